Background: an optimization exercise with open tools, aiming at small area. Do not read the settings as production practice.
At most, simulation tests tie the RTL to the original design; equivalence was not proved.
Runs are listed by start time; runs that overlapped did not see each other's results, and the first one shown may already differ from the original design.
Not every run is shown, and edits may drop behaviour that the tests do not exercise.
Function not checked in runs 5, 7, 9 and 12: the RTL went through the layout flow alone.
No activity file was given, so power comes from the tool's default toggle rates. No driver is modelled on the clock port, so clocking that relies on it looks cheaper here than on a real chip.

<file path="design.v">
package eeprom_cfg_pkg;
    localparam int DEV_W     = 3;
    localparam int BUS_DEV_W = 7;
    localparam logic [BUS_DEV_W-DEV_W-1:0] DEV_PREFIX = '0;
    localparam int ADDR_W = 16;
    localparam int LEN_W  = 8;
    localparam int DATA_W = 8;
    localparam int FIFO_DEPTH = 256;
    typedef logic [DATA_W-1:0] data_t;
    typedef logic [ADDR_W-1:0] addr_t;
    typedef logic [LEN_W-1:0]  len_t;
endpackage
package eeprom_op_pkg;
    typedef enum logic [1:0] {
        OP_WRITE = 2'd1,
        OP_READ  = 2'd2
    } op_type_e;
    typedef enum logic [2:0] {
        ST_IDLE       = 3'd0,
        ST_ISSUE      = 3'd1,
        ST_WRITE_WAIT = 3'd2,
        ST_READ_WAIT  = 3'd3,
        ST_READ_NEXT  = 3'd4,
        ST_SETTLE     = 3'd5,
        ST_DRAIN      = 3'd6
    } seq_state_e;
endpackage
`timescale 1ns/100ps
module sync_fifo #(
    parameter int  WIDTH = eeprom_cfg_pkg::DATA_W,
    parameter int  DEPTH = eeprom_cfg_pkg::FIFO_DEPTH
) (
    input  logic i_clk,
    input  logic i_rst,
    input  logic i_push,
    input  logic [WIDTH-1:0] i_din,
    input  logic i_pop,
    output logic [WIDTH-1:0] o_dout,
    output logic o_empty,
    output logic o_full
);
    localparam int PTR_W = $clog2(DEPTH);
    localparam int CNT_W = $clog2(DEPTH + 1);
    logic [WIDTH-1:0] mem [DEPTH];
    logic [PTR_W-1:0] wr_ptr;
    logic [PTR_W-1:0] rd_ptr;
    logic [CNT_W-1:0] count;
    logic           wr_en;
    logic           rd_en;
    assign o_empty = (count == '0);
    assign o_full  = (count == CNT_W'(DEPTH));
    assign wr_en   = i_push && !o_full;
    assign rd_en   = i_pop && !o_empty;
    always_ff @(posedge i_clk or posedge i_rst)
    begin
        if (i_rst)
        begin
            wr_ptr <= '0;
            rd_ptr <= '0;
            count  <= '0;
        end
        else
        begin
            if (wr_en)
                wr_ptr <= (wr_ptr == PTR_W'(DEPTH - 1)) ? '0 : wr_ptr + 1'b1;
            if (rd_en)
                rd_ptr <= (rd_ptr == PTR_W'(DEPTH - 1)) ? '0 : rd_ptr + 1'b1;
            if (wr_en && !rd_en)
                count <= count + 1'b1;
            else if (rd_en && !wr_en)
                count <= count - 1'b1;
        end
    end
    always_ff @(posedge i_clk)
    begin
        if (wr_en)
            mem[wr_ptr] <= i_din;
        if (rd_en)
            o_dout <= mem[rd_ptr];
    end
endmodule
`timescale 1ns/100ps
module eeprom_op_sequencer (
    input  logic                                i_clk,
    input  logic                                i_rst,
    input  logic [eeprom_cfg_pkg::DEV_W-1:0]     i_req_dev,
    input  eeprom_cfg_pkg::addr_t                i_req_addr,
    input  eeprom_cfg_pkg::len_t                 i_req_len,
    input  eeprom_op_pkg::op_type_e              i_req_type,
    input  logic                                i_req_valid,
    output logic                                o_req_ready,
    output logic [eeprom_cfg_pkg::BUS_DEV_W-1:0] o_op_dev,
    output eeprom_cfg_pkg::addr_t                o_op_addr,
    output eeprom_cfg_pkg::len_t                 o_op_len,
    output eeprom_op_pkg::op_type_e              o_op_type,
    output logic                                o_op_valid,
    input  logic                                i_op_ready,
    output logic                                o_drain_start,
    output eeprom_cfg_pkg::len_t                 o_drain_len,
    input  logic                                i_drain_done
);
    eeprom_op_pkg::seq_state_e state;
    eeprom_op_pkg::seq_state_e state_nxt;
    eeprom_cfg_pkg::len_t len_q;
    eeprom_cfg_pkg::len_t done_cnt;
    logic                 ready_d;
    logic                 settle_cnt;
    logic                 accept;
    logic                 take;
    logic                 ready_rise;
    assign accept     = i_req_valid && o_req_ready;
    assign take       = o_op_valid && i_op_ready;
    assign ready_rise = i_op_ready && !ready_d;
    assign o_drain_len = len_q;
    always_comb
    begin
        state_nxt = state;
        case (state)
            eeprom_op_pkg::ST_IDLE:
                if (accept)
                    state_nxt = eeprom_op_pkg::ST_ISSUE;
            eeprom_op_pkg::ST_ISSUE:
                if (take)
                    state_nxt = (o_op_type == eeprom_op_pkg::OP_WRITE) ?
                                eeprom_op_pkg::ST_WRITE_WAIT : eeprom_op_pkg::ST_READ_WAIT;
            eeprom_op_pkg::ST_WRITE_WAIT:
                if (ready_rise)
                    state_nxt = eeprom_op_pkg::ST_IDLE;
            eeprom_op_pkg::ST_READ_WAIT:
                if (ready_rise)
                    state_nxt = (done_cnt == len_q - 1'b1) ?
                                eeprom_op_pkg::ST_SETTLE : eeprom_op_pkg::ST_READ_NEXT;
            eeprom_op_pkg::ST_READ_NEXT:
                state_nxt = eeprom_op_pkg::ST_ISSUE;
            eeprom_op_pkg::ST_SETTLE:
                if (settle_cnt)
                    state_nxt = eeprom_op_pkg::ST_DRAIN;
            eeprom_op_pkg::ST_DRAIN:
                if (i_drain_done)
                    state_nxt = eeprom_op_pkg::ST_IDLE;
            default:
                state_nxt = eeprom_op_pkg::ST_IDLE;
        endcase
    end
    always_ff @(posedge i_clk or posedge i_rst)
    begin
        if (i_rst)
        begin
            state         <= eeprom_op_pkg::ST_IDLE;
            ready_d       <= 1'b1;
            o_req_ready   <= 1'b1;
            o_op_valid    <= 1'b0;
            done_cnt      <= '0;
            settle_cnt    <= 1'b0;
            o_drain_start <= 1'b0;
        end
        else
        begin
            state      <= state_nxt;
            ready_d    <= i_op_ready;
            settle_cnt <= (state == eeprom_op_pkg::ST_SETTLE) ? !settle_cnt : 1'b0;
            o_drain_start <= (state == eeprom_op_pkg::ST_SETTLE) && settle_cnt;
            if (accept)
                o_req_ready <= 1'b0;
            else if (state == eeprom_op_pkg::ST_IDLE)
                o_req_ready <= 1'b1;
            if (accept || state == eeprom_op_pkg::ST_READ_NEXT)
                o_op_valid <= 1'b1;
            else if (take)
                o_op_valid <= 1'b0;
            if (state == eeprom_op_pkg::ST_IDLE)
                done_cnt <= '0;
            else if (state == eeprom_op_pkg::ST_READ_WAIT && ready_rise)
                done_cnt <= done_cnt + 1'b1;
        end
    end
    always_ff @(posedge i_clk)
    begin
        if (accept)
        begin
            len_q     <= i_req_len;
            o_op_dev  <= {eeprom_cfg_pkg::DEV_PREFIX, i_req_dev};
            o_op_addr <= i_req_addr;
            o_op_type <= i_req_type;
            o_op_len  <= (i_req_type == eeprom_op_pkg::OP_READ) ?
                         eeprom_cfg_pkg::len_t'(1) : i_req_len;
        end
        else if (state == eeprom_op_pkg::ST_READ_NEXT)
            o_op_addr <= o_op_addr + 1'b1;
    end
endmodule
`timescale 1ns/100ps
module read_stream_framer (
    input  logic                 i_clk,
    input  logic                 i_rst,
    input  logic                 i_start,
    input  eeprom_cfg_pkg::len_t i_len,
    input  eeprom_cfg_pkg::data_t i_fifo_data,
    output logic                 o_fifo_pop,
    output eeprom_cfg_pkg::data_t o_data,
    output logic                 o_sop,
    output logic                 o_eop,
    output logic                 o_valid,
    output logic                 o_done
);
    eeprom_cfg_pkg::len_t pop_left;
    logic                 last_pop;
    logic                 pop_d;
    logic                 first_d;
    logic                 last_d;
    assign o_fifo_pop = i_start || (pop_left != '0);
    assign last_pop   = i_start ? (i_len == eeprom_cfg_pkg::len_t'(1)) :
                                  (pop_left == eeprom_cfg_pkg::len_t'(1));
    assign o_done     = o_eop;
    always_ff @(posedge i_clk or posedge i_rst)
    begin
        if (i_rst)
        begin
            pop_left <= '0;
            pop_d    <= 1'b0;
            first_d  <= 1'b0;
            last_d   <= 1'b0;
            o_valid  <= 1'b0;
            o_sop    <= 1'b0;
            o_eop    <= 1'b0;
        end
        else
        begin
            if (i_start)
                pop_left <= i_len - 1'b1;
            else if (pop_left != '0)
                pop_left <= pop_left - 1'b1;
            pop_d   <= o_fifo_pop;
            first_d <= i_start;
            last_d  <= o_fifo_pop && last_pop;
            o_valid <= pop_d;
            o_sop   <= first_d;
            o_eop   <= last_d;
        end
    end
    always_ff @(posedge i_clk)
    begin
        if (pop_d)
            o_data <= i_fifo_data;
    end
endmodule
`timescale 1ns/100ps
module eeprom_ctrl (
    input  logic                                i_clk,
    input  logic                                i_rst,
    output logic [eeprom_cfg_pkg::BUS_DEV_W-1:0] o_operation_device,
    output eeprom_cfg_pkg::addr_t                o_operation_addr,
    output eeprom_cfg_pkg::len_t                 o_operation_len,
    output logic [1:0]                          o_operation_type,
    output logic                                o_operation_valid,
    input  logic                                i_operation_ready,
    output eeprom_cfg_pkg::data_t                o_write_data,
    input  logic                                i_write_req,
    input  eeprom_cfg_pkg::data_t                i_read_data,
    input  logic                                i_read_valid,
    input  logic [eeprom_cfg_pkg::DEV_W-1:0]     i_user_device_addr,
    input  eeprom_cfg_pkg::addr_t                i_user_operate_addr,
    input  eeprom_cfg_pkg::len_t                 i_user_operate_len,
    input  logic [1:0]                          i_user_operate_type,
    input  logic                                i_user_operate_valid,
    output logic                                o_user_operate_ready,
    input  eeprom_cfg_pkg::data_t                i_user_write_data,
    input  logic                                i_user_write_valid,
    output eeprom_cfg_pkg::data_t                o_user_read_data,
    output logic                                o_user_read_sop,
    output logic                                o_user_read_eop,
    output logic                                o_user_read_valid
);
    eeprom_cfg_pkg::data_t wr_data_q;
    logic                  wr_valid_q;
    eeprom_cfg_pkg::data_t rd_data_q;
    logic                  rd_valid_q;
    eeprom_cfg_pkg::data_t rd_fifo_dout;
    logic                  rd_fifo_pop;
    logic                  drain_start;
    eeprom_cfg_pkg::len_t  drain_len;
    logic                  drain_done;
    always_ff @(posedge i_clk or posedge i_rst)
    begin
        if (i_rst)
        begin
            wr_valid_q <= 1'b0;
            rd_valid_q <= 1'b0;
        end
        else
        begin
            wr_valid_q <= i_user_write_valid;
            rd_valid_q <= i_read_valid;
        end
    end
    always_ff @(posedge i_clk)
    begin
        wr_data_q <= i_user_write_data;
        rd_data_q <= i_read_data;
    end
    sync_fifo #(
        .WIDTH (eeprom_cfg_pkg::DATA_W),
        .DEPTH (eeprom_cfg_pkg::FIFO_DEPTH)
    ) u_write_fifo (
        .i_clk   (i_clk),
        .i_rst   (i_rst),
        .i_push  (wr_valid_q),
        .i_din   (wr_data_q),
        .i_pop   (i_write_req),
        .o_dout  (o_write_data),
        .o_empty (),
        .o_full  ()
    );
    sync_fifo #(
        .WIDTH (eeprom_cfg_pkg::DATA_W),
        .DEPTH (eeprom_cfg_pkg::FIFO_DEPTH)
    ) u_read_fifo (
        .i_clk   (i_clk),
        .i_rst   (i_rst),
        .i_push  (rd_valid_q),
        .i_din   (rd_data_q),
        .i_pop   (rd_fifo_pop),
        .o_dout  (rd_fifo_dout),
        .o_empty (),
        .o_full  ()
    );
    eeprom_op_sequencer u_sequencer (
        .i_clk         (i_clk),
        .i_rst         (i_rst),
        .i_req_dev     (i_user_device_addr),
        .i_req_addr    (i_user_operate_addr),
        .i_req_len     (i_user_operate_len),
        .i_req_type    (eeprom_op_pkg::op_type_e'(i_user_operate_type)),
        .i_req_valid   (i_user_operate_valid),
        .o_req_ready   (o_user_operate_ready),
        .o_op_dev      (o_operation_device),
        .o_op_addr     (o_operation_addr),
        .o_op_len      (o_operation_len),
        .o_op_type     (o_operation_type),
        .o_op_valid    (o_operation_valid),
        .i_op_ready    (i_operation_ready),
        .o_drain_start (drain_start),
        .o_drain_len   (drain_len),
        .i_drain_done  (drain_done)
    );
    read_stream_framer u_framer (
        .i_clk       (i_clk),
        .i_rst       (i_rst),
        .i_start     (drain_start),
        .i_len       (drain_len),
        .i_fifo_data (rd_fifo_dout),
        .o_fifo_pop  (rd_fifo_pop),
        .o_data      (o_user_read_data),
        .o_sop       (o_user_read_sop),
        .o_eop       (o_user_read_eop),
        .o_valid     (o_user_read_valid),
        .o_done      (drain_done)
    );
endmodule
</file>
<file path="run.sh">
#!/bin/bash
# synth_recipe.tcl (not shown) runs the flow's synth.tcl, then flattens the netlist and writes it again
# the make line also repeats each setting of config.mk as NAME=value (left out here)
make -C /OpenROAD-flow-scripts/flow DESIGN_CONFIG=/design/flow/config.mk WORK_HOME=/design/flow/orfs CLKGATE_MAP_FILE= SYNTH_SCRIPT=/design/flow/synth_recipe.tcl finish
</file>
<file path="config.mk">
export PLATFORM = sky130hd
export DESIGN_NAME = eeprom_ctrl
export DESIGN_NICKNAME = eeprom_ctrl
export VERILOG_FILES = /design/flow/design.v
export SDC_FILE = /design/flow/constraint.sdc
export NUM_CORES = 4
export LEC_CHECK = 0
export CAP_MARGIN = 20
export CORE_MARGIN = 2
export CORE_UTILIZATION = 40
export SLEW_MARGIN = 20
</file>
<file path="constraint.sdc">
create_clock -name core_clock -period 5.0 [get_ports {i_clk}]
set_input_delay 1.0000 -clock core_clock [delete_from_list [all_inputs] [get_ports {i_clk}]]
set_output_delay 1.0000 -clock core_clock [all_outputs]
set_load 0.01 [all_outputs]
</file>
==> results of run 1 <==
==> kinds of logic after synthesis <==
kind of cell    Yosys count  synth area share
flops                  4255             0.774
mux                    1128             0.142
simple gates           1073            0.0288
compound gates          805            0.0337
buf+inv                 497            0.0152
xor+xnor                 63           0.00336
fa+ha+maj                35           0.00276
other cells               1         0.0000228
==> stage by stage <==
step / hold WS, ns / cell area, um^2
finish: 0.326 / 186000
global route: 0.355 / 186000
CTS: 0.328 / 186000
detailed placement: 0.345 / 172000
global placement: 0.342 / 172000
floorplan: 0.331 / 164000
==> routing by layer <==
layer	wire length [um]	up-vias	global-route usage
met5	12	-	0
met4	11800	2	0.0548
met3	26200	609	0.0292
met2	194000	2943	0.306
met1	165000	42800	0.260
li1	-	33300	-
==> final cells by class <==
type | instances | area, um^2 | share of cell area
clock buffers | 523 | 11100 | 0.0595
repair buffers | 335 | 3520 | 0.0189
diodes | 4 | 10.0 | 0.0000538
multi-input cells | 3108 | 34700 | 0.187
well taps | 5451 | 6820 | 0.0367
clock inverters | 256 | 2520 | 0.0135
inverters | 25 | 96.3 | 0.000518
flip-flops and latches | 4255 | 127000 | 0.684
==> cell usage after synthesis (25+ instances only) <==
library cell  instances  area, um^2
nand3_1              42         210
xnor2_1              31         272
nand2_1             218         818
mux4_2              960       21600
a22o_1               37         324
o21ai_0              59         295
a211oi_1             79         593
nor3_1               60         300
edfxtp_1           4157      125000
a31oi_1              29         181
dfrtp_1              80        2000
a22oi_1             209        1570
buf_2               116         581
nor2_1              567        2130
buf_6                30         338
ha_1                 33         413
a221oi_1             41         359
mux2i_1             157        1570
buf_4                70         526
clkbuf_1            237         890
o22ai_1             209        1310
nor4_1               25         156
a21oi_1              77         385
xor2_1               32         280
==> sequential cells by signal, summed over array words and instances, names as in the netlist, 9 cells and up <==
signal,flops
u_sequencer.o_op_addr,16
u_read_fifo.count,9
u_write_fifo.count,9
u_read_fifo.mem,2048
u_write_fifo.mem,2048
==> worst max-delay path, stage by stage (launching register included) <==
cell and delay, ns:
dfrtp_1 0.42, nor4_2 0.38, nand2b_1 0.12, nor3b_1 0.27
nand2b_1 0.20, o21ai_2 0.32, ha_1 0.43, inv_1 0.22
ha_1 0.33, a21o_1 0.19, a21oi_1 0.22, o21ai_0 0.17
a211o_1 0.34, a31oi_1 0.25, xor2_1 0.17, o21ai_0 0.08
==> power breakdown <==
part | switching, mW | internal, mW | leakage (nW)
clock network | 13.5 | 17.6 | 6.60
logic | 13.2 | 9.52 | 11.8
registers | 1.07 | 40.0 | 38.6
==> path summary, 6_finish.rpt <==
check                                      from                      end  depth (start not counted)
hold reg to reg                u_framer.first_d           u_framer.o_sop                          0
setup reg to reg           u_framer.pop_left[2]     u_read_fifo.count[7]                         15
max in group asynchronous                 i_rst  u_sequencer.o_req_ready                          3
hold / removal                 u_framer.first_d           u_framer.o_sop                          0
min in group asynchronous                 i_rst   u_sequencer.o_op_valid                          2
setup / recovery           u_framer.pop_left[2]     u_read_fifo.count[7]                         15
==> results.ini, run 1 <==
[run_status]
status=complete, no violations

[run]
max-cap-violations=0

[global_route]
grt_max_degree=221
grtUsageTotal=0.187
antenna_found_initial=5
grt_pass1_wl_um=577000
grt_pass1_vias=81500
overflow=0

[pwr]
leakagePower_nw=57.0
ir_drop_v=0.000341
power_mw=95.0
cellPowerDensity_nw_per_um2=511

[critical_path]
cp.required_ns=5.79
rrSetupSlack_ns=0.75
crit_arrival_ns=5.04
crit_type=flop to flop
critPathLaunchType=flop
critPathMaxFanout=10
cp-end-kind=flop

[sta]
max_freq_mhz=236
relSlewSlack=0.192
grt_setup_unrepaired=false
worst_slack_ns=0.754
setup-violations-final=0
period_share=0.849
finalMaxSlewViolations=0
fin_skew_ns=0.0896
hold_violations=0
tightestPinTransition_ns=1.21
fin_crit_ns=4.25
tns_ns=0

[clocking]
cts_buffers=423
clk_pin_slew_ns=0.06
cts_sinks=4255
cts-root-buf=clkbuf_16
holdBufCountCts=0
cts_tree=built
clkLatencyLatePin_ns=0.98
cts.path.max_buffers=4
postCtsResizedCells=0
cts_setup_buffers=0
htree_num_levels=5

[synthesis]
syn_avg_cell_area_um2=20.9
syn_area_um2=164000
netlist_instances=7857
synthFlopType=edfxtp_1
synth-seq-area-share=0.774
ys_seq_elements=4255
yosysWarnings=4
synth_edf_count=4157
synthDistinctLibCells=71
ys_async_sr_fraction=0.0193

[placement]
dp_hpwl_um=239000
dpl.cell_count=13200
io_buffers=101
gp_congestion=0.828
preCtsSetupSlack_ns=0.776

[cells_and_area]
final_common_cell=edfxtp_1
area_growth_pct=13.2
fin_nets=8235
finalNonFillerCells=14000
fill_cells=33900
postLayoutCoreUtil=0.455
final_cell_mix=edfxtp_1, mux4_2, nor2_1, clkbuf_16, nand2_1
drive_gt1_frac=0.219

[die]
initial_core_util=0.401
core_area_um2=409000
io-pin-count=106
die_h_um=645
die_x_um=645
fp-row-count=235
dieArea_um2=416000

[min_path]
min_path_type=flop to flop

[detailed_routing]
drc=0
via_count=79700
first_pass_iters=6
drt_iter0_drc=8371
via_per_inst=5.71
totalWireLength_um=397000
antenna_left=0
post_drt_wl_per_cell_um=28.4

==> run 2: changes to the inputs <==
==> design.v (replaced) <==
package eeprom_cfg_pkg;
    localparam int DEV_W     = 3;
    localparam int BUS_DEV_W = 7;
    localparam logic [BUS_DEV_W-DEV_W-1:0] DEV_PREFIX = '0;
    localparam int ADDR_W = 16;
    localparam int LEN_W  = 8;
    localparam int DATA_W = 8;
    localparam int FIFO_DEPTH = 256;
    typedef logic [DATA_W-1:0] data_t;
    typedef logic [ADDR_W-1:0] addr_t;
    typedef logic [LEN_W-1:0]  len_t;
endpackage
package eeprom_op_pkg;
    typedef enum logic [1:0] {
        OP_WRITE = 2'd1,
        OP_READ  = 2'd2
    } op_type_e;
    typedef enum logic [3:0] {
        ST_IDLE   = 4'd0,    
        ST_REST   = 4'd1,    
        ST_ISSUE  = 4'd2,    
        ST_WAIT   = 4'd3,    
        ST_NEXT   = 4'd4,    
        ST_SET0   = 4'd5,    
        ST_SET1   = 4'd6,
        ST_SET2   = 4'd7,
        ST_SET3   = 4'd8,
        ST_FIRST  = 4'd9,    
        ST_DRAIN  = 4'd10    
    } seq_state_e;
endpackage
`timescale 1ns/100ps
module sync_fifo #(
    parameter int WIDTH = eeprom_cfg_pkg::DATA_W,
    parameter int DEPTH = eeprom_cfg_pkg::FIFO_DEPTH - 1
) (
    input  logic             i_clk,
    input  logic             i_push,
    input  logic [WIDTH-1:0] i_din,
    input  logic [7:0]       i_sel,
    input  logic             i_take,
    output logic [WIDTH-1:0] o_dout
);
    logic [DEPTH*WIDTH-1:0]     mem;
    logic [(DEPTH+1)*WIDTH-1:0] rd;
    always_ff @(posedge i_clk)
    begin
        if (i_push)
            mem <= {mem[(DEPTH-1)*WIDTH-1:0], i_din};
    end
    assign rd     = {mem[DEPTH*WIDTH-1 -: WIDTH], mem};
    always_ff @(posedge i_clk)
    begin
        if (i_take)
            o_dout <= rd[i_sel*WIDTH +: WIDTH];
    end
endmodule
`timescale 1ns/100ps
module eeprom_op_sequencer (
    input  logic                                i_clk,
    input  logic                                i_rst,
    input  logic [eeprom_cfg_pkg::DEV_W-1:0]     i_req_dev,
    input  eeprom_cfg_pkg::addr_t                i_req_addr,
    input  eeprom_cfg_pkg::len_t                 i_req_len,
    input  logic [1:0]                          i_req_type,
    input  logic                                i_req_valid,
    output logic                                o_req_ready,
    output logic [eeprom_cfg_pkg::BUS_DEV_W-1:0] o_op_dev,
    output eeprom_cfg_pkg::addr_t                o_op_addr,
    output eeprom_cfg_pkg::len_t                 o_op_len,
    output logic [1:0]                          o_op_type,
    output logic                                o_op_valid,
    input  logic                                i_op_ready,
    input  logic                                i_push,
    input  logic                                i_pull,
    output logic [7:0]                          o_cnt,
    output logic                                o_take,
    output logic                                o_sop,
    output logic                                o_eop,
    output logic                                o_valid
);
    eeprom_op_pkg::seq_state_e state;
    eeprom_op_pkg::seq_state_e state_nxt;
    logic [eeprom_cfg_pkg::DEV_W-1:0] dev_q;
    eeprom_cfg_pkg::len_t              len_q;
    logic                              is_read;
    logic                              ready_d;
    logic                              accept;
    logic                              take;
    logic                              ready_rise;
    logic                              drain;
    logic                              cnt_last;
    assign o_req_ready = (state == eeprom_op_pkg::ST_IDLE);
    assign o_op_valid  = (state == eeprom_op_pkg::ST_ISSUE);
    assign o_sop       = (state == eeprom_op_pkg::ST_FIRST);
    assign o_valid     = (state == eeprom_op_pkg::ST_FIRST) || (state == eeprom_op_pkg::ST_DRAIN);
    assign cnt_last    = (o_cnt == 8'hff);
    assign o_eop       = o_valid && cnt_last;
    assign accept     = i_req_valid && o_req_ready;
    assign take       = o_op_valid && i_op_ready;
    assign ready_rise = i_op_ready && !ready_d;
    assign drain      = (state == eeprom_op_pkg::ST_SET3) || (o_valid && !cnt_last);
    assign o_take     = i_pull || drain;
    assign o_op_dev  = {eeprom_cfg_pkg::DEV_PREFIX, dev_q};
    assign o_op_type = is_read ? eeprom_op_pkg::OP_READ : eeprom_op_pkg::OP_WRITE;
    assign o_op_len  = is_read ? eeprom_cfg_pkg::len_t'(1) : len_q;
    always_comb
    begin
        state_nxt = state;
        case (state)
            eeprom_op_pkg::ST_IDLE:
                if (accept)
                    state_nxt = eeprom_op_pkg::ST_ISSUE;
            eeprom_op_pkg::ST_REST:
                state_nxt = eeprom_op_pkg::ST_IDLE;
            eeprom_op_pkg::ST_ISSUE:
                if (take)
                    state_nxt = eeprom_op_pkg::ST_WAIT;
            eeprom_op_pkg::ST_WAIT:
                if (ready_rise)
                begin
                    if (!is_read)
                        state_nxt = eeprom_op_pkg::ST_REST;
                    else if (o_cnt == len_q - 1'b1)
                        state_nxt = eeprom_op_pkg::ST_SET0;
                    else
                        state_nxt = eeprom_op_pkg::ST_NEXT;
                end
            eeprom_op_pkg::ST_NEXT:
                state_nxt = eeprom_op_pkg::ST_ISSUE;
            eeprom_op_pkg::ST_SET0:
                state_nxt = eeprom_op_pkg::ST_SET1;
            eeprom_op_pkg::ST_SET1:
                state_nxt = eeprom_op_pkg::ST_SET2;
            eeprom_op_pkg::ST_SET2:
                state_nxt = eeprom_op_pkg::ST_SET3;
            eeprom_op_pkg::ST_SET3:
                state_nxt = eeprom_op_pkg::ST_FIRST;
            eeprom_op_pkg::ST_FIRST, eeprom_op_pkg::ST_DRAIN:
                state_nxt = cnt_last ? eeprom_op_pkg::ST_REST : eeprom_op_pkg::ST_DRAIN;
            default:
                state_nxt = eeprom_op_pkg::ST_IDLE;
        endcase
    end
    always_ff @(posedge i_clk or posedge i_rst)
    begin
        if (i_rst)
        begin
            state   <= eeprom_op_pkg::ST_IDLE;
            ready_d <= 1'b1;
            o_cnt   <= '1;
        end
        else
        begin
            state   <= state_nxt;
            ready_d <= i_op_ready;
            if (i_push)
                o_cnt <= o_cnt + 1'b1;
            else if (o_take)
                o_cnt <= o_cnt - 1'b1;
        end
    end
    always_ff @(posedge i_clk)
    begin
        if (accept)
        begin
            len_q     <= i_req_len;
            dev_q     <= i_req_dev;
            o_op_addr <= i_req_addr;
            is_read   <= (i_req_type == eeprom_op_pkg::OP_READ);
        end
        else if (state == eeprom_op_pkg::ST_NEXT)
            o_op_addr <= o_op_addr + 1'b1;
    end
endmodule
`timescale 1ns/100ps
module eeprom_ctrl (
    input  logic                                i_clk,
    input  logic                                i_rst,
    output logic [eeprom_cfg_pkg::BUS_DEV_W-1:0] o_operation_device,
    output eeprom_cfg_pkg::addr_t                o_operation_addr,
    output eeprom_cfg_pkg::len_t                 o_operation_len,
    output logic [1:0]                          o_operation_type,
    output logic                                o_operation_valid,
    input  logic                                i_operation_ready,
    output eeprom_cfg_pkg::data_t                o_write_data,
    input  logic                                i_write_req,
    input  eeprom_cfg_pkg::data_t                i_read_data,
    input  logic                                i_read_valid,
    input  logic [eeprom_cfg_pkg::DEV_W-1:0]     i_user_device_addr,
    input  eeprom_cfg_pkg::addr_t                i_user_operate_addr,
    input  eeprom_cfg_pkg::len_t                 i_user_operate_len,
    input  logic [1:0]                          i_user_operate_type,
    input  logic                                i_user_operate_valid,
    output logic                                o_user_operate_ready,
    input  eeprom_cfg_pkg::data_t                i_user_write_data,
    input  logic                                i_user_write_valid,
    output eeprom_cfg_pkg::data_t                o_user_read_data,
    output logic                                o_user_read_sop,
    output logic                                o_user_read_eop,
    output logic                                o_user_read_valid
);
    logic                  push;
    eeprom_cfg_pkg::data_t din;
    eeprom_cfg_pkg::data_t dout;
    logic [7:0]            cnt;
    logic                  take;
    assign push = i_user_write_valid || i_read_valid;
    assign din  = i_read_valid ? i_read_data : i_user_write_data;
    sync_fifo u_store (
        .i_clk  (i_clk),
        .i_push (push),
        .i_din  (din),
        .i_sel  (cnt),
        .i_take (take),
        .o_dout (dout)
    );
    assign o_write_data     = dout;
    assign o_user_read_data = dout;
    eeprom_op_sequencer u_sequencer (
        .i_clk       (i_clk),
        .i_rst       (i_rst),
        .i_req_dev   (i_user_device_addr),
        .i_req_addr  (i_user_operate_addr),
        .i_req_len   (i_user_operate_len),
        .i_req_type  (i_user_operate_type),
        .i_req_valid (i_user_operate_valid),
        .o_req_ready (o_user_operate_ready),
        .o_op_dev    (o_operation_device),
        .o_op_addr   (o_operation_addr),
        .o_op_len    (o_operation_len),
        .o_op_type   (o_operation_type),
        .o_op_valid  (o_operation_valid),
        .i_op_ready  (i_operation_ready),
        .i_push      (push),
        .i_pull      (i_write_req),
        .o_cnt       (cnt),
        .o_take      (take),
        .o_sop       (o_user_read_sop),
        .o_eop       (o_user_read_eop),
        .o_valid     (o_user_read_valid)
    );
endmodule
==> run 2 against run 1 <==
  * Flip-flop and latch count is 2166 lower
  * Non-clock buffer count is 98 lower
  * Fmax is 5.1% lower
  * Synthesized cell count is 52% lower
  * Global-route usage is 2.1 points lower
  * Cell area is 51% lower
  * Final cell count is 51% lower
  * Hold slack better by 0.083 ns
==> results.ini, run 2 <==
[critical_path]
critPathLaunchType=flop
critPathMaxFanout=21
cp-end-kind=output pin
crit_arrival_ns=3.47
crit_type=flop to output pin
cp.required_ns=4.00

[global_route]
overflow=0
antenna_found_initial=2
grt_pass1_vias=38600
grt_pass1_wl_um=259000
grt_max_degree=192
grtUsageTotal=0.166

[cells_and_area]
finalNonFillerCells=6836
regMostFlops=u_store.mem
fill_cells=16700
largest_register_ffs=2040
final_cell_mix=edfxtp_1, mux4_2, clkbuf_16, mux2i_1, nand2_1
final_common_cell=edfxtp_1
drive_gt1_frac=0.219
fin_nets=4069
reg.largest.list=u_store.mem: 2040 flops, u_sequencer.o_op_addr: 16 flops
area_growth_pct=13.9

[die]
fp-row-count=164
initial_core_util=0.404
dieArea_um2=206000
die_h_um=453
die_x_um=453
io-pin-count=106
core_area_um2=200000

[min_path]
min_path_type=flop to flop

[synthesis]
synth.area.top_cells=edfxtp_1, mux4_2, mux2i_1, a22oi_1, nand2_1
syn_avg_cell_area_um2=21.4
synth_edf_count=2076
netlist_instances=3777
yosysWarnings=2
syn_area_um2=80800
synthDistinctLibCells=70
synthFlopType=edfxtp_1
ys_async_sr_fraction=0.00622
synth_top_area_frac=0.771
ys_seq_elements=2089
yosys.area.top_type=edfxtp_1
ys_top_cells_by_count=edfxtp_1, mux4_2, mux2i_1, nand2_1, a22oi_1
synth.most_common_cell=edfxtp_1
synth-seq-area-share=0.776

[detailed_routing]
drc=0
via_count=38900
totalWireLength_um=174000
antenna_left=0
first_pass_iters=6
drt_iter0_drc=4638
post_drt_wl_per_cell_um=25.4
via_per_inst=5.69

[run]
max-cap-violations=0

[sta]
fin_skew_ns=0.0430
fin_crit_ns=4.47
tightestPinTransition_ns=1.13
grt_setup_unrepaired=false
period_share=0.895
max_freq_mhz=224
tns_ns=0
setup-violations-final=0
relSlewSlack=0.244
worst_slack_ns=0.527
hold_violations=0
finalMaxSlewViolations=0

[placement]
io_buffers=101
gp_congestion=0.765
dp_hpwl_um=102000
preCtsSetupSlack_ns=1.03
dpl.cell_count=6456

[clocking]
cts_sinks=2089
postCtsResizedCells=0
cts.path.max_buffers=3
cts_buffers=206
clk_pin_slew_ns=0.06
cts-root-buf=clkbuf_16
clkLatencyLatePin_ns=0.85
htree_num_levels=4
cts_setup_buffers=0
cts_tree=built
holdBufCountCts=0

[pwr]
leakagePower_nw=31.4
ir_drop_v=0.000448
cellPowerDensity_nw_per_um2=580

[run_status]
status=complete, no violations

-- run 2: changes by cell type in the layout (fill, tap and decap cells not counted), moves of 65 or more --
cell	before	now
mux4_2	960	415
o22ai_1	209	44
nor2_1	563	62
a22oi_1	209	95
clkbuf_16	427	207
clkinv_1	106	41
nand2_1	212	131
dfrtp_1	74	4
buf_4	176	101
edfxtp_1	4157	2076
-- run 2: worst max-delay path, cell delays in order, from the launching register on --
cell and delay (ns):
dfstp_4 0.95, inv_2 0.12, or4_1 0.76, nor3_1 0.24, clkdlybuf4s50_1 0.57
-- run 2: cells by family (layout without fill, tap and decap cells) --
| family | after synthesis | in the layout | synth area share |
|---|---|---|---|
| buf+inv | 239 | 638 | 0.0181 |
| xor+xnor | 33 | 33 | 0.00358 |
| fa+ha+maj | 10 | 10 | 0.00163 |
| flops | 2089 | 2089 | 0.776 |
| mux | 643 | 643 | 0.144 |
| compound gates | 445 | 445 | 0.0386 |
| simple gates | 317 | 317 | 0.0181 |
| other cells | 1 | 5 | 0.0000464 |
-- run 2: layout make-up --
class | instances | area, um^2 | area share
multi-input combinational | 1452 | 16800 | 0.182
clock inverter | 127 | 1330 | 0.0145
sequential | 2089 | 62700 | 0.681
tap | 2656 | 3320 | 0.0361
clock buffer | 252 | 5370 | 0.0583
antenna | 1 | 2.50 | 0.0000272
inverter | 22 | 82.6 | 0.000897
timing repair buffer | 237 | 2460 | 0.0267
-- run 2: path summary, 6_finish.rpt --
check	endpoint	startpoint	slack, ns	depth (start not counted)
max	o_user_read_eop	u_sequencer.o_cnt[0]	0.53	4
min	u_store.mem[1981]	u_store.mem[1973]	0.41	0
max reg2reg	u_store.o_dout[6]	u_sequencer.o_cnt[0]	1.12	6
min reg2reg	u_store.mem[1981]	u_store.mem[1973]	0.41	0
max in group asynchronous	u_sequencer.state[0]	i_rst	4.02	2
min in group asynchronous	u_sequencer.state[2]	i_rst	0.56	2
-- run 2: per-stage QoR --
stage | total power [mW] | utilization | instance area [um^2] | hold slack [ns]
after floorplan | 33.5 | - | 80900 | 0.418
after global placement | 38.5 | 0.426 | 85300 | 0.423
after detailed placement | 38.5 | 0.426 | 85300 | 0.427
after CTS | 54.1 | 0.459 | 92000 | 0.400
after global routing | 55.7 | 0.459 | 92000 | 0.405
final | 53.4 | 0.459 | 92000 | 0.409
-- run 2: metal layers --
layer / wire length (um) / up-vias / global-route usage
li1: - / 16400 / -
met1: 80800 / 21000 / 0.255
met2: 80100 / 1317 / 0.249
met3: 9970 / 218 / 0.0280
met4: 2860 / 0 / 0.0370
met5: 0 / - / 0
-- run 2: where the power goes --
part	total, mW	switching [mW]	internal [mW]	leakage [nW]
clock	15.3	6.73	8.62	3.25
sequential	23.5	1.54	21.9	21.3
combinational	14.6	8.06	6.51	6.82
total	53.4	16.3	37.1	31.4
==> run 3: changes to the inputs <==
--- a/design.v
+++ b/design.v
@@ -42,17 +42,37 @@
     output logic [WIDTH-1:0] o_dout
 );
     logic [DEPTH*WIDTH-1:0]     mem;
-    logic [(DEPTH+1)*WIDTH-1:0] rd;
     always_ff @(posedge i_clk)
     begin
         if (i_push)
             mem <= {mem[(DEPTH-1)*WIDTH-1:0], i_din};
     end
-    assign rd     = {mem[DEPTH*WIDTH-1 -: WIDTH], mem};
+    logic [15:0]      lo_hit;
+    logic [15:0]      hi_hit;
+    logic [WIDTH-1:0] grp [16];
+    logic [WIDTH-1:0] pick;
+    always_comb
+    begin
+        for (int i = 0; i < 16; i++)
+        begin
+            lo_hit[i] = (i_sel[3:0] == 4'(i));
+            hi_hit[i] = (i_sel[7:4] == 4'(i));
+        end
+        for (int g = 0; g < 16; g++)
+        begin
+            grp[g] = '0;
+            for (int i = 0; i < 16; i++)
+                if (g*16 + i < DEPTH)
+                    grp[g] = grp[g] | ({WIDTH{lo_hit[i]}} & mem[(g*16 + i)*WIDTH +: WIDTH]);
+        end
+        pick = '0;
+        for (int g = 0; g < 16; g++)
+            pick = pick | ({WIDTH{hi_hit[g]}} & grp[g]);
+    end
     always_ff @(posedge i_clk)
     begin
         if (i_take)
-            o_dout <= rd[i_sel*WIDTH +: WIDTH];
+            o_dout <= pick;
     end
 endmodule
 `timescale 1ns/100ps
==> flow/run.sh (new file) <==
#!/bin/bash
# Layout flow: the standard layout, with three changes
#  - synthesis maps the logic with an area-oriented ABC script (flow/area.abc);
#    the Yosys steps, and so the registers and their names, are the standard ones
#  - the port buffers are the smallest buffer
#  - the clock tree uses bigger sink clusters and no dummy loads
# Each make run writes its full output to a log of its own here.
set -euo pipefail
W=$(pwd)
export MY_ABC_SCRIPT="$W/flow/area.abc"
ARGS=(
  "SYNTH_SCRIPT=$W/flow/synth.tcl"
  "BUFFER_PORTS_ARGS=-buffer_cell sky130_fd_sc_hd__buf_1"
  "CTS_ARGS=-sink_clustering_enable -repair_clock_nets -sink_clustering_size 30 -sink_clustering_max_diameter 100 -buf_list sky130_fd_sc_hd__clkbuf_16 -dont_use_dummy_load"
)
bash standard.sh "${ARGS[@]}" synth > "$W/synth.log" 2>&1
bash standard.sh "${ARGS[@]}" finish > "$W/layout.log" 2>&1
test -s "$W/out/final.def"
==> flow/area.abc (new file) <==
&get -n
&st
&dch
&nf -R 1000
&put
==> flow/synth.tcl (new file) <==
proc synth {args} { yosys synth -nofsm -noshare {*}$args }
proc abc {args} {
  set i [lsearch -exact $args -script]
  if { $i >= 0 } { lset args [expr {$i + 1}] $::env(MY_ABC_SCRIPT) }
  yosys abc {*}$args
}
source $::env(SCRIPTS_DIR)/synth.tcl
# left out here: clear keep_hierarchy, flatten, clean up, hide names made inside functions, write 1_2_yosys.v
==> standard.sh (new file) <==
#!/bin/bash
# synth_recipe.tcl (not shown) runs the flow's synth.tcl, then flattens the netlist and writes it again
# the make line also repeats each setting of config.mk as NAME=value (left out here)
make -C /OpenROAD-flow-scripts/flow DESIGN_CONFIG=/design/flow/config.mk WORK_HOME=/design/flow/orfs CLKGATE_MAP_FILE= SYNTH_SCRIPT=/design/flow/synth_recipe.tcl "${@:-finish}"
--- a/config.mk
+++ b/config.mk
@@ -7,5 +7,5 @@
 export LEC_CHECK = 0
 export CAP_MARGIN = 20
 export CORE_MARGIN = 2
-export CORE_UTILIZATION = 40
+export CORE_UTILIZATION = 50
 export SLEW_MARGIN = 20
removed: run.sh
==> run 3 against run 2 <==
  * Hold slack got worse by 0.028 ns
  * Flip-flop and latch count did not move
  * Global-route usage rose by 6.8 points
  * Synthesized area fell by 8.6%
  * Count of clock-buffer cells in the layout fell by 172
  * Synthesized cell count fell by 3.3%
  * First-iteration DRC count rose by 53%
  * Register-to-register slack got worse by 0.44 ns
  * Final cell count fell by 14%
  * Clock skew rose by 0.024 ns
  * Critical path depth rose by 9
  * Non-clock buffer count rose by 7
==> results.ini, run 3 <==
[run_status]
status=complete, no violations

[clocking]
clk_pin_slew_ns=0.11
cts_tree=built
cts_sinks=2089
postCtsResizedCells=0
cts_buffers=80
cts-root-buf=clkbuf_16
htree_num_levels=3
cts_setup_buffers=0
holdBufCountCts=0
clkLatencyLatePin_ns=0.75
cts.path.max_buffers=3

[synthesis]
netlist_instances=3654
synth-seq-area-share=0.848
synth_top_area_frac=0.844
syn_avg_cell_area_um2=20.2
synth.area.top_cells=edfxtp_1, a222oi_1, a22oi_1, nand2_1, a221o_1
yosysWarnings=3
synthDistinctLibCells=45
syn_area_um2=73900
synth.most_common_cell=edfxtp_1
synthFlopType=edfxtp_1
ys_top_cells_by_count=edfxtp_1, a222oi_1, a22oi_1, nand2_1, nand4_1
synth_edf_count=2076
yosys.area.top_type=edfxtp_1
ys_seq_elements=2089
ys_async_sr_fraction=0.00622

[cells_and_area]
fill_cells=11300
final_common_cell=edfxtp_1
multi_input_area_um2=11300
regMostFlops=u_store.mem
drive_gt1_frac=0.0660
final_cell_mix=edfxtp_1, a222oi_1, a22oi_1, nand2_1, buf_4
regArea_um2=62700
reg.largest.list=u_store.mem: 2040 flops, u_sequencer.o_op_addr: 16 flops
largest_register_ffs=2040
fin_nets=4031
area_growth_pct=8.72

[die]
io-pin-count=106
initial_core_util=0.502
core_area_um2=147000
die_x_um=388
dieArea_um2=151000
fp-row-count=141
die_h_um=388

[sta]
setup-violations-final=0
fin_crit_ns=4.32
fin_hold_ws_ns=0.381
fin_skew_ns=0.0667
hold_violations=0
finalMaxSlewViolations=0
grt_setup_unrepaired=false
relSlewSlack=0.202
tns_ns=0
period_share=0.864
tightestPinTransition_ns=1.20
max_freq_mhz=231

[critical_path]
crit_type=flop to flop
cp-end-kind=flop
cp.required_ns=5.45
critPathMaxFanout=16
critPathLaunchType=flop
crit_arrival_ns=4.77

[detailed_routing]
first_pass_iters=11
drt_iter0_drc=7081
via_count=40100
totalWireLength_um=181000
drc=0
post_drt_wl_per_cell_um=30.6
via_per_inst=6.79
antenna_left=0

[pwr]
ir_drop_v=0.000304
leakagePower_nw=26.6
cellPowerDensity_nw_per_um2=500

[global_route]
overflow=0
grt_pass1_wl_um=264000
grt_max_degree=201
grtUsageTotal=0.234
grt_pass1_vias=38400
antenna_found_initial=6

[run]
max-cap-violations=0

[placement]
dp_hpwl_um=103000
gp_congestion=0.787
io_buffers=101

[min_path]
min_path_type=input pin to asynchronous set/reset pin

## run 3: per-layer routing
metal | routed length, um | part of all wire | track usage | up-vias
met5 | 0 | 0 | 0 | -
met2 | 83700 | 0.46 | 0.359 | 1975
met3 | 14700 | 0.081 | 0.0274 | 169
met1 | 78900 | 0.44 | 0.366 | 21200
li1 | - | - | - | 16800
met4 | 3460 | 0.019 | 0.0494 | 0
## run 3: report_power, final
part / total [mW] / internal, mW / switching, mW
combinational: 8.95 / 3.27 / 5.69
clock: 7.84 / 2.90 / 4.94
sequential: 23.3 / 21.9 / 1.44
## run 3: cell families (layout without fill, tap and decap cells)
| logic type | Yosys count | count (layout) | synth area share |
|---|---|---|---|
| compound gates | 925 | 925 | 0.107 |
| simple gates | 562 | 562 | 0.0362 |
| flops | 2089 | 2089 | 0.848 |
| xor+xnor | 34 | 34 | 0.00403 |
| mux | 8 | 8 | 0.00122 |
| other cells | 1 | 7 | 0.0000508 |
| buf+inv | 26 | 337 | 0.00198 |
| fa+ha+maj | 9 | 9 | 0.00163 |
## run 3: cell type report
class | count | area share
sequential | 2089 | 0.780
tap | 1930 | 0.0301
inverter | 13 | 0.000935
multi-input combinational | 1542 | 0.141
clock buffer | 80 | 0.0249
timing repair buffer | 244 | 0.0232
antenna | 3 | 0.0000935
## run 3: stage by stage
| stage | cell area [um^2] | worst slack [ns] | total power [mW] | instances | utilization |
|---|---|---|---|---|---|
| 6_report | 80300 | 0.680 | 40.1 | 5901 | 0.545 |
| 5_1_grt | 80300 | 0.375 | 41.8 | 5898 | 0.545 |
| 4_1_cts | 80300 | 0.610 | 40.4 | 5897 | 0.545 |
| 3_5_place_dp | 78300 | 0.654 | 32.6 | 5817 | 0.531 |
| 3_3_place_gp | 78300 | 0.725 | 32.5 | 5816 | 0.531 |
| 2_1_floorplan | 74000 | -2.03 | 28.5 | 3657 | - |
## run 3: worst max-delay path, cell delays in order (launching register included)
cell,delay [ns]
dfstp_2,0.75
clkinv_1,0.17
nand2_1,0.33
nor3_4,0.12
buf_4,0.25
a222oi_1,0.33
nand3_1,0.12
a221o_1,0.27
a221o_1,0.26
a221o_1,0.26
a221oi_1,0.53
o21ai_0,0.32
nor4_1,0.24
nand2_1,0.08
## run 3: path summary, 6_finish.rpt
path	to	startpoint	depth (start not counted)	slack (ns)
setup / recovery	u_store.o_dout[4]	u_sequencer.o_cnt[1]	13	0.68
hold / removal	u_sequencer.state[3]	i_rst	2	0.38
setup reg to reg	u_store.o_dout[4]	u_sequencer.o_cnt[1]	13	0.68
hold reg to reg	u_store.mem[1197]	u_store.mem[1189]	0	0.39
max in group asynchronous	u_sequencer.ready_d	i_rst	2	4.28
min in group core_clock	u_store.mem[1197]	u_store.mem[1189]	0	0.39
==> run 4: changes to the inputs <==
--- a/flow/run.sh
+++ b/flow/run.sh
@@ -11,7 +11,7 @@
 ARGS=(
   "SYNTH_SCRIPT=$W/flow/synth.tcl"
   "BUFFER_PORTS_ARGS=-buffer_cell sky130_fd_sc_hd__buf_1"
-  "CTS_ARGS=-sink_clustering_enable -repair_clock_nets -sink_clustering_size 30 -sink_clustering_max_diameter 100 -buf_list sky130_fd_sc_hd__clkbuf_16 -dont_use_dummy_load"
+  "CTS_ARGS=-sink_clustering_enable -repair_clock_nets -sink_clustering_size 24 -sink_clustering_max_diameter 80 -buf_list sky130_fd_sc_hd__clkbuf_16 -dont_use_dummy_load"
 )
 bash standard.sh "${ARGS[@]}" synth > "$W/synth.log" 2>&1
 bash standard.sh "${ARGS[@]}" finish > "$W/layout.log" 2>&1
==> run 4 against run 3 <==
  * Still clean on timing, DRC and antenna
  * Hold slack got worse by 0.0015 ns
  * Flip-flop and latch count did not move
  * Non-clock buffer count did not move
  * Power rose by 2.4%
  * Via count rose by 0.15%
  * Wire length rose by 0.42%
  * Register-to-register slack got worse by 0.02 ns
  * Largest power group unchanged
==> results.ini, run 4 <==
[pwr]
leakagePower_nw=26.9
comb_power_share=0.218
power_mw=41.1
ir_drop_v=0.000310
switchingPower_mw=12.3
cellPowerDensity_nw_per_um2=508
clockPowerShare=0.214
power_frac_seq=0.568
intPower_mw=28.9
swShare=0.298

[global_route]
grtUsageMet1=0.368
grt_pass1_vias=38500
grt_pass1_wl_um=265000
antenna_found_initial=7
met3_usage=0.0284
overflow=0
grt_busiest_layer=met1
grtUsageTotal=0.236
use_met2=0.360
grt_max_degree=201

[detailed_routing]
via_per_inst=6.77
totalWireLength_um=181000
drc=0
antenna_left=0
first_pass_iters=7
drt_iter0_drc=7185
post_drt_wl_per_cell_um=30.6
via_count=40200

[synthesis]
synthDistinctLibCells=45
synth_top_area_frac=0.844
synth-seq-area-share=0.848
synth.area.top_cells=edfxtp_1, a222oi_1, a22oi_1, nand2_1, a221o_1
synthFlopType=edfxtp_1
yosys.area.top_type=edfxtp_1
netlist_instances=3654
syn_avg_cell_area_um2=20.2
syn_area_um2=73900
ys_async_sr_fraction=0.00622
synth_edf_count=2076
ys_seq_elements=2089
yosysWarnings=3
ys_top_cells_by_count=edfxtp_1, a222oi_1, a22oi_1, nand2_1, nand4_1
synth.most_common_cell=edfxtp_1

[critical_path]
critPathLaunchType=flop
cp_slowest_cell=dfstp_2
cp-end-kind=flop
r2r-start=u_sequencer.o_cnt[1]
cp-startpoint=u_sequencer.o_cnt[1]
crit_type=flop to flop
crit_arrival_ns=4.78
max_stage_delay_ns=0.73
path_cells=clkinv_1, nand2_1, nor2_4, buf_4, a222oi_1, and3_1, nand3_1, a221o_1, a221oi_1, o221ai_1, or3_1
cp.required_ns=5.44
critPathMaxFanout=16

[sta]
finalMaxSlewViolations=0
setup-violations-final=0
max_freq_mhz=230
tns_ns=0
hold_violations=0
worst_slack_ns=0.655
grt_setup_unrepaired=false
relSlewSlack=0.226
tightestPinTransition_ns=1.16
period_share=0.869
fin_crit_ns=4.34
fin_skew_ns=0.0926

[clocking]
cts_sinks=2089
cts_buffers=103
cts_setup_buffers=0
cts-root-buf=clkbuf_16
htree_num_levels=3
cts.path.max_buffers=3
clkLatencyLatePin_ns=0.77
cts_tree=built
postCtsResizedCells=0
clk_pin_slew_ns=0.09
holdBufCountCts=0

[cells_and_area]
fill_cells=11200
reg.largest.list=u_store.mem: 2040 flops, u_sequencer.o_op_addr: 16 flops
largest_register_ffs=2040
final_common_cell=edfxtp_1
area_growth_pct=9.52
fin_nets=4054
drive_gt1_frac=0.0714
regMostFlops=u_store.mem
postLayoutCoreUtil=0.549
finalNonFillerCells=5928
final_cell_mix=edfxtp_1, a222oi_1, a22oi_1, nand2_1, buf_4

[placement]
dpl.cell_count=5817
preCtsSetupSlack_ns=0.654
io_buffers=101
dp_hpwl_um=103000
gp_congestion=0.787

[die]
dieArea_um2=151000
die_h_um=388
initial_core_util=0.502
fp-row-count=141
die_x_um=388
core_area_um2=147000
io-pin-count=106

[run]
max-cap-violations=0

[run_status]
status=complete, no violations

[min_path]
min_path_type=input pin to asynchronous set/reset pin

[run 4: through the flow]
stage          cell area, um^2  hold slack (ns)
2_1_floorplan            74000            0.425
3_3_place_gp             78300            0.427
3_5_place_dp             78300            0.431
4_1_cts                  80900            0.319
5_1_grt                  80900            0.375
6_report                 80900            0.379
[run 4: layout make-up]
type	count	area, um^2	area share
multi-input combinational	1542	11300	0.140
sequential	2089	62700	0.775
timing repair buffer	244	1860	0.0230
tap	1930	2410	0.0298
antenna	7	17.5	0.000216
inverter	13	75.1	0.000928
clock buffer	103	2580	0.0319
[run 4: logic make-up (layout without fill, tap and decap cells)]
group                    Yosys count  count (layout)  synth area share
AO/OA/AOI/OAI                    925             925             0.107
XOR/XNOR                          34              34           0.00403
adder cells (fa/ha/maj)            9               9           0.00163
buffers and inverters             26             360           0.00198
flip-flops                      2089            2089             0.848
multiplexers                       8               8           0.00122
other                              1              11         0.0000508
AND/OR/NAND/NOR                  562             562            0.0362
[run 4: routing by layer]
layer | up-vias | share of wire
li1 | 16800 | -
met4 | 0 | 0.019
met5 | - | 0
met1 | 21000 | 0.43
met2 | 2090 | 0.46
met3 | 183 | 0.086
[run 4: worst max-delay path, delay by kind of cell (launching register included)]
family                 cells  cell delay [ns]
flip-flops                 1             0.73
buffers and inverters      2             0.42
AND/OR/NAND/NOR            5             1.32
AO/OA/AOI/OAI              4             1.59
[run 4: final timing paths]
kind                       slack [ns]              endpoint  cells after the start
setup / recovery                 0.66     u_store.o_dout[6]                     11
hold / removal                   0.38  u_sequencer.state[3]                      2
setup reg to reg                 0.66     u_store.o_dout[6]                     11
hold reg to reg                  0.40       u_store.mem[36]                      0
max in group asynchronous        4.27  u_sequencer.o_cnt[3]                      2
min in group core_clock          0.40       u_store.mem[36]                      0
[run 4: power groups by stage]
stage          logic (mW)  clock network (mW)  registers, mW
2_1_floorplan        5.33                   0           23.2
3_3_place_gp         8.94                   0           23.6
3_5_place_dp         8.99                   0           23.7
4_1_cts              9.02                9.02           23.3
5_1_grt              9.67                9.54           23.6
6_report             8.97                8.80           23.3
==> run 5: changes to the inputs <==
--- a/design.v
+++ b/design.v
@@ -47,26 +47,25 @@
         if (i_push)
             mem <= {mem[(DEPTH-1)*WIDTH-1:0], i_din};
     end
-    logic [15:0]      lo_hit;
-    logic [15:0]      hi_hit;
-    logic [WIDTH-1:0] grp [16];
+    logic [31:0]      lo_hit;
+    logic [7:0]      hi_hit;
+    logic [WIDTH-1:0] grp [8];
     logic [WIDTH-1:0] pick;
     always_comb
     begin
-        for (int i = 0; i < 16; i++)
-        begin
-            lo_hit[i] = (i_sel[3:0] == 4'(i));
-            hi_hit[i] = (i_sel[7:4] == 4'(i));
-        end
-        for (int g = 0; g < 16; g++)
+        for (int i = 0; i < 32; i++)
+            lo_hit[i] = (i_sel[4:0] == 5'(i));
+        for (int i = 0; i < 8; i++)
+            hi_hit[i] = (i_sel[7:5] == 3'(i));
+        for (int g = 0; g < 8; g++)
         begin
             grp[g] = '0;
-            for (int i = 0; i < 16; i++)
-                if (g*16 + i < DEPTH)
-                    grp[g] = grp[g] | ({WIDTH{lo_hit[i]}} & mem[(g*16 + i)*WIDTH +: WIDTH]);
+            for (int i = 0; i < 32; i++)
+                if (g*32 + i < DEPTH)
+                    grp[g] = grp[g] | ({WIDTH{lo_hit[i]}} & mem[(g*32 + i)*WIDTH +: WIDTH]);
         end
         pick = '0;
-        for (int g = 0; g < 16; g++)
+        for (int g = 0; g < 8; g++)
             pick = pick | ({WIDTH{hi_hit[g]}} & grp[g]);
     end
     always_ff @(posedge i_clk)
--- a/flow/run.sh
+++ b/flow/run.sh
@@ -11,7 +11,7 @@
 ARGS=(
   "SYNTH_SCRIPT=$W/flow/synth.tcl"
   "BUFFER_PORTS_ARGS=-buffer_cell sky130_fd_sc_hd__buf_1"
-  "CTS_ARGS=-sink_clustering_enable -repair_clock_nets -sink_clustering_size 24 -sink_clustering_max_diameter 80 -buf_list sky130_fd_sc_hd__clkbuf_16 -dont_use_dummy_load"
+  "CTS_ARGS=-sink_clustering_enable -repair_clock_nets -sink_clustering_size 27 -sink_clustering_max_diameter 90 -buf_list sky130_fd_sc_hd__clkbuf_16 -dont_use_dummy_load"
 )
 bash standard.sh "${ARGS[@]}" synth > "$W/synth.log" 2>&1
 bash standard.sh "${ARGS[@]}" finish > "$W/layout.log" 2>&1
--- a/config.mk
+++ b/config.mk
@@ -5,7 +5,7 @@
 export SDC_FILE = /design/flow/constraint.sdc
 export NUM_CORES = 4
 export LEC_CHECK = 0
-export CAP_MARGIN = 20
+export CAP_MARGIN = 0
 export CORE_MARGIN = 2
 export CORE_UTILIZATION = 50
-export SLEW_MARGIN = 20
+export SLEW_MARGIN = 0
==> run 5 against run 4 <==
  * Register-to-register slack better by 0.30 ns
  * Power down 7.3%
  * Final cell count about the same
  * Synthesized area about the same
  * Fmax up 5.4%
  * Die area about the same
  * Flip-flop and latch count unchanged
  * Sequential share of layout area up 0.69 points
  * Critical path type is now flop to output pin
  * Via count about the same
  * Still clean on timing, DRC and antenna
  * Count of clock-buffer cells in the layout down 15
==> results.ini, run 5 <==
[critical_path]
cp-end-kind=output pin
cp.required_ns=4.00
critPathLaunchType=flop
crit_arrival_ns=3.12
critPathMaxFanout=26
crit_type=flop to output pin

[detailed_routing]
via_count=40100
drt_iter0_drc=7475
drc=0
via_per_inst=6.77
first_pass_iters=10
antenna_left=0
totalWireLength_um=182000
post_drt_wl_per_cell_um=30.7

[sta]
relSlewSlack=0.230
fin_skew_ns=0.0571
fin_hold_ws_ns=0.183
hold_violations=0
setup-violations-final=0
tightestPinTransition_ns=1.15
grt_setup_unrepaired=false
period_share=0.824
fin_crit_ns=4.12
finalMaxSlewViolations=0
max_freq_mhz=243
worst_slack_ns=0.880

[pwr]
leakagePower_nw=26.5
ir_drop_v=0.000276
power_mw=38.1
cellPowerDensity_nw_per_um2=475

[global_route]
grt_max_degree=208
antenna_found_initial=2
overflow=0
grt_pass1_vias=37900
grtUsageTotal=0.235
grt_pass1_wl_um=263000

[die]
dieArea_um2=151000
io-pin-count=106
die_x_um=388
die_h_um=388
initial_core_util=0.502
fp-row-count=141
core_area_um2=147000

[cells_and_area]
regArea_um2=62700
final_common_cell=edfxtp_1
fill_cells=11300
area_growth_pct=8.60
regMostFlops=u_store.mem
antenna_cells=0
multi_input_area_um2=11300
drive_gt1_frac=0.0669
fin_nets=4057
largest_register_ffs=2040
final_cell_mix=edfxtp_1, a222oi_1, a22oi_1, nand2_1, nand4_1
reg.largest.list=u_store.mem: 2040 flops, u_sequencer.o_op_addr: 16 flops
postLayoutCoreUtil=0.545

[synthesis]
ys_top_cells_by_count=edfxtp_1, a222oi_1, a22oi_1, nand2_1, nand4_1
ys_async_sr_fraction=0.00622
netlist_instances=3685
syn_area_um2=73800
synth-seq-area-share=0.849
synth.area.top_cells=edfxtp_1, a222oi_1, a22oi_1, nand4_1, nand2_1
syn_avg_cell_area_um2=20.0
synth_top_area_frac=0.844
synthFlopType=edfxtp_1
yosysWarnings=3
yosys.area.top_type=edfxtp_1
ys_seq_elements=2089
synthDistinctLibCells=44
synth.most_common_cell=edfxtp_1
synth_edf_count=2076

[placement]
dp_hpwl_um=103000
gp_congestion=0.793
io_buffers=101
preCtsSetupSlack_ns=1.05

[run]
max-cap-violations=0

[clocking]
cts.path.max_buffers=3
holdBufCountCts=0
cts_setup_buffers=0
cts_sinks=2089
postCtsResizedCells=0
cts_tree=built
htree_num_levels=3
cts-root-buf=clkbuf_16
cts_buffers=88
clk_pin_slew_ns=0.10
clkLatencyLatePin_ns=0.74

[run_status]
status=complete, no violations

[min_path]
min_path_type=input pin to asynchronous set/reset pin

==> run 5: cell type report <==
cell class	count	area share
Sequential cell	2089	0.782
Multi-Input combinational cell	1574	0.140
Tap cell	1930	0.0301
Clock buffer	88	0.0275
Timing Repair Buffer	231	0.0197
Inverter	12	0.000889
==> run 5: critical path, stage by stage (launching register included) <==
cell and delay, ns:
dfstp_2 0.69, clkinv_1 0.20, nor2_1 0.31, and3_4 0.67, and3_1 0.33, buf_1 0.16
==> run 5: kinds of logic (layout without fill, tap and decap cells) <==
| family | after synthesis | after routing | synth area share |
|---|---|---|---|
| DFF | 2089 | 2089 | 0.849 |
| AOI/OAI and AO/OA | 867 | 867 | 0.0990 |
| and+or+nand+nor | 655 | 655 | 0.0438 |
| xor gates and xnor gates | 30 | 30 | 0.00356 |
| buffers and inverters | 25 | 331 | 0.00193 |
| adders and majority gates | 9 | 9 | 0.00163 |
| muxes | 9 | 9 | 0.00137 |
| other | 1 | 4 | 0.0000508 |
==> run 5: metal layers <==
metal,up-vias,global-route usage,wire [um]
li1,16800,-,-
met1,21000,0.360,77500
met2,2097,0.360,84300
met3,215,0.0373,16400
met4,0,0.0504,3880
met5,-,0,0
==> run 5: power by group <==
part	total, mW	internal [mW]	switching [mW]
Sequential	23.3	21.9	1.40
Clock	8.18	3.17	5.01
Combinational	6.63	2.17	4.46
Total	38.1	27.3	10.9
==> run 5: worst paths after layout <==
kind	cells past startpoint	to	start	slack, ns
min reg2reg	0	u_store.mem[70]	u_store.mem[62]	0.41
max	5	o_user_read_eop	u_sequencer.o_cnt[0]	0.88
max reg2reg	13	u_store.o_dout[4]	u_sequencer.o_cnt[1]	0.96
max in group asynchronous	2	u_sequencer.o_cnt[0]	i_rst	4.49
min in group core_clock	1	u_sequencer.ready_d	i_operation_ready	0.37
min	2	u_sequencer.state[2]	i_rst	0.18
==> run 5: through the flow <==
stage               TNS (ns)  cells  cell area [um^2]
floorplan           -1791.01   3688             73900
global placement           0   5836             78000
detailed placement         0   5836             78000
CTS                        0   5924             80200
global route               0   5924             80200
finish                     0   5924             80200
==> run 6: changes to the inputs <==
--- a/design.v
+++ b/design.v
@@ -47,25 +47,26 @@
         if (i_push)
             mem <= {mem[(DEPTH-1)*WIDTH-1:0], i_din};
     end
-    logic [31:0]      lo_hit;
-    logic [7:0]      hi_hit;
-    logic [WIDTH-1:0] grp [8];
+    logic [15:0]      lo_hit;
+    logic [15:0]      hi_hit;
+    logic [WIDTH-1:0] grp [16];
     logic [WIDTH-1:0] pick;
     always_comb
     begin
-        for (int i = 0; i < 32; i++)
-            lo_hit[i] = (i_sel[4:0] == 5'(i));
-        for (int i = 0; i < 8; i++)
-            hi_hit[i] = (i_sel[7:5] == 3'(i));
-        for (int g = 0; g < 8; g++)
+        for (int i = 0; i < 16; i++)
+        begin
+            lo_hit[i] = (i_sel[3:0] == 4'(i));
+            hi_hit[i] = (i_sel[7:4] == 4'(i));
+        end
+        for (int g = 0; g < 16; g++)
         begin
             grp[g] = '0;
-            for (int i = 0; i < 32; i++)
-                if (g*32 + i < DEPTH)
-                    grp[g] = grp[g] | ({WIDTH{lo_hit[i]}} & mem[(g*32 + i)*WIDTH +: WIDTH]);
+            for (int i = 0; i < 16; i++)
+                if (g*16 + i < DEPTH)
+                    grp[g] = grp[g] | ({WIDTH{lo_hit[i]}} & mem[(g*16 + i)*WIDTH +: WIDTH]);
         end
         pick = '0;
-        for (int g = 0; g < 8; g++)
+        for (int g = 0; g < 16; g++)
             pick = pick | ({WIDTH{hi_hit[g]}} & grp[g]);
     end
     always_ff @(posedge i_clk)
==> run 6 against run 5 <==
  * Worst setup slack got worse by 0.24 ns
  * Non-clock buffer count up 12
  * Cell area is 0.42% higher
  * Count of clock-buffer cells in the layout rose by 1
  * Die area is essentially flat
  * Combinational power increased by 35%
  * Register-to-register slack got worse by 0.32 ns
  * Largest power group unchanged
  * Sequential share of layout area down 0.33 points
  * Sequential power barely moved
  * Final cell count down 0.22%
==> results.ini, run 6 <==
[run_status]
status=complete, no violations

[sta]
max_freq_mhz=229
finalMaxSlewViolations=0
fin_crit_ns=4.36
fin_skew_ns=0.0659
relSlewSlack=0.227
tightestPinTransition_ns=1.16
period_share=0.873
tns_ns=0
hold_violations=0
setup-violations-final=0
grt_setup_unrepaired=false

[die]
initial_core_util=0.502
dieArea_um2=151000
io-pin-count=106
core_area_um2=147000
die_h_um=388
fp-row-count=141
die_x_um=388

[min_path]
hold_depth=0
worstHoldEndpoint=u_store.mem[1197]
hp-start=u_store.mem[1189]
min_path_type=flop to flop

[cells_and_area]
fin_nets=4039
finalNonFillerCells=5911
area_growth_pct=9.00
final_cell_mix=edfxtp_1, a222oi_1, a22oi_1, nand2_1, buf_4
regMostFlops=u_store.mem
final_common_cell=edfxtp_1
drive_gt1_frac=0.0679
postLayoutCoreUtil=0.547
reg.largest.list=u_store.mem: 2040 flops, u_sequencer.o_op_addr: 16 flops
fill_cells=11300
largest_register_ffs=2040

[detailed_routing]
drc=0
via_count=40200
antenna_left=0
first_pass_iters=11
totalWireLength_um=181000
post_drt_wl_per_cell_um=30.6
drt_iter0_drc=7457
via_per_inst=6.80

[synthesis]
muxShareOfSynthArea=0.00122
ys_seq_elements=2089
synthFlopType=edfxtp_1
synth_compound_area_frac=0.107
netlist_instances=3654
yosys.area_share.simple=0.0362
yosys.area.top_type=edfxtp_1
synth.most_common_cell=edfxtp_1
synthDistinctLibCells=45
synth.area.top_cells=edfxtp_1, a222oi_1, a22oi_1, nand2_1, a221o_1
synth_fa_ha_area_frac=0.00163
ys_async_sr_fraction=0.00622
synthXorXnorAreaFrac=0.00403
yosysWarnings=3
syn_area_um2=73900
syn_avg_cell_area_um2=20.2
synth-seq-area-share=0.848
synth_edf_count=2076
ys_top_cells_by_count=edfxtp_1, a222oi_1, a22oi_1, nand2_1, nand4_1
synth_top_area_frac=0.844
synth_comb_area_leader=compound AO/OA/AOI/OAI gates

[clocking]
cts_sinks=2089
clkLatencyLatePin_ns=0.73
cts-root-buf=clkbuf_16
htree_num_levels=3
cts.path.max_buffers=3
holdBufCountCts=0
cts_setup_buffers=0
clk_pin_slew_ns=0.11
cts_tree=built
cts_buffers=89
postCtsResizedCells=0

[global_route]
overflow=0
grt_pass1_wl_um=264000
met3_usage=0.0272
use_met2=0.360
grt_busiest_layer=met1
grtUsageMet1=0.367
antenna_found_initial=7
grtUsageTotal=0.235
grt_pass1_vias=38500
grt_max_degree=201

[critical_path]
critPathLaunchType=flop
path_cells=clkinv_1, nand2_1, nor2_4, buf_4, a222oi_1, and3_1, nand3_1, a221o_1, a221oi_1, o221ai_1, or3_1
critPathTopFamily=compound AO/OA/AOI/OAI gates
rrSetupSlack_ns=0.64
cp_slowest_cell=dfstp_2
max_stage_delay_ns=0.74
path_buf_inv=2
crit_type=flop to flop
crit_arrival_ns=4.81
reg2reg_depth=11
critPathMaxFanout=16
cp.required_ns=5.45
r2r-start=u_sequencer.o_cnt[1]
cp-end-kind=flop
r2r-end=u_store.o_dout[6]

[placement]
dpl.cell_count=5817
dp_hpwl_um=103000
io_buffers=101
gp_congestion=0.787

[run]
max-cap-violations=0

[pwr]
ir_drop_v=0.000338
cellPowerDensity_nw_per_um2=503
leakagePower_nw=26.7

==> run 6: area by class of cell <==
type / count / area (um^2) / area share
Antenna cell: 5 / 12.5 / 0.000155
Clock buffer: 89 / 2230 / 0.0277
Inverter: 13 / 75.1 / 0.000932
Multi-Input combinational cell: 1542 / 11300 / 0.140
Sequential cell: 2089 / 62700 / 0.778
Tap cell: 1930 / 2410 / 0.0300
Timing Repair Buffer: 243 / 1840 / 0.0228
==> run 6: metal layers <==
metal / vias to the layer above / routed length (um)
met5: - / 0
met4: 0 / 3420
met3: 186 / 15300
met2: 2062 / 83700
met1: 21200 / 78500
li1: 16800 / -
==> run 6: through the flow <==
stage	hold WS (ns)	instance area, um^2	worst slack [ns]	total power [mW]
after global routing	0.350	80500	0.360	42.2
after detailed placement	0.431	78300	0.654	32.6
after CTS	0.334	80500	0.602	40.8
final	0.385	80500	0.636	40.5
after global placement	0.427	78300	0.725	32.5
after floorplan	0.425	74000	-2.03	28.5
==> run 6: logic make-up after synthesis <==
logic type,count (synthesis)
AO/OA/AOI/OAI,925
XOR/XNOR,34
adder cells (fa/ha/maj),9
buffers and inverters,26
flip-flops,2089
multiplexers,8
other,1
AND/OR/NAND/NOR,562
==> run 6: worst max path at each step <==
stage | from | endpoint | slack, ns | cells after the start
floorplan | i_read_valid | u_sequencer.o_cnt[6] | -2.03 | 8
global placement | u_sequencer.o_cnt[0] | u_store.o_dout[6] | 0.72 | 11
detailed placement | u_sequencer.o_cnt[0] | u_store.o_dout[6] | 0.65 | 11
CTS | u_sequencer.o_cnt[0] | u_store.o_dout[6] | 0.60 | 11
global route | u_sequencer.o_cnt[1] | u_store.o_dout[4] | 0.36 | 13
finish | u_sequencer.o_cnt[1] | u_store.o_dout[6] | 0.64 | 11
==> run 6: power by group <==
part           leakage [nW]  switching (mW)  internal, mW  total [mW]
combinational          4.25            5.70          3.26        8.96
sequential             21.4            1.43          21.9        23.3
clock                  1.10            4.99          3.20        8.20
total                  26.7            12.1          28.4        40.5
==> run 6: worst reg2reg max path: stages, from the launching register on <==
cell	delay, ns
dfstp_2	0.74
clkinv_1	0.18
nand2_1	0.33
nor2_4	0.24
buf_4	0.24
a222oi_1	0.29
and3_1	0.23
nand3_1	0.08
a221o_1	0.27
a221oi_1	0.58
o221ai_1	0.45
or3_1	0.45
==> run 7: changes to the inputs <==
--- a/design.v
+++ b/design.v
@@ -47,26 +47,36 @@
         if (i_push)
             mem <= {mem[(DEPTH-1)*WIDTH-1:0], i_din};
     end
-    logic [15:0]      lo_hit;
-    logic [15:0]      hi_hit;
-    logic [WIDTH-1:0] grp [16];
+    logic [63:0]      lo_hit;
+    logic [3:0]       hi_hit;
+    logic [WIDTH-1:0] trip [4][22];
+    logic [WIDTH-1:0] grp [4];
     logic [WIDTH-1:0] pick;
+    function automatic logic [WIDTH-1:0] term(input int p, input logic s);
+        term = (p < DEPTH) ? ({WIDTH{s}} & mem[p*WIDTH +: WIDTH]) : '0;
+    endfunction
     always_comb
     begin
-        for (int i = 0; i < 16; i++)
-        begin
-            lo_hit[i] = (i_sel[3:0] == 4'(i));
-            hi_hit[i] = (i_sel[7:4] == 4'(i));
-        end
-        for (int g = 0; g < 16; g++)
-        begin
+        for (int i = 0; i < 64; i++)
+            lo_hit[i] = (i_sel[5:0] == 6'(i));
+        for (int i = 0; i < 4; i++)
+            hi_hit[i] = (i_sel[7:6] == 2'(i));
+        for (int g = 0; g < 4; g++)
+        begin
+            for (int t = 0; t < 22; t++)
+            begin
+                trip[g][t] = term(g*64 + 3*t, lo_hit[3*t]);
+                if (3*t + 1 < 64)
+                    trip[g][t] = trip[g][t] | term(g*64 + 3*t + 1, lo_hit[(3*t + 1) % 64]);
+                if (3*t + 2 < 64)
+                    trip[g][t] = trip[g][t] | term(g*64 + 3*t + 2, lo_hit[(3*t + 2) % 64]);
+            end
             grp[g] = '0;
-            for (int i = 0; i < 16; i++)
-                if (g*16 + i < DEPTH)
-                    grp[g] = grp[g] | ({WIDTH{lo_hit[i]}} & mem[(g*16 + i)*WIDTH +: WIDTH]);
+            for (int t = 0; t < 22; t++)
+                grp[g] = grp[g] | trip[g][t];
         end
         pick = '0;
-        for (int g = 0; g < 16; g++)
+        for (int g = 0; g < 4; g++)
             pick = pick | ({WIDTH{hi_hit[g]}} & grp[g]);
     end
     always_ff @(posedge i_clk)
==> run 7 against run 6 <==
  * Still clean on timing, DRC and antenna
  * Critical path depth grew 4
  * Sequential share of layout area grew 0.36 points
  * Clock power about the same
  * Hold slack worse by 0.13 ns
  * Clock skew shrank 0.0032 ns
  * Worst setup slack worse by 0.47 ns
  * Power fell by 5.0%
  * Critical endpoint is now u_store.o_dout[0]
  * Highest routed layer is now met5
==> results.ini, run 7 <==
[clocking]
cts_tree=built
holdBufCountCts=0
clkLatencyLatePin_ns=0.74
cts_sinks=2089
clk_pin_slew_ns=0.11
cts.path.max_buffers=3
cts_buffers=89
cts-root-buf=clkbuf_16
htree_num_levels=3

[cells_and_area]
fin_nets=3793
drive_gt1_frac=0.0952
largest_register_ffs=2040
area_growth_pct=9.49
final_common_cell=edfxtp_1
regMostFlops=u_store.mem
postLayoutCoreUtil=0.551
reg.largest.list=u_store.mem: 2040 flops, u_sequencer.o_op_addr: 16 flops
antenna_cells=0
fill_cells=11000
final_cell_mix=edfxtp_1, a222oi_1, buf_4, nand4_1, buf_1

[sta]
fin_skew_ns=0.0626
setup-violations-final=0
grt_setup_unrepaired=false
tns_ns=0
period_share=0.967
fin_hold_ws_ns=0.254
finalMaxSlewViolations=0
worst_slack_ns=0.164
max_freq_mhz=207
hold_violations=0
fin_crit_ns=4.84
tightestPinTransition_ns=1.20
relSlewSlack=0.200

[synthesis]
syn_area_um2=73200
yosys.area_share.simple=0.0337
netlist_instances=3376
synth.most_common_cell=edfxtp_1
synthDistinctLibCells=39
synthXorXnorAreaFrac=0.00407
yosys.area.top_type=edfxtp_1
synth_compound_area_frac=0.101
synth_top_area_frac=0.852
synth_edf_count=2076
synth.area.top_cells=edfxtp_1, a222oi_1, nand4_1, and4b_1, a22o_1
syn_avg_cell_area_um2=21.7
muxShareOfSynthArea=0.00138
synth_fa_ha_area_frac=0.00164
ys_top_cells_by_count=edfxtp_1, a222oi_1, nand4_1, nor2_1, nand2_1
synthFlopType=edfxtp_1
synth-seq-area-share=0.856
ys_seq_elements=2089
ys_async_sr_fraction=0.00622
yosysWarnings=4
synth_comb_area_leader=compound AO/OA/AOI/OAI gates

[critical_path]
cp.required_ns=5.47
crit_arrival_ns=5.31
reg2reg_depth=15
critPathLaunchType=flop
path_cells=or2_2, buf_12, nor2_4, buf_4, a222oi_1, nand4_1, a211oi_2, nand4_1, a211oi_1, nand4_1, and4b_1, nand3_1, and4b_1, a31oi_1, or4_1
critPathMaxFanout=22
cp-end-kind=flop
crit_type=flop to flop
crit_top_cell=nand4_1
max_stage_delay_ns=0.55
cp_slowest_cell=dfstp_2

[global_route]
grt_pass1_vias=36000
met3_usage=0.0444
grtUsageTotal=0.214
overflow=0
antenna_found_initial=9
grt_busiest_layer=met2
grt_max_degree=184
grt_pass1_wl_um=241000
use_met2=0.328
grtUsageMet1=0.316

[pwr]
leakagePower_nw=26.1
ir_drop_v=0.000269
cellPowerDensity_nw_per_um2=480
power_mw=38.5

[die]
initial_core_util=0.503
dieArea_um2=149000
io-pin-count=106
die_x_um=387
core_area_um2=146000
die_h_um=387
fp-row-count=140

[detailed_routing]
antenna_left=0
drc=0
totalWireLength_um=164000
via_per_inst=6.70
first_pass_iters=9
via_count=37800
post_drt_wl_per_cell_um=29.1
drt_iter0_drc=7783

[placement]
preCtsSetupSlack_ns=-0.0140
io_buffers=101
dp_hpwl_um=108000
gp_congestion=0.811

[run_status]
status=complete, no violations

[min_path]
min_path_type=input pin to asynchronous set/reset pin

[run]
max-cap-violations=0

==> run 7: path summary, 6_finish.rpt <==
kind	start	end	slack, ns
min in group core_clock	i_operation_ready	u_sequencer.ready_d	0.37
min reg2reg	u_store.mem[620]	u_store.mem[628]	0.39
min	i_rst	u_sequencer.state[3]	0.25
max in group asynchronous	i_rst	u_sequencer.o_cnt[3]	4.35
max	u_sequencer.o_cnt[5]	u_store.o_dout[0]	0.16
max reg2reg	u_sequencer.o_cnt[5]	u_store.o_dout[0]	0.16
==> run 7: logic make-up (layout without fill, tap and decap cells) <==
logic type / Yosys count / count (layout)
AO/OA/AOI/OAI: 789 / 789
XOR/XNOR: 34 / 34
adder cells (fa/ha/maj): 9 / 9
buffers and inverters: 22 / 373
flip-flops: 2089 / 2089
multiplexers: 9 / 9
other: 1 / 4
AND/OR/NAND/NOR: 423 / 423
==> run 7: layout make-up <==
type	instances	area (um^2)	area share
Tap cell	1917	2400	0.0299
Clock buffer	89	2230	0.0278
Timing Repair Buffer	275	2040	0.0254
Sequential cell	2089	62700	0.782
Inverter	9	60.1	0.000749
Multi-Input combinational cell	1268	10800	0.134
==> run 7: layer usage <==
| layer | up-vias | routed length, um |
|---|---|---|
| met5 | - | 12 |
| met4 | 2 | 3950 |
| met3 | 175 | 14700 |
| met2 | 1665 | 76100 |
| met1 | 19800 | 69600 |
| li1 | 16200 | - |
==> run 7: power by group <==
| group | internal, mW | switching, mW |
|---|---|---|
| registers | 21.9 | 1.33 |
| logic | 2.46 | 4.63 |
| clock network | 3.20 | 4.97 |
==> run 7: per-stage QoR <==
stage | instance area, um^2 | cells
2_1_floorplan | 73300 | 3379
3_3_place_gp | 77900 | 5556
3_5_place_dp | 77900 | 5556
4_1_cts | 80100 | 5645
5_1_grt | 80200 | 5647
6_report | 80200 | 5647
==> run 7: what timing repair did <==
action / in CTS / in global routing
pin swaps: 0 / 7
setup endpoints to repair: 1 / 5
gates resized for setup: 1 / 12
setup buffers: 0 / 2
==> run 7: critical path, delay by kind of cell (launching register included) <==
family | cells | cell delay, ns
and+or+nand+nor | 9 | 2.27
buffers and inverters | 2 | 0.46
DFF | 1 | 0.55
AOI/OAI and AO/OA | 4 | 1.27
==> run 8: changes to the inputs <==
--- a/design.v
+++ b/design.v
@@ -47,36 +47,36 @@
         if (i_push)
             mem <= {mem[(DEPTH-1)*WIDTH-1:0], i_din};
     end
-    logic [63:0]      lo_hit;
-    logic [3:0]       hi_hit;
-    logic [WIDTH-1:0] trip [4][22];
-    logic [WIDTH-1:0] grp [4];
+    logic [31:0]      lo_hit;
+    logic [7:0]       hi_hit;
+    logic [WIDTH-1:0] trip [8][11];
+    logic [WIDTH-1:0] grp [8];
     logic [WIDTH-1:0] pick;
     function automatic logic [WIDTH-1:0] term(input int p, input logic s);
         term = (p < DEPTH) ? ({WIDTH{s}} & mem[p*WIDTH +: WIDTH]) : '0;
     endfunction
     always_comb
     begin
-        for (int i = 0; i < 64; i++)
-            lo_hit[i] = (i_sel[5:0] == 6'(i));
-        for (int i = 0; i < 4; i++)
-            hi_hit[i] = (i_sel[7:6] == 2'(i));
-        for (int g = 0; g < 4; g++)
-        begin
-            for (int t = 0; t < 22; t++)
+        for (int i = 0; i < 32; i++)
+            lo_hit[i] = (i_sel[4:0] == 5'(i));
+        for (int i = 0; i < 8; i++)
+            hi_hit[i] = (i_sel[7:5] == 3'(i));
+        for (int g = 0; g < 8; g++)
+        begin
+            for (int t = 0; t < 11; t++)
             begin
-                trip[g][t] = term(g*64 + 3*t, lo_hit[3*t]);
-                if (3*t + 1 < 64)
-                    trip[g][t] = trip[g][t] | term(g*64 + 3*t + 1, lo_hit[(3*t + 1) % 64]);
-                if (3*t + 2 < 64)
-                    trip[g][t] = trip[g][t] | term(g*64 + 3*t + 2, lo_hit[(3*t + 2) % 64]);
+                trip[g][t] = term(g*32 + 3*t, lo_hit[3*t]);
+                if (3*t + 1 < 32)
+                    trip[g][t] = trip[g][t] | term(g*32 + 3*t + 1, lo_hit[(3*t + 1) % 32]);
+                if (3*t + 2 < 32)
+                    trip[g][t] = trip[g][t] | term(g*32 + 3*t + 2, lo_hit[(3*t + 2) % 32]);
             end
             grp[g] = '0;
-            for (int t = 0; t < 22; t++)
+            for (int t = 0; t < 11; t++)
                 grp[g] = grp[g] | trip[g][t];
         end
         pick = '0;
-        for (int g = 0; g < 4; g++)
+        for (int g = 0; g < 8; g++)
             pick = pick | ({WIDTH{hi_hit[g]}} & grp[g]);
     end
     always_ff @(posedge i_clk)
==> run 8 against run 7 <==
  * Synthesized area down 0.19%
  * Hold slack got worse by 0.032 ns
  * Critical endpoint is now u_store.o_dout[4]
  * Power up 0.26%
  * Via count is 3.0% higher
  * Global-route usage up 2.1 points
  * Clock power decreased by 1%
  * Clock skew up 0.010 ns
  * Synthesized cell count down 1.6%
  * Combinational power increased by 2%
  * Largest power group unchanged
  * Largest cell class unchanged
==> results.ini, run 8 <==
[run_status]
status=complete, no violations

[pwr]
leakagePower_nw=25.5
ir_drop_v=0.000284
cellPowerDensity_nw_per_um2=487

[synthesis]
yosysWarnings=4
synth_top_area_frac=0.853
ys_top_cells_by_count=edfxtp_1, a222oi_1, nand4_1, and4b_1, and3_1
netlist_instances=3323
synth.area.top_cells=edfxtp_1, a222oi_1, and4b_1, nand4_1, and3_1
ys_seq_elements=2089
synth_edf_count=2076
syn_area_um2=73100
synth-seq-area-share=0.858
yosys.area.top_type=edfxtp_1
synth.most_common_cell=edfxtp_1
ys_async_sr_fraction=0.00622
synthFlopType=edfxtp_1
synthDistinctLibCells=42
syn_avg_cell_area_um2=22.0

[critical_path]
crit_type=flop to flop
r2r-start=u_sequencer.o_cnt[3]
crit_arrival_ns=4.82
path_buf_inv=2
crit_top_cell=buf_4
cp_slowest_cell=dfstp_2
cp-startpoint=u_sequencer.o_cnt[3]
critPathTopFamily=simple AND/OR/NAND/NOR gates
cp.required_ns=5.43
critPathMaxFanout=33
critPathCapture=u_store.o_dout[4]
rrSetupSlack_ns=0.61
path_cells=nand2b_1, nor3_2, buf_4, buf_4, a222oi_1, nand4_1, and4b_1, and3_1, a31oi_1, or4_1, nor4_1, o21ai_0
cp-end-kind=flop
r2r-end=u_store.o_dout[4]
reg2reg_depth=12
critPathLaunchType=flop
max_stage_delay_ns=0.73
path_depth=12

[detailed_routing]
via_per_inst=7.06
first_pass_iters=10
drc=0
post_drt_wl_per_cell_um=32.5
totalWireLength_um=179000
via_count=39000
drt_iter0_drc=8547
antenna_left=0

[cells_and_area]
reg.largest.list=u_store.mem: 2040 flops, u_sequencer.o_op_addr: 16 flops
final_common_cell=edfxtp_1
regMostFlops=u_store.mem
fill_cells=11100
drive_gt1_frac=0.0647
fin_nets=3664
area_growth_pct=8.42
multi_input_area_um2=10500
regArea_um2=62700
largest_register_ffs=2040
postLayoutCoreUtil=0.545
finalNonFillerCells=5519
final_cell_mix=edfxtp_1, a222oi_1, buf_1, nand4_1, clkbuf_16

[clocking]
cts-root-buf=clkbuf_16
clkLatencyLatePin_ns=0.72
cts_setup_buffers=0
cts.path.max_buffers=3
holdBufCountCts=0
htree_num_levels=3
postCtsResizedCells=0
clk_pin_slew_ns=0.11
cts_buffers=87
cts_sinks=2089
cts_tree=built

[sta]
max_freq_mhz=228
tightestPinTransition_ns=1.28
period_share=0.878
setup-violations-final=0
fin_hold_ws_ns=0.221
tns_ns=0
grt_setup_unrepaired=false
relSlewSlack=0.144
finalMaxSlewViolations=0
fin_skew_ns=0.0731
hold_violations=0
fin_crit_ns=4.39

[global_route]
grt_pass1_vias=36500
grt_pass1_wl_um=257000
antenna_found_initial=4
grt_max_degree=217
overflow=0
grtUsageTotal=0.235

[placement]
dpl.cell_count=5431
io_buffers=101
dp_hpwl_um=96800
gp_congestion=0.777

[die]
io-pin-count=106
die_h_um=386
core_area_um2=145000
dieArea_um2=149000
initial_core_util=0.503
fp-row-count=140
die_x_um=386

[run]
max-cap-violations=0

[min_path]
min_path_type=input pin to asynchronous set/reset pin

## run 8: cell types whose count changed after synthesis, sizes merged, moves of 21 or more
cell,delta
a22oi,+28
a211oi,-44
nand2,-30
a221oi,+21
and3,+45
a22o,-44
nor2,-56
nand4,-25
## run 8: area by class of cell
type / instances / area share
flip-flops and latches: 2089 / 0.791
multi-input cells: 1212 / 0.132
well taps: 1917 / 0.0303
clock buffers: 87 / 0.0275
repair buffers: 201 / 0.0182
inverters: 12 / 0.000900
diodes: 1 / 0.0000316
## run 8: how the worst min path moves through the flow
stage	slack, ns	endpoint	depth (start not counted)
6_report	0.22	u_sequencer.state[2]	2
5_1_grt	0.20	u_sequencer.state[3]	2
4_1_cts	0.18	u_sequencer.state[2]	2
3_5_place_dp	0.43	u_store.mem[480]	0
3_3_place_gp	0.43	u_store.mem[802]	0
2_1_floorplan	0.43	u_store.mem[1040]	0
## run 8: through the flow
stage	setup WS (ns)	power (mW)	cell area, um^2
floorplan	-2.03	27.3	73100
global placement	0.730	30.7	77000
detailed placement	0.736	30.8	77000
CTS	0.718	38.8	79200
global route	0.530	40.0	79200
finish	0.609	38.6	79200
## run 8: layer usage
metal | track usage | vias up | share of wire
li1 | - | 16000 | -
met1 | 0.363 | 20500 | 0.42
met2 | 0.357 | 2310 | 0.46
met3 | 0.0360 | 206 | 0.098
met4 | 0.0490 | 2 | 0.020
met5 | 0 | - | 0.000073
## run 8: worst register-to-register path, stage by stage, from the launching register on
cell,delay (ns)
dfstp_2,0.73
nand2b_1,0.29
nor3_2,0.07
buf_4,0.38
buf_4,0.38
a222oi_1,0.41
nand4_1,0.17
and4b_1,0.28
and3_1,0.18
a31oi_1,0.10
or4_1,0.56
nor4_1,0.38
o21ai_0,0.20
## run 8: cells by family (layout without fill, tap and decap cells)
family	count (synthesis)	count (layout)	share of synthesized area
flops	2089	2089	0.858
compound gates	798	798	0.102
simple gates	361	361	0.0315
xor+xnor	31	31	0.00372
buf+inv	25	300	0.00195
fa+ha+maj	9	9	0.00164
mux	9	9	0.00139
other cells	1	5	0.0000513
## run 8: power by group
group          switching, mW  leakage, nW  internal (mW)
clock network           4.93         1.07           3.14
registers               1.39         21.3           21.9
logic                   4.63         3.12           2.59
total                   10.9         25.5           27.6
==> run 9: changes to the inputs <==
--- a/design.v
+++ b/design.v
@@ -236,7 +236,8 @@
     logic [7:0]            cnt;
     logic                  take;
     assign push = i_user_write_valid || i_read_valid;
-    assign din  = i_read_valid ? i_read_data : i_user_write_data;
+    assign din  = ({8{i_read_valid}} & i_read_data)
+                | ({8{i_user_write_valid}} & i_user_write_data);
     sync_fifo u_store (
         .i_clk  (i_clk),
         .i_push (push),
--- a/config.mk
+++ b/config.mk
@@ -7,5 +7,5 @@
 export LEC_CHECK = 0
 export CAP_MARGIN = 0
 export CORE_MARGIN = 2
-export CORE_UTILIZATION = 50
+export CORE_UTILIZATION = 58
 export SLEW_MARGIN = 0
==> run 9 against run 8 <==
  * Fmax grew 4.8%
  * Critical path depth fell by 4
  * Largest power group unchanged
  * Core utilization is 8.5 points higher
  * First-iteration DRC count rose by 5.3%
  * Register-to-register slack improved by 0.20 ns
  * Synthesized area barely moved
  * Hold slack improved by 0.0078 ns
  * Cell area shrank 0.49%
  * Non-clock buffer count fell by 5
==> results.ini, run 9 <==
[critical_path]
crit_arrival_ns=4.77
path_buf_inv=1
reg2reg_depth=8
critPathMaxFanout=42
cp-end-kind=flop
path_depth=8
critPathLaunchType=flop
path_cells=and3_4, buf_4, a222oi_1, and4b_1, and3_1, a31oi_1, or3_1, or3_1
critPathTopFamily=simple AND/OR/NAND/NOR gates
cp_slowest_cell=dfstp_2
crit_top_cell=or3_1
crit_type=flop to flop
cp.required_ns=5.58
max_stage_delay_ns=1.06

[sta]
period_share=0.838
fin_crit_ns=4.19
finalMaxSlewViolations=0
fin_skew_ns=0.0345
grt_setup_unrepaired=false
max_freq_mhz=239
hold_violations=0
tns_ns=0
setup-violations-final=0
tightestPinTransition_ns=1.17
relSlewSlack=0.219

[clocking]
cts_tree=built
cts_setup_buffers=0
holdBufCountCts=0
htree_num_levels=3
cts.path.max_buffers=3
cts_buffers=87
postCtsResizedCells=0
clkLatencyLatePin_ns=0.71
cts_sinks=2089
cts-root-buf=clkbuf_16
clk_pin_slew_ns=0.10

[detailed_routing]
totalWireLength_um=181000
drt_iter0_drc=9003
via_count=39400
first_pass_iters=8
antenna_left=0
via_per_inst=7.52
drc=0
post_drt_wl_per_cell_um=34.6

[pwr]
ir_drop_v=0.000313
leakagePower_nw=25.5
cellPowerDensity_nw_per_um2=490

[synthesis]
synthXorXnorAreaFrac=0.00384
synth.area.top_cells=edfxtp_1, a222oi_1, and4b_1, nand4_1, and3_1
muxShareOfSynthArea=0.000154
yosys.area_share.simple=0.0315
synth.most_common_cell=edfxtp_1
ys_seq_elements=2089
synth-seq-area-share=0.858
synth_fa_ha_area_frac=0.00164
synthFlopType=edfxtp_1
synth_comb_area_leader=compound AO/OA/AOI/OAI gates
synth_top_area_frac=0.853
yosysWarnings=4
ys_async_sr_fraction=0.00622
synthDistinctLibCells=42
ys_top_cells_by_count=edfxtp_1, a222oi_1, nand4_1, and4b_1, and3_1
synth_edf_count=2076
syn_avg_cell_area_um2=22.0
syn_area_um2=73100
yosys.area.top_type=edfxtp_1
netlist_instances=3320
synth_compound_area_frac=0.103

[die]
core_area_um2=125000
io-pin-count=106
die_x_um=359
fp-row-count=130
die_h_um=359
dieArea_um2=129000
initial_core_util=0.583

[cells_and_area]
postLayoutCoreUtil=0.629
regMostFlops=u_store.mem
fill_cells=8554
final_common_cell=edfxtp_1
largest_register_ffs=2040
reg.largest.list=u_store.mem: 2040 flops, u_sequencer.o_op_addr: 16 flops
area_growth_pct=7.92
final_cell_mix=edfxtp_1, a222oi_1, buf_1, nand4_1, clkbuf_16
drive_gt1_frac=0.0635
fin_nets=3656

[run]
max-cap-violations=0

[global_route]
grt_pass1_wl_um=262000
overflow=0
grtUsageTotal=0.275
antenna_found_initial=0
grt_pass1_vias=38100
grt_max_degree=155

[placement]
dp_hpwl_um=96900
io_buffers=101
gp_congestion=0.813

[min_path]
min_path_type=input pin to asynchronous set/reset pin

[run_status]
status=complete, no violations

run 9: power breakdown:
part           internal [mW]  switching [mW]  leakage (nW)
clock                   3.13            4.93          1.07
combinational           2.59            4.66          3.09
sequential              21.9            1.41          21.4
run 9: worst register-to-register path: stages (launching register included):
cell	delay, ns
dfstp_2	1.06
and3_4	1.01
buf_4	0.44
a222oi_1	0.16
and4b_1	0.23
and3_1	0.16
a31oi_1	0.68
or3_1	0.23
or3_1	0.10
run 9: final cells by class:
class	instances	area, um^2	share of cell area
Antenna cell	1	2.50	0.0000317
Clock buffer	87	2180	0.0276
Inverter	11	67.6	0.000857
Multi-Input combinational cell	1210	10400	0.132
Sequential cell	2089	62700	0.795
Tap cell	1650	2060	0.0262
Timing Repair Buffer	196	1420	0.0180
run 9: routing by layer:
| layer | global-route usage | up-vias | wire, um |
|---|---|---|---|
| met3 | 0.0433 | 253 | 18500 |
| met5 | 0 | - | 0 |
| met1 | 0.400 | 20600 | 70600 |
| met4 | 0.0867 | 0 | 5320 |
| met2 | 0.434 | 2638 | 87000 |
| li1 | - | 16000 | - |
run 9: cell families (layout without fill, tap and decap cells):
group                      Yosys count  count (layout)
and+or+nand+nor                    359             359
AOI/OAI and AO/OA                  805             805
xor gates and xnor gates            32              32
buffers and inverters               24             294
other                                1               5
DFF                               2089            2089
muxes                                1               1
adders and majority gates            9               9
run 9: worst paths after layout:
path	startpoint	end	slack (ns)
setup / recovery	u_sequencer.o_cnt[4]	u_store.o_dout[7]	0.81
hold / removal	i_rst	u_sequencer.state[3]	0.23
setup reg to reg	u_sequencer.o_cnt[4]	u_store.o_dout[7]	0.81
hold reg to reg	u_store.mem[739]	u_store.mem[747]	0.42
max in group asynchronous	i_rst	u_sequencer.o_cnt[6]	4.45
min in group core_clock	u_store.mem[739]	u_store.mem[747]	0.42
run 9: metrics by stage:
step	power, mW	instances	cell area (um^2)	setup slack, ns	hold slack [ns]
4_1_cts	38.8	5243	78800	0.877	0.195
2_1_floorplan	27.3	3323	73100	-2.03	0.425
3_5_place_dp	30.9	5156	76700	0.828	0.432
3_3_place_gp	30.6	5156	76700	0.929	0.430
6_report	38.6	5244	78800	0.811	0.229
5_1_grt	40.0	5243	78800	0.611	0.238
==> run 10: changes to the inputs <==
--- a/design.v
+++ b/design.v
@@ -47,8 +47,8 @@
         if (i_push)
             mem <= {mem[(DEPTH-1)*WIDTH-1:0], i_din};
     end
-    logic [31:0]      lo_hit;
-    logic [7:0]       hi_hit;
+    logic [31:0]      row_hit;
+    logic [7:0]       col_hit;
     logic [WIDTH-1:0] trip [8][11];
     logic [WIDTH-1:0] grp [8];
     logic [WIDTH-1:0] pick;
@@ -58,18 +58,18 @@
     always_comb
     begin
         for (int i = 0; i < 32; i++)
-            lo_hit[i] = (i_sel[4:0] == 5'(i));
+            row_hit[i] = (i_sel[7:3] == 5'(i));
         for (int i = 0; i < 8; i++)
-            hi_hit[i] = (i_sel[7:5] == 3'(i));
+            col_hit[i] = (i_sel[2:0] == 3'(i));
         for (int g = 0; g < 8; g++)
         begin
             for (int t = 0; t < 11; t++)
             begin
-                trip[g][t] = term(g*32 + 3*t, lo_hit[3*t]);
+                trip[g][t] = term(8*(3*t) + g, row_hit[3*t]);
                 if (3*t + 1 < 32)
-                    trip[g][t] = trip[g][t] | term(g*32 + 3*t + 1, lo_hit[(3*t + 1) % 32]);
+                    trip[g][t] = trip[g][t] | term(8*(3*t + 1) + g, row_hit[(3*t + 1) % 32]);
                 if (3*t + 2 < 32)
-                    trip[g][t] = trip[g][t] | term(g*32 + 3*t + 2, lo_hit[(3*t + 2) % 32]);
+                    trip[g][t] = trip[g][t] | term(8*(3*t + 2) + g, row_hit[(3*t + 2) % 32]);
             end
             grp[g] = '0;
             for (int t = 0; t < 11; t++)
@@ -77,7 +77,7 @@
         end
         pick = '0;
         for (int g = 0; g < 8; g++)
-            pick = pick | ({WIDTH{hi_hit[g]}} & grp[g]);
+            pick = pick | ({WIDTH{col_hit[g]}} & grp[g]);
     end
     always_ff @(posedge i_clk)
     begin
==> run 10 against run 9 <==
  * Sequential share of layout area grew 0.40 points
  * Synthesized area about the same
  * Critical path type unchanged
  * Clock power shrank 0.6%
  * Worst setup slack worse by 0.15 ns
  * Count of clock-buffer cells in the layout unchanged
  * Power increased by 0.87%
  * First-iteration DRC count up 7.2%
  * Cell area decreased by 0.50%
  * Still clean
  * Hold slack improved by 0.063 ns
  * Wire length fell by 9.0%
  * Die area about the same
==> results.ini, run 10 <==
[run_status]
status=complete, no violations

[cells_and_area]
area_growth_pct=7.34
multi_input_area_um2=10400
final_cell_mix=edfxtp_1, a222oi_1, buf_1, clkbuf_16, nand4_1
drive_gt1_frac=0.0552
regArea_um2=62700
final_common_cell=edfxtp_1
fill_cells=8619
largest_register_ffs=2040
reg.largest.list=u_store.mem: 2040 flops, u_sequencer.o_op_addr: 16 flops
regMostFlops=u_store.mem
fin_nets=3631

[global_route]
grtUsageTotal=0.249
grt_pass1_wl_um=240000
antenna_found_initial=19
grt_pass1_vias=35800
grt_max_degree=201
overflow=0

[synthesis]
synth.area.top_cells=edfxtp_1, a222oi_1, and4b_1, nand4_1, and3_1
synthFlopType=edfxtp_1
ys_async_sr_fraction=0.00622
yosys.area.top_type=edfxtp_1
netlist_instances=3326
ys_top_cells_by_count=edfxtp_1, a222oi_1, nand4_1, and3_1, and4b_1
synth_edf_count=2076
synth-seq-area-share=0.858
synth.most_common_cell=edfxtp_1
synth_top_area_frac=0.853
synthDistinctLibCells=37
ys_seq_elements=2089
yosysWarnings=4
syn_avg_cell_area_um2=22.0
syn_area_um2=73100

[placement]
dp_hpwl_um=105000
gp_congestion=0.887
preCtsSetupSlack_ns=0.745
io_buffers=101

[critical_path]
cp-end-kind=flop
critPathLaunchType=flop
cp.required_ns=5.43
r2r-end=u_store.o_dout[7]
r2r-start=u_sequencer.o_cnt[3]
critPathMaxFanout=40
crit_type=flop to flop
rrSetupSlack_ns=0.66
reg2reg_depth=12
crit_arrival_ns=4.77

[sta]
period_share=0.868
worst_slack_ns=0.662
fin_skew_ns=0.0481
finalMaxSlewViolations=0
grt_setup_unrepaired=false
fin_crit_ns=4.34
tightestPinTransition_ns=1.18
relSlewSlack=0.212
setup-violations-final=0
max_freq_mhz=231
hold_violations=0

[pwr]
ir_drop_v=0.000286
comb_power_share=0.194
power_frac_seq=0.601
switchingPower_mw=11.5
cellPowerDensity_nw_per_um2=497
intPower_mw=27.5
leakagePower_nw=25.3
clockPowerShare=0.205
power_mw=39.0
swShare=0.294

[clocking]
cts-root-buf=clkbuf_16
cts_setup_buffers=0
postCtsResizedCells=0
cts.path.max_buffers=3
htree_num_levels=3
clk_pin_slew_ns=0.10
cts_buffers=87
holdBufCountCts=0
cts_sinks=2089
clkLatencyLatePin_ns=0.70
cts_tree=built

[die]
die_h_um=359
fp-row-count=130
io-pin-count=106
die_x_um=359
dieArea_um2=129000
initial_core_util=0.583
core_area_um2=125000

[detailed_routing]
via_per_inst=7.35
totalWireLength_um=165000
via_count=38400
drc=0
first_pass_iters=14
drt_iter0_drc=9648
antenna_left=0
post_drt_wl_per_cell_um=31.6

[run]
max-cap-violations=0

[min_path]
min_path_type=input pin to asynchronous set/reset pin

-- run 10: changes by cell type after synthesis, moves of 3 or more --
cell	before	now
nand3_1	11	20
nand2b_1	7	10
nor3_1	16	20
xor2_1	10	14
nor4_1	17	13
o21ai_0	14	17
nand4_1	88	71
and4_1	2	30
nand2_1	29	25
and4b_1	63	49
nand3b_1	3	0
-- run 10: worst max-delay path by stage --
stage	cells after the start	slack, ns	to	from
CTS	10	0.72	u_store.o_dout[3]	u_sequencer.o_cnt[7]
floorplan	8	-2.03	u_sequencer.o_cnt[6]	i_user_write_valid
global route	12	0.47	u_store.o_dout[7]	u_sequencer.o_cnt[3]
detailed placement	10	0.74	u_store.o_dout[3]	u_sequencer.o_cnt[7]
global placement	10	0.83	u_store.o_dout[3]	u_sequencer.o_cnt[7]
finish	12	0.66	u_store.o_dout[7]	u_sequencer.o_cnt[3]
-- run 10: logic make-up after synthesis --
| kind of cell | after synthesis | synth area share |
|---|---|---|
| buf+inv | 25 | 0.00195 |
| mux | 1 | 0.000154 |
| fa+ha+maj | 9 | 0.00164 |
| flops | 2089 | 0.858 |
| compound gates | 804 | 0.103 |
| simple gates | 363 | 0.0318 |
| other cells | 1 | 0.0000513 |
| xor+xnor | 34 | 0.00407 |
-- run 10: per-layer routing --
metal	GRT usage	vias up	routed length, um
met3	0.0531	156	20200
met1	0.410	19900	70800
met4	0.0424	4	2260
met5	0	-	27
met2	0.350	2373	71800
li1	-	15900	-
-- run 10: critical path, stage by stage (launching register included) --
cell      delay (ns)
dfstp_2         0.76
nand2b_1        0.31
nor3_2          0.08
buf_4           0.33
buf_4           0.33
a222oi_1        0.49
nand4_1         0.30
and4b_1         0.43
and3_1          0.20
a31oi_1         0.08
or4_1           0.45
nor4_1          0.18
o21ai_0         0.11
-- run 10: stage by stage --
stage	utilization	TNS (ns)	instances	hold slack (ns)	cell area [um^2]
5_1_grt	0.625	0	5218	0.297	78400
3_5_place_dp	0.608	0	5131	0.432	76300
6_report	0.625	0	5219	0.292	78400
2_1_floorplan	-	-1793.27	3329	0.425	73100
4_1_cts	0.625	0	5218	0.254	78400
3_3_place_gp	0.608	0	5131	0.426	76300
-- run 10: area by class of cell --
| type | count | share of cell area |
|---|---|---|
| clock buffers | 87 | 0.0278 |
| well taps | 1650 | 0.0263 |
| flip-flops and latches | 2089 | 0.799 |
| diodes | 1 | 0.0000319 |
| multi-input cells | 1215 | 0.133 |
| repair buffers | 165 | 0.0134 |
| inverters | 12 | 0.000909 |
-- run 10: power groups by stage --
stage	clock network, mW	logic (mW)	registers, mW
final	8.01	7.55	23.4
after global routing	8.79	7.95	23.6
after CTS	8.24	7.36	23.4
after detailed placement	0	7.33	23.7
after global placement	0	7.21	23.6
after floorplan	0	4.07	23.2
==> run 11: changes to the inputs <==
--- a/flow/run.sh
+++ b/flow/run.sh
@@ -11,7 +11,7 @@
 ARGS=(
   "SYNTH_SCRIPT=$W/flow/synth.tcl"
   "BUFFER_PORTS_ARGS=-buffer_cell sky130_fd_sc_hd__buf_1"
-  "CTS_ARGS=-sink_clustering_enable -repair_clock_nets -sink_clustering_size 27 -sink_clustering_max_diameter 90 -buf_list sky130_fd_sc_hd__clkbuf_16 -dont_use_dummy_load"
+  "CTS_ARGS=-sink_clustering_enable -repair_clock_nets -sink_clustering_size 31 -sink_clustering_max_diameter 100 -buf_list sky130_fd_sc_hd__clkbuf_16 -dont_use_dummy_load"
 )
 bash standard.sh "${ARGS[@]}" synth > "$W/synth.log" 2>&1
 bash standard.sh "${ARGS[@]}" finish > "$W/layout.log" 2>&1
==> run 11 against run 10 <==
  * Synthesized cell count stayed put
  * Still clean
  * Highest routed layer unchanged
  * Wire length hardly changed
  * Sequential power hardly changed
  * Final cell count hardly changed
  * Core utilization is 0.19 points lower
  * Cell area is 0.30% lower
  * Power is 1.1% lower
  * Combinational power is 0.5% lower
  * Count of clock-buffer cells in the layout is 10 lower
  * Critical path depth is 1 lower
==> results.ini, run 11 <==
[synthesis]
synth-seq-area-share=0.858
syn_avg_cell_area_um2=22.0
synth.area.top_cells=edfxtp_1, a222oi_1, and4b_1, nand4_1, and3_1
yosys.area.top_type=edfxtp_1
yosysWarnings=4
netlist_instances=3326
ys_seq_elements=2089
synth_edf_count=2076
synthFlopType=edfxtp_1
ys_top_cells_by_count=edfxtp_1, a222oi_1, nand4_1, and3_1, and4b_1
synthDistinctLibCells=37
syn_area_um2=73100
ys_async_sr_fraction=0.00622
synth_top_area_frac=0.853
synth.most_common_cell=edfxtp_1

[critical_path]
path_cells=nor3_2, buf_4, buf_4, a222oi_1, nand4_1, and4b_1, and3_1, a31oi_1, or4_1, nor4_1, o21ai_0
critPathMaxFanout=40
crit_top_cell=buf_4
cp_slowest_cell=dfstp_2
crit_arrival_ns=4.73
critPathLaunchType=flop
max_stage_delay_ns=1.04
crit_type=flop to flop
cp-end-kind=flop
critPathTopFamily=simple AND/OR/NAND/NOR gates
path_buf_inv=2
cp.required_ns=5.43

[cells_and_area]
final_area_um2=78200
fill_cells=8655
reg.largest.list=u_store.mem: 2040 flops, u_sequencer.o_op_addr: 16 flops
area_growth_pct=7.01
final_cell_mix=edfxtp_1, a222oi_1, buf_1, clkbuf_16, nand4_1
multi_input_area_um2=10400
drive_gt1_frac=0.0526
regArea_um2=62700
final_common_cell=edfxtp_1
largest_register_ffs=2040
finalNonFillerCells=5214
fin_nets=3621
regMostFlops=u_store.mem

[sta]
grt_setup_unrepaired=false
finalMaxSlewViolations=0
fin_skew_ns=0.0439
max_freq_mhz=233
period_share=0.859
tightestPinTransition_ns=1.17
relSlewSlack=0.219
fin_crit_ns=4.30
hold_violations=0
setup-violations-final=0
fin_hold_ws_ns=0.285

[global_route]
antenna_found_initial=22
overflow=0
grtUsageTotal=0.248
grt_pass1_vias=35700
grt_max_degree=201
grt_pass1_wl_um=239000

[detailed_routing]
totalWireLength_um=165000
drc=0
dr_wl_met2_um=72200
via_per_inst=7.35
dr_wl_met3_um=19200
post_drt_wl_per_cell_um=31.7
via_count=38300
antenna_left=0
routed.top_layer=met5
drt_iter0_drc=9574
first_pass_iters=14
wl_met1_um=71200

[min_path]
min_path_type=input pin to asynchronous set/reset pin

[run]
max-cap-violations=0

[clocking]
cts_setup_buffers=0
clk_pin_slew_ns=0.11
cts_sinks=2089
clkLatencyLatePin_ns=0.69
postCtsResizedCells=0
holdBufCountCts=0
cts.path.max_buffers=3
cts_buffers=77
cts_tree=built
cts-root-buf=clkbuf_16
htree_num_levels=3

[die]
die_h_um=359
dieArea_um2=129000
die_x_um=359
fp-row-count=130
initial_core_util=0.583
io-pin-count=106
core_area_um2=125000

[run_status]
status=complete, no violations

[pwr]
power_mw=38.5
cellPowerDensity_nw_per_um2=493
leakagePower_nw=25.2
ir_drop_v=0.000253

[placement]
dp_hpwl_um=105000
io_buffers=101
gp_congestion=0.887
placed_area_um2=76300
dpl.cell_count=5131

==> run 11: cell counts after synthesis <==
No cell type changed its count.
==> run 11: cell families (layout without fill, tap and decap cells) <==
kind of cell    Yosys count  count (layout)  share of synthesized area
flops                  2089            2089                      0.858
compound gates          804             804                      0.103
simple gates            363             363                     0.0318
xor+xnor                 34              34                    0.00407
buf+inv                  25             254                    0.00195
fa+ha+maj                 9               9                    0.00164
other cells               1              10                  0.0000513
mux                       1               1                   0.000154
==> run 11: final timing paths <==
path                                            from              endpoint  slack (ns)  depth (start not counted)
min in group core_clock             u_store.mem[225]      u_store.mem[233]        0.41                          0
max in group asynchronous                      i_rst  u_sequencer.o_cnt[3]        4.36                          2
worst min-delay path                           i_rst  u_sequencer.state[0]        0.29                          2
worst max register to register  u_sequencer.o_cnt[7]     u_store.o_dout[7]        0.70                         11
worst max-delay path            u_sequencer.o_cnt[7]     u_store.o_dout[7]        0.70                         11
worst min register to register      u_store.mem[225]      u_store.mem[233]        0.41                          0
==> run 11: layout make-up <==
cell class / count / area share
flip-flops and latches: 2089 / 0.801
multi-input cells: 1215 / 0.133
well taps: 1650 / 0.0264
clock buffers: 77 / 0.0246
repair buffers: 165 / 0.0134
inverters: 12 / 0.000912
diodes: 6 / 0.000192
==> run 11: power by group <==
part           switching, mW  leakage [nW]  internal (mW)
Sequential              1.49          21.4           21.9
Clock                   4.81         0.949           2.80
Combinational           5.05          2.90           2.46
Total                   11.3          25.2           27.2
==> run 11: metrics by stage <==
step	util	TNS [ns]	worst slack (ns)
after CTS	0.623	0	0.721
after detailed placement	0.608	0	0.745
after global placement	0.608	0	0.826
after floorplan	-	-1793.27	-2.03
after global routing	0.623	0	0.477
final	0.624	0	0.704
==> run 11: per-layer routing <==
metal,GRT usage,vias to the layer above
met4,0.0412,8
met2,0.350,2351
met1,0.407,19900
li1,-,15900
met3,0.0538,160
met5,0,-
==> run 12: changes to the inputs <==
--- a/design.v
+++ b/design.v
@@ -47,36 +47,36 @@
         if (i_push)
             mem <= {mem[(DEPTH-1)*WIDTH-1:0], i_din};
     end
-    logic [31:0]      row_hit;
-    logic [7:0]       col_hit;
-    logic [WIDTH-1:0] trip [8][11];
-    logic [WIDTH-1:0] grp [8];
+    logic [63:0]      row_hit;
+    logic [3:0]       col_hit;
+    logic [WIDTH-1:0] trip [4][22];
+    logic [WIDTH-1:0] grp [4];
     logic [WIDTH-1:0] pick;
     function automatic logic [WIDTH-1:0] term(input int p, input logic s);
         term = (p < DEPTH) ? ({WIDTH{s}} & mem[p*WIDTH +: WIDTH]) : '0;
     endfunction
     always_comb
     begin
-        for (int i = 0; i < 32; i++)
-            row_hit[i] = (i_sel[7:3] == 5'(i));
-        for (int i = 0; i < 8; i++)
-            col_hit[i] = (i_sel[2:0] == 3'(i));
-        for (int g = 0; g < 8; g++)
-        begin
-            for (int t = 0; t < 11; t++)
+        for (int i = 0; i < 64; i++)
+            row_hit[i] = (i_sel[7:2] == 6'(i));
+        for (int i = 0; i < 4; i++)
+            col_hit[i] = (i_sel[1:0] == 2'(i));
+        for (int g = 0; g < 4; g++)
+        begin
+            for (int t = 0; t < 22; t++)
             begin
-                trip[g][t] = term(8*(3*t) + g, row_hit[3*t]);
-                if (3*t + 1 < 32)
-                    trip[g][t] = trip[g][t] | term(8*(3*t + 1) + g, row_hit[(3*t + 1) % 32]);
-                if (3*t + 2 < 32)
-                    trip[g][t] = trip[g][t] | term(8*(3*t + 2) + g, row_hit[(3*t + 2) % 32]);
+                trip[g][t] = term(4*(3*t) + g, row_hit[3*t]);
+                if (3*t + 1 < 64)
+                    trip[g][t] = trip[g][t] | term(4*(3*t + 1) + g, row_hit[(3*t + 1) % 64]);
+                if (3*t + 2 < 64)
+                    trip[g][t] = trip[g][t] | term(4*(3*t + 2) + g, row_hit[(3*t + 2) % 64]);
             end
             grp[g] = '0;
-            for (int t = 0; t < 11; t++)
+            for (int t = 0; t < 22; t++)
                 grp[g] = grp[g] | trip[g][t];
         end
         pick = '0;
-        for (int g = 0; g < 8; g++)
+        for (int g = 0; g < 4; g++)
             pick = pick | ({WIDTH{col_hit[g]}} & grp[g]);
     end
     always_ff @(posedge i_clk)
==> run 12 against run 11 <==
  * Critical path depth is 4 higher
  * Count of clock-buffer cells in the layout stayed put
  * Via count is 0.54% lower
  * Global-route usage shrank 0.25 points
  * Flip-flop and latch count unchanged
  * Synthesized area rose by 0.10%
  * First-iteration DRC count is 9.4% lower
  * Fmax shrank 9.5%
  * Highest routed layer is now met4
  * Register-to-register slack got worse by 0.45 ns
  * Final cell count increased by 1.9%
  * Clock skew hardly changed
==> results.ini, run 12 <==
[die]
fp-row-count=130
initial_core_util=0.583
die_x_um=359
die_h_um=359
dieArea_um2=129000
core_area_um2=125000
io-pin-count=106

[detailed_routing]
totalWireLength_um=163000
drt_iter0_drc=8677
post_drt_wl_per_cell_um=30.7
first_pass_iters=13
via_per_inst=7.17
antenna_left=0
dr_wl_met2_um=78600
dr_wl_met3_um=14100
via_count=38100
drc=0
wl_met1_um=66900
routed.top_layer=met4

[clocking]
clk_pin_slew_ns=0.12
cts_buffers=77
cts.path.max_buffers=3
cts-root-buf=clkbuf_16
clkLatencyLatePin_ns=0.68
htree_num_levels=3
cts_setup_buffers=0
cts_sinks=2089
cts_tree=built

[critical_path]
crit_arrival_ns=5.18
cp-end-kind=flop
crit_type=flop to flop
critPathLaunchType=flop
reg2reg_depth=15
rrSetupSlack_ns=0.25
critPathMaxFanout=16
cp.required_ns=5.44
r2r-end=u_store.o_dout[5]
r2r-start=u_sequencer.o_cnt[7]

[cells_and_area]
finalNonFillerCells=5314
final_cell_mix=edfxtp_1, a222oi_1, buf_4, nand4_1, buf_1
regMostFlops=u_store.mem
drive_gt1_frac=0.0784
final_common_cell=edfxtp_1
reg.largest.list=u_store.mem: 2040 flops, u_sequencer.o_op_addr: 16 flops
largest_register_ffs=2040
fin_nets=3725
area_growth_pct=7.65
final_area_um2=78800
fill_cells=8625

[synthesis]
ys_seq_elements=2089
netlist_instances=3364
synthFlopType=edfxtp_1
syn_area_um2=73200
ys_async_sr_fraction=0.00622
ys_top_cells_by_count=edfxtp_1, a222oi_1, nand4_1, nor2_1, nand2_1
synth_top_area_frac=0.852
yosysWarnings=4
syn_avg_cell_area_um2=21.7
yosys.area.top_type=edfxtp_1
synth.most_common_cell=edfxtp_1
synthDistinctLibCells=42
synth.area.top_cells=edfxtp_1, a222oi_1, nand4_1, and4b_1, a22o_1
synth_edf_count=2076
synth-seq-area-share=0.857

[run]
max-cap-violations=0

[pwr]
power_frac_seq=0.623
leakagePower_nw=25.5
intPower_mw=26.9
cellPowerDensity_nw_per_um2=472
comb_power_share=0.172
ir_drop_v=0.000321
switchingPower_mw=10.3
swShare=0.278
power_mw=37.2
clockPowerShare=0.204

[sta]
fin_skew_ns=0.0437
period_share=0.949
relSlewSlack=0.153
finalMaxSlewViolations=0
setup-violations-final=0
grt_setup_unrepaired=true
fin_crit_ns=4.75
worst_slack_ns=0.254
tightestPinTransition_ns=1.27
hold_violations=0
max_freq_mhz=211
tns_ns=0

[placement]
preCtsSetupSlack_ns=0.192
dp_hpwl_um=107000
dpl.cell_count=5235
gp_congestion=0.845
placed_area_um2=76800
io_buffers=101

[global_route]
grtUsageTotal=0.246
grt_max_degree=215
grt_pass1_wl_um=239000
antenna_found_initial=1
overflow=0
grt_pass1_vias=36500

[min_path]
min_path_type=input pin to asynchronous set/reset pin

[run_status]
status=complete, no violations

## run 12: logic make-up after synthesis
family                     synth area share
and+or+nand+nor                      0.0333
DFF                                   0.857
buffers and inverters               0.00195
xor gates and xnor gates            0.00383
other                             0.0000513
AOI/OAI and AO/OA                     0.103
adders and majority gates           0.00164
## run 12: worst max-delay path, stage by stage (launching register included)
cell and delay (ns):
dfstp_2 0.55, or2_0 0.12, buf_4 0.29, nor2_2 0.25, buf_4 0.25, a222oi_1 0.48, nand4_1 0.17, and4b_1 0.33
and3_1 0.21, nand4_1 0.12, a211oi_1 0.34, nand4_1 0.20, a211oi_1 0.35, and4_1 0.24, a31oi_1 0.08, or4_1 0.51
## run 12: stage by stage
step / hold WS (ns) / util
floorplan: 0.425 / -
global placement: 0.426 / 0.613
detailed placement: 0.433 / 0.613
CTS: 0.301 / 0.628
global route: 0.327 / 0.628
finish: 0.334 / 0.628
## run 12: worst max-delay path by stage
stage,start,end,slack (ns)
final,u_sequencer.o_cnt[7],u_store.o_dout[5],0.25
after global routing,u_sequencer.o_cnt[7],u_store.o_dout[5],-0.01
after CTS,u_sequencer.o_cnt[7],u_store.o_dout[0],0.17
after detailed placement,u_sequencer.o_cnt[7],u_store.o_dout[0],0.19
after global placement,u_sequencer.o_cnt[6],u_store.o_dout[0],0.14
after floorplan,i_user_write_valid,u_sequencer.o_cnt[6],-2.03
## run 12: final cells by class
| class | instances | area, um^2 | share of cell area |
|---|---|---|---|
| Sequential cell | 2089 | 62700 | 0.796 |
| Multi-Input combinational cell | 1253 | 10600 | 0.134 |
| Tap cell | 1650 | 2060 | 0.0262 |
| Clock buffer | 77 | 1930 | 0.0245 |
| Timing Repair Buffer | 231 | 1440 | 0.0183 |
| Inverter | 12 | 71.3 | 0.000906 |
| Antenna cell | 2 | 5.00 | 0.0000635 |
## run 12: metal layers
metal  up-vias  GRT usage
met4         0     0.0591
li1      16100          -
met2      2097      0.392
met3       168     0.0372
met1     19800      0.363
met5         -          0
## run 12: power by group through the flow
stage	Sequential [mW]	Clock, mW	Combinational (mW)
after global placement	23.4	0	6.25
after CTS	23.2	7.82	6.36
final	23.2	7.59	6.41
after global routing	23.4	8.37	6.81
after detailed placement	23.5	0	6.34
after floorplan	23.1	0	3.38
## run 12: repair_timing
item	in CTS	in global routing
hold buffers	0	0
endpoints found under the setup margin	0	2
gates resized for setup	0	2
hold endpoints to repair	0	0
==> run 13: changes to the inputs <==
--- a/design.v
+++ b/design.v
@@ -47,36 +47,36 @@
         if (i_push)
             mem <= {mem[(DEPTH-1)*WIDTH-1:0], i_din};
     end
-    logic [63:0]      row_hit;
-    logic [3:0]       col_hit;
-    logic [WIDTH-1:0] trip [4][22];
-    logic [WIDTH-1:0] grp [4];
+    logic [31:0]      row_hit;
+    logic [7:0]       col_hit;
+    logic [WIDTH-1:0] trip [8][11];
+    logic [WIDTH-1:0] grp [8];
     logic [WIDTH-1:0] pick;
     function automatic logic [WIDTH-1:0] term(input int p, input logic s);
         term = (p < DEPTH) ? ({WIDTH{s}} & mem[p*WIDTH +: WIDTH]) : '0;
     endfunction
     always_comb
     begin
-        for (int i = 0; i < 64; i++)
-            row_hit[i] = (i_sel[7:2] == 6'(i));
-        for (int i = 0; i < 4; i++)
-            col_hit[i] = (i_sel[1:0] == 2'(i));
-        for (int g = 0; g < 4; g++)
-        begin
-            for (int t = 0; t < 22; t++)
+        for (int i = 0; i < 32; i++)
+            row_hit[i] = (i_sel[7:3] == 5'(i));
+        for (int i = 0; i < 8; i++)
+            col_hit[i] = (i_sel[2:0] == 3'(i));
+        for (int g = 0; g < 8; g++)
+        begin
+            for (int t = 0; t < 11; t++)
             begin
-                trip[g][t] = term(4*(3*t) + g, row_hit[3*t]);
-                if (3*t + 1 < 64)
-                    trip[g][t] = trip[g][t] | term(4*(3*t + 1) + g, row_hit[(3*t + 1) % 64]);
-                if (3*t + 2 < 64)
-                    trip[g][t] = trip[g][t] | term(4*(3*t + 2) + g, row_hit[(3*t + 2) % 64]);
+                trip[g][t] = term(8*(3*t) + g, row_hit[3*t]);
+                if (3*t + 1 < 32)
+                    trip[g][t] = trip[g][t] | term(8*(3*t + 1) + g, row_hit[(3*t + 1) % 32]);
+                if (3*t + 2 < 32)
+                    trip[g][t] = trip[g][t] | term(8*(3*t + 2) + g, row_hit[(3*t + 2) % 32]);
             end
-            grp[g] = '0;
-            for (int t = 0; t < 22; t++)
-                grp[g] = grp[g] | trip[g][t];
+            grp[g] = (trip[g][0] | trip[g][1] | trip[g][2] | trip[g][3])
+                   | (trip[g][4] | trip[g][5] | trip[g][6] | trip[g][7])
+                   | (trip[g][8] | trip[g][9] | trip[g][10]);
         end
         pick = '0;
-        for (int g = 0; g < 4; g++)
+        for (int g = 0; g < 8; g++)
             pick = pick | ({WIDTH{col_hit[g]}} & grp[g]);
     end
     always_ff @(posedge i_clk)
==> run 13 against run 12 <==
  * Worst setup slack improved by 1.0 ns
  * Via count grew 0.88%
  * Register-to-register slack gained 1.2 ns
  * Wire length rose by 4.7%
  * Critical path depth decreased by 11
  * Non-clock buffer count down 49
  * Global-route usage is 1.5 points higher
  * Final cell count fell by 1.0%
  * Flip-flop and latch count unchanged
  * First-iteration DRC count is 5.9% higher
  * Critical path type is now flop to output pin
  * Highest routed layer unchanged
==> results.ini, run 13 <==
[synthesis]
synth_top_area_frac=0.856
synth.area.top_cells=edfxtp_1, a222oi_1, nand4_1, a22oi_1, nand3_1
yosysWarnings=4
ys_async_sr_fraction=0.00622
yosys.area.top_type=edfxtp_1
ys_seq_elements=2089
ys_top_cells_by_count=edfxtp_1, a222oi_1, nand4_1, nand3_1, nor3_1
syn_avg_cell_area_um2=21.7
netlist_instances=3358
synthFlopType=edfxtp_1
synth_edf_count=2076
syn_area_um2=72900
synthDistinctLibCells=38
synth.most_common_cell=edfxtp_1
synth-seq-area-share=0.860

[sta]
hold_violations=0
tightestPinTransition_ns=1.36
grt_setup_unrepaired=false
fin_crit_ns=3.71
tns_ns=0
finalMaxSlewViolations=0
period_share=0.742
relSlewSlack=0.0915
max_freq_mhz=270
fin_skew_ns=0.0392
setup-violations-final=0

[global_route]
overflow=0
grt_pass1_vias=36500
grt_pass1_wl_um=245000
antenna_found_initial=4
grt_max_degree=222
grtUsageTotal=0.261

[placement]
io_buffers=101
dp_hpwl_um=110000
placed_area_um2=76100
dpl.cell_count=5180
gp_congestion=0.856

[pwr]
ir_drop_v=0.000311
cellPowerDensity_nw_per_um2=480
leakagePower_nw=25.6
power_mw=37.5

[detailed_routing]
drt_iter0_drc=9193
via_per_inst=7.31
antenna_left=0
post_drt_wl_per_cell_um=32.4
first_pass_iters=13
via_count=38400
totalWireLength_um=171000
drc=0

[critical_path]
cp.required_ns=4.00
path_buf_inv=2
path_cells=and3_2, clkinv_1, nor3_1, buf_1
r2r-end=u_store.o_dout[4]
cp-startpoint=u_sequencer.o_cnt[7]
path_depth=4
crit_type=flop to output pin
cp_slowest_cell=dfstp_2
critPathLaunchType=flop
reg2reg_depth=9
critPathCapture=o_user_read_eop
critPathTopFamily=flip-flops
r2r-start=u_sequencer.o_cnt[4]
crit_arrival_ns=2.71
max_stage_delay_ns=0.99
cp-end-kind=output pin
critPathMaxFanout=35
rrSetupSlack_ns=1.45

[die]
core_area_um2=125000
initial_core_util=0.583
die_h_um=358
fp-row-count=130
dieArea_um2=128000
io-pin-count=106
die_x_um=358

[cells_and_area]
largest_register_ffs=2040
reg.largest.list=u_store.mem: 2040 flops, u_sequencer.o_op_addr: 16 flops
final_common_cell=edfxtp_1
finalNonFillerCells=5260
fin_nets=3670
final_cell_mix=edfxtp_1, a222oi_1, nand4_1, buf_1, clkbuf_16
drive_gt1_frac=0.0577
final_area_um2=78000
regMostFlops=u_store.mem
area_growth_pct=7.11

[clocking]
cts_setup_buffers=0
cts_tree=built
clk_pin_slew_ns=0.10
cts.path.max_buffers=3
clkLatencyLatePin_ns=0.70
htree_num_levels=3
postCtsResizedCells=0
holdBufCountCts=0
cts-root-buf=clkbuf_16
cts_sinks=2089
cts_buffers=77

[min_path]
min_path_type=input pin to asynchronous set/reset pin

[run_status]
status=complete, no violations

[run]
max-cap-violations=0

## run 13: cell types whose count changed after synthesis, sizes merged, moves of 22 or more
cell    delta
nor3      +56
a22o      -39
a31oi     -22
a22oi     +56
and4      -23
nand2     -24
and4b     -53
nor2      -47
nand4     +34
a211oi    -39
nand3     +56
## run 13: stage by stage
step / util / hold WS [ns] / setup WS, ns
after floorplan: - / 0.425 / -2.03
after global placement: 0.609 / 0.427 / 1.36
after detailed placement: 0.609 / 0.432 / 1.30
after CTS: 0.624 / 0.234 / 1.26
after global routing: 0.624 / 0.268 / 1.14
final: 0.624 / 0.273 / 1.29
## run 13: report_power, final
group | internal [mW] | total, mW | switching, mW
combinational | 2.04 | 6.44 | 4.40
clock | 2.80 | 7.62 | 4.82
sequential | 21.9 | 23.4 | 1.47
## run 13: area by class of cell
| type | count | area, um^2 |
|---|---|---|
| Antenna cell | 3 | 7.51 |
| Clock buffer | 77 | 1930 |
| Fill cell | 8670 | 47000 |
| Inverter | 12 | 71.3 |
| Multi-Input combinational cell | 1247 | 10200 |
| Sequential cell | 2089 | 62700 |
| Tap cell | 1650 | 2060 |
| Timing Repair Buffer | 182 | 1100 |
## run 13: worst min-delay path by stage
stage                           start              endpoint  slack [ns]  cells past startpoint
floorplan             u_store.mem[92]      u_store.mem[100]        0.43                      0
global placement     u_store.mem[600]      u_store.mem[608]        0.43                      0
detailed placement  u_store.mem[1032]     u_store.mem[1040]        0.43                      0
CTS                             i_rst  u_sequencer.state[1]        0.23                      2
global route                    i_rst  u_sequencer.state[1]        0.27                      2
finish                          i_rst  u_sequencer.state[1]        0.27                      2
## run 13: cells by family (layout without fill, tap and decap cells)
logic type      Yosys count  after routing  synth area share
compound gates          788            788             0.102
xor+xnor                 30             30           0.00361
fa+ha+maj                 9              9           0.00165
buf+inv                  25            271           0.00196
flops                  2089           2089             0.860
mux                       1              1          0.000155
other cells               1              7         0.0000515
simple gates            415            415            0.0306
## run 13: worst reg2reg max path: stages (launching register included)
cell	delay [ns]
dfstp_2	0.73
nor2b_1	0.14
and3_2	0.48
buf_4	0.43
a222oi_1	0.57
nand4_1	0.33
o31ai_1	0.31
o21ai_0	0.13
nor2_1	0.12
nand2_1	0.07
## run 13: per-layer routing
layer,global-route usage,vias to the layer above,routed length [um]
met4,0.0684,0,3680
met2,0.385,2296,77500
met5,0,-,0
met3,0.0536,162,19100
met1,0.403,20000,70400
li1,-,16000,-

separate check: timing with driven ports:
How much do the figures lean on ideal ports? The routed layouts below were timed once more, with nothing changed but the port constraints. Step 1: set_driving_cell puts a clkbuf_16 on i_clk and a buf_2 on each other input, an assumption about the parent block. Step 2 adds t to the input delays and takes it off the output delays; t is the mean of the earliest and latest rising clock arrival at the registers after step 1. Input paths then give back, and output paths get back, about the clock's delay inside the block. Three values: no drivers, after step 1, after step 2; two values: the first two.
run	t (ns)	setup WS [ns]	cell pins on the clock port's net
run 1	1.052	0.754 / 0.754 / 0.754	1
run 2	0.907	0.527 / 0.445 / 1.122	1
run 3	0.785	0.680 / 0.680 / 0.680	1
run 4	0.799	0.655 / 0.655 / 0.655	1
run 5	0.792	0.880 / 0.797 / 0.962	1
run 6	0.764	0.636 / 0.636 / 0.636	1
run 7	0.774	0.164 / 0.164 / 0.164	1
run 8	0.768	0.609 / 0.609 / 0.609	1
run 9	0.778	0.811 / 0.811 / 0.811	1
run 10	0.764	0.662 / 0.662 / 0.662	1
run 11	0.740	0.704 / 0.704 / 0.704	1
run 12	0.748	0.254 / 0.254 / 0.254	1
run 13	0.757	1.292 / 1.218 / 1.268	1
After both steps every run listed still meets setup and hold. For run 13, which loses most, drivers alone change the setup slack by -0.074 ns; drivers and shift together by -0.024 ns.
